This is an optimization exercise on Yosys and OpenROAD, whose aim is small area, not a production implementation.
The RTL was checked by simulation tests, not by an equivalence proof against the original design.
The runs stand in the order in which they began. Some may have run side by side, so a run need not build on the results above it, and the first need not be the original design.
Not every run is shown, and edits may drop behaviour that the tests do not exercise.
Power is estimated from default activity; no workload was simulated.

**flow/design.v**
```verilog
package mipsPkg;
	localparam int dataWidth    = 32;
	localparam int regAddrWidth = 5;
	typedef logic [dataWidth-1:0]    word_t;
	typedef logic [regAddrWidth-1:0] regAddr_t;
	typedef enum logic [5:0] {
		opRtype    = 6'b000000,
		opJ        = 6'b000010,
		opJal      = 6'b000011,
		opBeq      = 6'b000100,
		opJr       = 6'b000111,  
		opAddi     = 6'b001000,
		opSpecial2 = 6'b011111,  
		opLw       = 6'b100011,
		opSw       = 6'b101011
	} opcode_t;
	typedef enum logic [5:0] {
		fnSllv = 6'b000100,
		fnSrlv = 6'b000110,
		fnSrav = 6'b000111,
		fnQb   = 6'b010000,  
		fnAdd  = 6'b100000,
		fnSub  = 6'b100010,
		fnAnd  = 6'b100100,
		fnOr   = 6'b100101,
		fnSlt  = 6'b101010
	} funct_t;
	typedef enum logic [3:0] {
		aluAnd    = 4'b0000,
		aluOr     = 4'b0001,
		aluAdd    = 4'b0010,
		aluSub    = 4'b0110,
		aluSlt    = 4'b0111,
		aluAdduQb = 4'b1000,
		aluSllv   = 4'b1010,
		aluSrlv   = 4'b1011,
		aluSrav   = 4'b1100,
		aluNone   = 4'b1111  
	} aluOp_t;
	localparam regAddr_t linkReg    = 5'd31;  
	localparam word_t    pcStep     = 32'd4;
	localparam regAddr_t shamtQbAdd = 5'd0;   
endpackage
module controlDecoder (
	input  mipsPkg::opcode_t opcode,
	input  mipsPkg::funct_t  funct,
	input  mipsPkg::regAddr_t shamt,
	output logic             ctrl_regWrite,
	output logic             ctrl_memToReg,
	output logic             ctrl_memWrite,
	output logic             ctrl_regDst,    
	output logic             ctrl_aluSrc,    
	output logic             ctrl_branch,
	output logic             ctrl_jump,      
	output logic             ctrl_jumpReg,   
	output mipsPkg::aluOp_t  ctrl_aluOp
);
	always_comb begin
		ctrl_regWrite = 1'b0;
		ctrl_memToReg = 1'b0;
		ctrl_memWrite = 1'b0;
		ctrl_regDst   = 1'b0;
		ctrl_aluSrc   = 1'b0;
		ctrl_branch   = 1'b0;
		ctrl_jump     = 1'b0;
		ctrl_jumpReg  = 1'b0;
		ctrl_aluOp    = mipsPkg::aluNone;
		case (opcode)
			mipsPkg::opJ: ctrl_jump = 1'b1;
			mipsPkg::opJal: begin
				ctrl_jump     = 1'b1;
				ctrl_regWrite = 1'b1;  
			end
			mipsPkg::opJr: ctrl_jumpReg = 1'b1;
			mipsPkg::opBeq: begin
				ctrl_branch = 1'b1;
				ctrl_aluOp  = mipsPkg::aluSub;  
			end
			mipsPkg::opLw: begin
				ctrl_regWrite = 1'b1;
				ctrl_memToReg = 1'b1;
				ctrl_aluSrc   = 1'b1;
				ctrl_aluOp    = mipsPkg::aluAdd;
			end
			mipsPkg::opSw: begin
				ctrl_memWrite = 1'b1;
				ctrl_aluSrc   = 1'b1;
				ctrl_aluOp    = mipsPkg::aluAdd;
			end
			mipsPkg::opAddi: begin
				ctrl_regWrite = 1'b1;
				ctrl_aluSrc   = 1'b1;
				ctrl_aluOp    = mipsPkg::aluAdd;
			end
			mipsPkg::opSpecial2: begin
				if (funct == mipsPkg::fnQb && shamt == mipsPkg::shamtQbAdd) begin
					ctrl_regWrite = 1'b1;
					ctrl_regDst   = 1'b1;
					ctrl_aluOp    = mipsPkg::aluAdduQb;
				end
			end
			mipsPkg::opRtype: begin
				case (funct)
					mipsPkg::fnAdd:   ctrl_aluOp = mipsPkg::aluAdd;
					mipsPkg::fnSub:   ctrl_aluOp = mipsPkg::aluSub;
					mipsPkg::fnAnd:   ctrl_aluOp = mipsPkg::aluAnd;
					mipsPkg::fnOr:    ctrl_aluOp = mipsPkg::aluOr;
					mipsPkg::fnSlt:   ctrl_aluOp = mipsPkg::aluSlt;
					mipsPkg::fnSllv:  ctrl_aluOp = mipsPkg::aluSllv;
					mipsPkg::fnSrlv:  ctrl_aluOp = mipsPkg::aluSrlv;
					mipsPkg::fnSrav:  ctrl_aluOp = mipsPkg::aluSrav;
					default: ctrl_aluOp = mipsPkg::aluNone;
				endcase
				ctrl_regWrite = (ctrl_aluOp != mipsPkg::aluNone);  
				ctrl_regDst   = 1'b1;
			end
			default: ;  
		endcase
	end
endmodule
module alu (
	input  mipsPkg::aluOp_t aluOp,
	input  mipsPkg::word_t  srcA,
	input  mipsPkg::word_t  srcB,
	output mipsPkg::word_t  result,
	output logic            zero
);
	localparam int laneCount = mipsPkg::dataWidth / 8;
	logic [4:0] shiftAmount;
	assign shiftAmount = srcA[4:0];  
	always_comb begin
		result = '0;
		case (aluOp)
			mipsPkg::aluAdd:  result = srcA + srcB;
			mipsPkg::aluSub:  result = srcA - srcB;
			mipsPkg::aluAnd:  result = srcA & srcB;
			mipsPkg::aluOr:   result = srcA | srcB;
			mipsPkg::aluSlt:  result = (srcA < srcB) ? mipsPkg::word_t'(1) : '0;  
			mipsPkg::aluAdduQb: begin
				for (int lane = 0; lane < laneCount; lane++) begin
					result[8*lane +: 8] = srcA[8*lane +: 8] + srcB[8*lane +: 8];
				end
			end
			mipsPkg::aluSllv: result = srcB << shiftAmount;
			mipsPkg::aluSrlv: result = srcB >> shiftAmount;
			mipsPkg::aluSrav: result = mipsPkg::word_t'($signed(srcB) >>> shiftAmount);  
			default: result = '0;
		endcase
	end
	assign zero = (result == '0);
endmodule
module registerFile #(
	parameter mipsPkg::word_t stackInit = 32'h0000_4000
) (
	input  logic              clk,
	input  logic              reset,
	input  mipsPkg::regAddr_t readAddr1,
	input  mipsPkg::regAddr_t readAddr2,
	input  mipsPkg::regAddr_t writeAddr,
	input  logic              writeEnable,
	input  mipsPkg::word_t    writeData,
	output mipsPkg::word_t    readData1,
	output mipsPkg::word_t    readData2
);
	localparam int       regCount = 2 ** mipsPkg::regAddrWidth;
	localparam mipsPkg::regAddr_t stackReg = 5'd29;  
	mipsPkg::word_t regs [regCount];
	always_ff @(posedge clk) begin
		if (reset) begin
			for (int i = 0; i < regCount; i++) begin
				regs[i] <= (mipsPkg::regAddr_t'(i) == stackReg) ? stackInit : '0;
			end
		end else if (writeEnable && writeAddr != '0) begin  
			regs[writeAddr] <= writeData;
		end
	end
	assign readData1 = regs[readAddr1];
	assign readData2 = regs[readAddr2];
endmodule
module fetchUnit #(
	parameter mipsPkg::word_t resetPc = '0
) (
	input  logic           clk,
	input  logic           reset,
	input  logic           takeBranch,
	input  logic           jump,
	input  logic           jumpReg,
	input  mipsPkg::word_t branchOffset,
	input  logic [25:0]    jumpIndex,
	input  mipsPkg::word_t jumpRegTarget,
	output mipsPkg::word_t pc,
	output mipsPkg::word_t pcPlus4
);
	mipsPkg::word_t branchTarget;
	mipsPkg::word_t jumpTarget;
	mipsPkg::word_t nextPc;
	assign pcPlus4      = pc + mipsPkg::pcStep;
	assign branchTarget = pcPlus4 + {branchOffset[mipsPkg::dataWidth-3:0], 2'b00};  
	assign jumpTarget   = {pcPlus4[mipsPkg::dataWidth-1 -: 4], jumpIndex, 2'b00};  
	always_comb begin
		if (jumpReg) begin
			nextPc = jumpRegTarget;
		end else if (jump) begin
			nextPc = jumpTarget;
		end else if (takeBranch) begin
			nextPc = branchTarget;
		end else begin
			nextPc = pcPlus4;
		end
	end
	always_ff @(posedge clk) begin
		if (reset) begin
			pc <= resetPc;
		end else begin
			pc <= nextPc;
		end
	end
endmodule
module dataPath #(
	parameter mipsPkg::word_t resetPc   = '0,
	parameter mipsPkg::word_t stackInit = 32'h0000_4000
) (
	input  logic           clk,
	input  logic           reset,
	input  mipsPkg::word_t instruction,
	input  mipsPkg::word_t memReadData,
	input  logic           ctrl_regWrite,
	input  logic           ctrl_memToReg,
	input  logic           ctrl_regDst,
	input  logic           ctrl_aluSrc,
	input  logic           ctrl_branch,
	input  logic           ctrl_jump,
	input  logic           ctrl_jumpReg,
	input  mipsPkg::aluOp_t ctrl_aluOp,
	output mipsPkg::word_t pc,
	output mipsPkg::word_t memAddr,
	output mipsPkg::word_t memWriteData
);
	mipsPkg::regAddr_t rs, rt, rd;
	mipsPkg::regAddr_t writeAddr;
	mipsPkg::word_t    signExtImm;
	mipsPkg::word_t    readData1, readData2;
	mipsPkg::word_t    aluSrcB, aluResult;
	mipsPkg::word_t    writeData;
	mipsPkg::word_t    pcPlus4;
	logic     aluZero;
	logic     takeBranch;
	assign rs         = instruction[25:21];
	assign rt         = instruction[20:16];
	assign rd         = instruction[15:11];
	assign signExtImm = {{(mipsPkg::dataWidth-16){instruction[15]}}, instruction[15:0]};
	assign aluSrcB    = ctrl_aluSrc ? signExtImm : readData2;
	assign takeBranch = ctrl_branch & aluZero;
	assign writeAddr  = ctrl_jump ? mipsPkg::linkReg : (ctrl_regDst ? rd : rt);
	assign writeData  = ctrl_jump ? pcPlus4 : (ctrl_memToReg ? memReadData : aluResult);
	assign memAddr      = aluResult;
	assign memWriteData = readData2;
	registerFile #(.stackInit(stackInit)) u_registerFile (
		.clk(clk), .reset(reset),
		.readAddr1(rs), .readAddr2(rt), .writeAddr(writeAddr),
		.writeEnable(ctrl_regWrite), .writeData(writeData),
		.readData1(readData1), .readData2(readData2)
	);
	alu u_alu (.aluOp(ctrl_aluOp), .srcA(readData1), .srcB(aluSrcB),
		.result(aluResult), .zero(aluZero));
	fetchUnit #(.resetPc(resetPc)) u_fetchUnit (
		.clk(clk), .reset(reset),
		.takeBranch(takeBranch), .jump(ctrl_jump), .jumpReg(ctrl_jumpReg),
		.branchOffset(signExtImm), .jumpIndex(instruction[25:0]),
		.jumpRegTarget(readData1),  
		.pc(pc), .pcPlus4(pcPlus4)
	);
endmodule
module processor #(
	parameter mipsPkg::word_t resetPc   = '0,
	parameter mipsPkg::word_t stackInit = 32'h0000_4000
) (
	input  logic           clk,
	input  logic           reset,
	output mipsPkg::word_t pc,
	input  mipsPkg::word_t instruction,
	output logic           memWrite,
	output mipsPkg::word_t memAddr,
	output mipsPkg::word_t memWriteData,
	input  mipsPkg::word_t memReadData
);
	logic   ctrl_regWrite, ctrl_memToReg, ctrl_memWrite, ctrl_regDst;
	logic   ctrl_aluSrc, ctrl_branch, ctrl_jump, ctrl_jumpReg;
	mipsPkg::aluOp_t ctrl_aluOp;
	controlDecoder u_controlDecoder (
		.opcode(mipsPkg::opcode_t'(instruction[31:26])),
		.funct(mipsPkg::funct_t'(instruction[5:0])),
		.shamt(instruction[10:6]),
		.ctrl_regWrite(ctrl_regWrite), .ctrl_memToReg(ctrl_memToReg),
		.ctrl_memWrite(ctrl_memWrite), .ctrl_regDst(ctrl_regDst), .ctrl_aluSrc(ctrl_aluSrc),
		.ctrl_branch(ctrl_branch), .ctrl_jump(ctrl_jump), .ctrl_jumpReg(ctrl_jumpReg),
		.ctrl_aluOp(ctrl_aluOp)
	);
	dataPath #(.resetPc(resetPc), .stackInit(stackInit)) u_dataPath (
		.clk(clk), .reset(reset),
		.instruction(instruction), .memReadData(memReadData),
		.ctrl_regWrite(ctrl_regWrite), .ctrl_memToReg(ctrl_memToReg),
		.ctrl_regDst(ctrl_regDst), .ctrl_aluSrc(ctrl_aluSrc), .ctrl_branch(ctrl_branch),
		.ctrl_jump(ctrl_jump), .ctrl_jumpReg(ctrl_jumpReg), .ctrl_aluOp(ctrl_aluOp),
		.pc(pc), .memAddr(memAddr), .memWriteData(memWriteData)
	);
	assign memWrite = ctrl_memWrite;  
endmodule
```
**flow/config.mk**
```make
export PLATFORM = sky130hd
export DESIGN_NAME = processor
export DESIGN_NICKNAME = processor
export VERILOG_FILES = /design/flow/design.v
export SDC_FILE = /design/flow/constraint.sdc
export NUM_CORES = 4
export LEC_CHECK = 0
export CAP_MARGIN = 20
export CORE_MARGIN = 2
export CORE_UTILIZATION = 40
export SETUP_SLACK_MARGIN = 0.4
export SLEW_MARGIN = 20
```
**flow/constraint.sdc**
```tcl
create_clock -name core_clock -period 10.0 [get_ports {clk}]
set_input_delay 2.0000 -clock core_clock [delete_from_list [all_inputs] [get_ports {clk}]]
set_output_delay 2.0000 -clock core_clock [all_outputs]
set_load 0.01 [all_outputs]
```
**flow/run.sh**
```bash
#!/bin/bash
# synth_recipe.tcl (not shown) runs the flow's synth.tcl, then flattens the netlist and writes it again
# the make line also repeats each setting of config.mk as NAME=value (left out here)
make -C /OpenROAD-flow-scripts/flow DESIGN_CONFIG=/design/flow/config.mk WORK_HOME=/design/flow/orfs CLKGATE_MAP_FILE= SYNTH_SCRIPT=/design/flow/synth_recipe.tcl finish
```
==> results.cfg, run 1 <==
[worst_setup_path]
slowest_delay_ns = 0.54
worstSetupStartpointType = input pin
worst-path-buf-inv = 10
crit_path_top_delay_cell = clkdlybuf4s50_1
cp_data_arrival_time_ns = 7.68
crit_required_ns = 8.00
worst_path_dominant_cell_family = buffers and inverters
critical_path_class = input pin to output port
setup.worst_path.end_class = output port
cp_max_fo = 7
crit_top_cell = buf_4

[global_route]
antenna_found_initial = 9
grt_max_degree = 61
met1_usage_pct = 45.7
met2_usage_pct = 57.1
grt_pass1_vias = 59400
grt_pass1_wl_mm = 456
busiest_layer = met2
overflow = 0
track_usage_pct = 37.3
met3_usage_pct = 8.94

[sta]
tightestPinTransition_ns = 1.31
setup_viol = 0
maxSlewViolCount = 0
fin_crit_ns = 9.68
finalHoldViolCount = 0
fmax_mhz = 103
maxSlewHeadroom_pct = 12.2
rsz0062_at_grt = yes
finClkSkew_ns = 0.0492
period_share_pct = 96.8

[status]
status = complete, no violations

[cts]
cts.sinks = 1056
cts-hold-fix-buffers = 0
clk_pin_slew_ns = 0.07
cts_root_buf = clkbuf_16
tritoncts = done
ctsLongestPathBuffers = 3
clk-insertion-delay-late_ns = 0.77
cts-buffers-inserted = 108
h-tree-depth = 3

[detailed_routing]
drc = 0
drtAntennaViolNets = 0
route.vias.total = 61100
drt_iter0_markers = 9580
wl_mm = 331
wl_per_cell_um = 36.3
dr.pass1.iters = 6
vias_per_cell = 6.70

[power]
sequentialPowerShare_pct = 37.8
internal-power_mw = 8.91
vdd.ir_drop.worst_uv = 136
power_density_nw_per_um2 = 166
power_mw = 13.5
p_comb_share_pct = 31.2
power.switching_mw = 4.57
p_sw_share_pct = 33.9
clkPwrFrac_pct = 31.0
power_leakage_nw = 30.8

[layout]
fin_area_um2 = 81200
seq_area_um2 = 31400
multi_input_area_um2 = 34200
drive_gt1_share_pct = 23.2
synthToLayoutAreaGrowth_pct = 19.6
filler_cell_count = 15400
fin_nets = 6990
fin_util_pct = 48.1

[logic_synthesis]
synth_edf_count = 1024
ys_async_sr_fraction_pct = 0
synth_area_leaders = edfxtp_1 (45%), mux4_2 (10%), mux2i_1 (8.5%)
ys.flop_type = edfxtp_1
synth_area_per_cell_um2 = 10.9
synth_top_area_share_pct = 45.3
synth_cell_types = 120
syn-instance-count = 6218
yosysWarningCount = 4
synth_top_cell_by_area = edfxtp_1
synth-seq-cells = 1056
syn_area_um2 = 67800
yosysSeqAreaShare_pct = 46.3

[flow_run]
max_cap_violations = 0

[place]
hpwl_mm = 224
port_buffers = 162
placed_cell_area_um2 = 76900
gp_congestion = 1.05

[die]
core_um2 = 169000
die_y_um = 416
rows = 151
die_w_um = 416
die-area_um2 = 173000
io_pins = 163
initial_core_util_pct = 40.2

[hold_path]
hp-class = flop to flop
==> layer usage <==
layer | up-vias | wire, µm | part of all wire [%]
li1 | 24600 | - | -
met1 | 30400 | 116000 | 35
met2 | 4803 | 146000 | 44
met3 | 1260 | 39200 | 12
met4 | 16 | 29700 | 9.0
met5 | - | 112 | 0.034
==> worst min-delay path, delay by kind of cell, from the launching register on <==
| family | cells | cell delay (ns) |
|---|---|---|
| compound gates | 1 | 0.06 |
| flops | 1 | 0.42 |
| simple gates | 1 | 0.11 |
==> Yosys cell counts, drive strengths merged, types with 18 or more instances <==
cell,number
mux2,28
and3,34
mux2i,577
xnor2,56
nand2,324
a221oi,31
o211ai,49
a21oi,312
a31oi,45
inv,112
buf,218
a22oi,263
o21ai,134
edfxtp,1024
a22o,32
o31ai,23
nor3,79
nand4,26
clkbuf,347
a211oi,43
nor4,40
or3,30
xor2,26
a2111oi,23
nand3,142
nand2b,60
a21o,25
dfxtp,32
o221ai,34
ha,123
or2,27
mux4,304
nor2b,23
and2,26
o21bai,21
o22ai,18
nor2,1274
==> power groups by stage <==
| stage | registers (mW) | clock network [mW] | logic [mW] |
|---|---|---|---|
| finish | 5.09 | 4.18 | 4.21 |
| floorplan | 5.15 | 0 | 2.09 |
| global route | 5.10 | 4.34 | 4.36 |
| global placement | 5.17 | 0 | 4.00 |
| CTS | 5.09 | 4.18 | 4.06 |
| detailed placement | 5.18 | 0 | 4.00 |
==> cell usage in the layout, fill, tap and decap left out, types with 34 or more instances in the layout <==
cell / instances
mux4_2: 302
nor2_1: 1265
xnor2_1: 56
nor3_1: 77
a21oi_2: 37
ha_1: 122
a21oi_1: 275
o211ai_1: 47
mux2i_1: 576
a211oi_1: 39
clkdlybuf4s50_1: 141
a22oi_1: 262
and3_1: 34
clkbuf_16: 113
a31oi_1: 43
buf_4: 766
buf_12: 54
inv_1: 107
edfxtp_1: 1024
nand3_1: 133
nand2_1: 293
o21ai_0: 114
==> area by class of cell <==
| class | instances | share of cell area [%] |
|---|---|---|
| clock buffer | 130 | 3.51 |
| clock inverter | 70 | 0.874 |
| sequential | 1056 | 38.7 |
| antenna | 7 | 0.0216 |
| timing repair buffer | 1002 | 10.8 |
| inverter | 114 | 0.533 |
| multi-input combinational | 4515 | 42.1 |
| tap | 2218 | 3.42 |
==> sequential cells by signal (all words and copies together), names as in the netlist <==
| name | count |
|---|---|
| u_dataPath.u_fetchUnit.pc | 32 |
| u_dataPath.u_registerFile.regs | 1024 |
==> metrics by stage <==
| stage | setup TNS, ns | std cells | setup WS, ns | hold slack (ns) |
|---|---|---|---|---|
| final | 0 | 9112 | 0.324 | 0.648 |
| after global routing | 0 | 9105 | 0.220 | 0.686 |
| after CTS | 0 | 9098 | 0.278 | 0.635 |
| after detailed placement | -4.90 | 8891 | -0.718 | 0.626 |
| after global placement | -5.00 | 8891 | -0.718 | 0.617 |
| after floorplan | 0 | 6249 | 0.415 | 0.505 |
==> timing repair <==
| item | in CTS | in global routing |
|---|---|---|
| setup buffers | 6 | 5 |
| pin swaps | 10 | 15 |
| gates cloned | 1 | 2 |
| gates resized for setup | 71 | 52 |
| setup endpoints to repair | 21 | 20 |
==> path summary, 6_finish.rpt <==
check,from,endpoint,slack [ns],cells past startpoint
min,u_dataPath.u_fetchUnit.pc[0],u_dataPath.u_fetchUnit.pc[0],0.65,2
max reg2reg,u_dataPath.u_registerFile.regs[11][0],u_dataPath.u_fetchUnit.pc[4],2.43,30
max,instruction[19],memAddr[25],0.32,26
min reg2reg,u_dataPath.u_fetchUnit.pc[0],u_dataPath.u_fetchUnit.pc[0],0.65,2
==> kinds of logic (layout without fill, tap and decap cells) <==
| kind of cell | after synthesis | in the layout | synth area share [%] |
|---|---|---|---|
| compound gates | 1229 | 1229 | 12.7 |
| xor+xnor | 82 | 82 | 1.06 |
| fa+ha+maj | 127 | 127 | 2.39 |
| buf+inv | 679 | 1316 | 4.72 |
| flops | 1056 | 1056 | 46.3 |
| mux | 909 | 909 | 19.1 |
| other cells | 1 | 39 | 0.00553 |
| simple gates | 2135 | 2136 | 13.8 |
==> run 2, diff against run 1 <==
==> flow/design.v (replaced) <==
package mipsPkg;
	localparam int dataWidth    = 32;
	localparam int regAddrWidth = 5;
	typedef logic [dataWidth-1:0]    word_t;
	typedef logic [regAddrWidth-1:0] regAddr_t;
	typedef enum logic [5:0] {
		opRtype    = 6'b000000,
		opJ        = 6'b000010,
		opJal      = 6'b000011,
		opBeq      = 6'b000100,
		opJr       = 6'b000111,  
		opAddi     = 6'b001000,
		opSpecial2 = 6'b011111,  
		opLw       = 6'b100011,
		opSw       = 6'b101011
	} opcode_t;
	typedef enum logic [5:0] {
		fnSllv = 6'b000100,
		fnSrlv = 6'b000110,
		fnSrav = 6'b000111,
		fnQb   = 6'b010000,  
		fnAdd  = 6'b100000,
		fnSub  = 6'b100010,
		fnAnd  = 6'b100100,
		fnOr   = 6'b100101,
		fnSlt  = 6'b101010
	} funct_t;
	typedef enum logic [3:0] {
		aluAnd    = 4'b0000,
		aluOr     = 4'b0001,
		aluAdd    = 4'b0010,
		aluSub    = 4'b0110,
		aluSlt    = 4'b0111,
		aluAdduQb = 4'b1000,
		aluSllv   = 4'b1010,
		aluSrlv   = 4'b1011,
		aluSrav   = 4'b1100,
		aluNone   = 4'b1111  
	} aluOp_t;
	localparam regAddr_t linkReg    = 5'd31;  
	localparam word_t    pcStep     = 32'd4;
	localparam regAddr_t shamtQbAdd = 5'd0;   
endpackage
module controlDecoder (
	input  logic [5:0] opcode,
	input  logic [5:0] funct,
	input  logic [4:0] shamt,
	output logic       ctrl_regWrite,
	output logic       ctrl_memToReg,   
	output logic       ctrl_memWrite,   
	output logic       ctrl_regDst,     
	output logic       ctrl_aluSrc,     
	output logic       ctrl_branch,     
	output logic       ctrl_jump,       
	output logic       ctrl_link,       
	output logic       ctrl_jumpReg,    
	output logic       ctrl_sub,        
	output logic       ctrl_qb,         
	output logic       ctrl_selSum,
	output logic       ctrl_selAnd,
	output logic       ctrl_selOr,
	output logic       ctrl_selSlt,
	output logic       ctrl_selSrl,     
	output logic       ctrl_selSll,
	output logic       ctrl_sra
);
	logic isR, isQb, isAddi, isLw, isSw;
	logic fAdd, fSub, fAnd, fOr, fSlt, fSll, fSrl, fSra;
	assign isR    = opcode == mipsPkg::opRtype;
	assign isQb   = opcode == mipsPkg::opSpecial2 && funct == mipsPkg::fnQb && shamt == mipsPkg::shamtQbAdd;
	assign isAddi = opcode == mipsPkg::opAddi;
	assign isLw   = opcode == mipsPkg::opLw;
	assign isSw   = opcode == mipsPkg::opSw;
	assign fAdd = isR && funct == mipsPkg::fnAdd;
	assign fSub = isR && funct == mipsPkg::fnSub;
	assign fAnd = isR && funct == mipsPkg::fnAnd;
	assign fOr  = isR && funct == mipsPkg::fnOr;
	assign fSlt = isR && funct == mipsPkg::fnSlt;
	assign fSll = isR && funct == mipsPkg::fnSllv;
	assign fSrl = isR && funct == mipsPkg::fnSrlv;
	assign fSra = isR && funct == mipsPkg::fnSrav;
	assign ctrl_branch   = opcode == mipsPkg::opBeq;
	assign ctrl_link     = opcode == mipsPkg::opJal;
	assign ctrl_jump     = opcode == mipsPkg::opJ || ctrl_link;
	assign ctrl_jumpReg  = opcode == mipsPkg::opJr;
	assign ctrl_memToReg = isLw;
	assign ctrl_memWrite = isSw;
	assign ctrl_aluSrc   = isAddi || isLw || isSw;
	assign ctrl_regDst   = isR || isQb;
	assign ctrl_sub    = fSub || fSlt || ctrl_branch;
	assign ctrl_qb     = isQb;
	assign ctrl_selSum = fAdd || fSub || isQb || ctrl_aluSrc || ctrl_branch;
	assign ctrl_selAnd = fAnd;
	assign ctrl_selOr  = fOr;
	assign ctrl_selSlt = fSlt;
	assign ctrl_selSrl = fSrl || fSra;
	assign ctrl_selSll = fSll;
	assign ctrl_sra    = fSra;
	assign ctrl_regWrite = fAdd || fSub || fAnd || fOr || fSlt || fSll || fSrl || fSra
		|| isQb || isAddi || isLw || ctrl_link;
endmodule
module alu (
	input  logic           sub,
	input  logic           qb,
	input  logic           selSum,
	input  logic           selAnd,
	input  logic           selOr,
	input  logic           selSlt,
	input  logic           selSrl,
	input  logic           selSll,
	input  logic           sra,
	input  mipsPkg::word_t srcA,
	input  mipsPkg::word_t srcB,     
	input  mipsPkg::word_t srcT,     
	output mipsPkg::word_t result,
	output logic           zero      
);
	mipsPkg::word_t bx;
	logic [35:0] x, y;
	logic [36:0] s;
	mipsPkg::word_t sum;
	logic lt;
	assign bx = srcB ^ {32{sub}};
	assign x  = {srcA[31:24], ~qb, srcA[23:16], ~qb, srcA[15:8], ~qb, srcA[7:0], 1'b1};
	assign y  = {bx[31:24], 1'b0, bx[23:16], 1'b0, bx[15:8], 1'b0, bx[7:0], sub};
	assign s  = {1'b0, x} + {1'b0, y};
	assign sum = {s[35:28], s[26:19], s[17:10], s[8:1]};
	assign lt  = ~s[36];  
	assign zero = (sum == '0);
	mipsPkg::word_t shIn, sh;
	logic fill;
	always_comb begin
		for (int i = 0; i < 32; i++) shIn[i] = selSll ? srcT[31-i] : srcT[i];
	end
	assign fill = sra & srcT[31];
	assign sh = mipsPkg::word_t'($signed({fill, shIn}) >>> srcA[4:0]);
	always_comb begin
		for (int i = 0; i < 32; i++) begin
			result[i] = (selSum & sum[i]) | (selAnd & srcA[i] & srcT[i]) | (selOr & (srcA[i] | srcT[i]))
				| (selSrl & sh[i]) | (selSll & sh[31-i]);
		end
		result[0] = result[0] | (selSlt & lt);
	end
endmodule
module registerFile #(
	parameter mipsPkg::word_t stackInit = 32'h0000_4000
) (
	input  logic              clk,
	input  logic              reset,
	input  mipsPkg::regAddr_t readAddr1,
	input  mipsPkg::regAddr_t readAddr2,
	input  mipsPkg::regAddr_t writeAddr,
	input  logic              writeEnable,
	input  mipsPkg::word_t    writeData,    
	output mipsPkg::word_t    readData1,
	output mipsPkg::word_t    readData2
);
	localparam int stackReg = 29;
	logic [31:1][31:0] regs;
	logic [31:1]       wen, sel1, sel2;
	mipsPkg::word_t    stackData;
	assign stackData = writeData | ({32{reset}} & stackInit);
	for (genvar i = 1; i < 32; i++) begin : g_reg
		assign wen[i]  = reset | (writeEnable && writeAddr == i);
		assign sel1[i] = readAddr1 == i;
		assign sel2[i] = readAddr2 == i;
		always_ff @(posedge clk) begin
			if (wen[i]) regs[i] <= (i == stackReg) ? stackData : writeData;
		end
	end
	always_comb begin
		readData1 = '0;
		readData2 = '0;
		for (int i = 1; i < 32; i++) begin
			readData1 = readData1 | ({32{sel1[i]}} & regs[i]);
			readData2 = readData2 | ({32{sel2[i]}} & regs[i]);
		end
	end
endmodule
module fetchUnit #(
	parameter mipsPkg::word_t resetPc = '0
) (
	input  logic           clk,
	input  logic           reset,
	input  logic           takeBranch,
	input  logic           jump,
	input  logic           jumpReg,
	input  logic [15:0]    branchOffset,
	input  logic [25:0]    jumpIndex,
	input  mipsPkg::word_t jumpRegTarget,
	output mipsPkg::word_t pc,
	output mipsPkg::word_t pcPlus4
);
	logic [29:0] branchWord;
	mipsPkg::word_t nextPc;
	assign pcPlus4    = {pc[31:2] + 30'd1, pc[1:0]};
	assign branchWord = pc[31:2] + {{14{branchOffset[15]}}, branchOffset} + 30'd1;
	always_comb begin
		if (jumpReg) begin
			nextPc = jumpRegTarget;
		end else if (jump) begin
			nextPc = {pcPlus4[31:28], jumpIndex, 2'b00};
		end else if (takeBranch) begin
			nextPc = {branchWord, pc[1:0]};
		end else begin
			nextPc = pcPlus4;
		end
	end
	always_ff @(posedge clk) begin
		if (reset) begin
			pc <= resetPc;
		end else begin
			pc <= nextPc;
		end
	end
endmodule
module dataPath #(
	parameter mipsPkg::word_t resetPc   = '0,
	parameter mipsPkg::word_t stackInit = 32'h0000_4000
) (
	input  logic           clk,
	input  logic           reset,
	input  mipsPkg::word_t instruction,
	input  mipsPkg::word_t memReadData,
	input  logic           ctrl_regWrite,
	input  logic           ctrl_memToReg,
	input  logic           ctrl_regDst,
	input  logic           ctrl_aluSrc,
	input  logic           ctrl_branch,
	input  logic           ctrl_jump,
	input  logic           ctrl_link,
	input  logic           ctrl_jumpReg,
	input  logic           ctrl_sub,
	input  logic           ctrl_qb,
	input  logic           ctrl_selSum,
	input  logic           ctrl_selAnd,
	input  logic           ctrl_selOr,
	input  logic           ctrl_selSlt,
	input  logic           ctrl_selSrl,
	input  logic           ctrl_selSll,
	input  logic           ctrl_sra,
	output mipsPkg::word_t pc,
	output mipsPkg::word_t memAddr,
	output mipsPkg::word_t memWriteData
);
	mipsPkg::regAddr_t rs, rt, rd;
	mipsPkg::regAddr_t writeAddr;
	mipsPkg::word_t    signExtImm;
	mipsPkg::word_t    readData1, readData2;
	mipsPkg::word_t    aluSrcB, aluResult;
	mipsPkg::word_t    writeData;
	mipsPkg::word_t    pcPlus4;
	logic              aluZero;
	logic              selLink, selMem, selAlu;
	assign rs         = instruction[25:21];
	assign rt         = instruction[20:16];
	assign rd         = instruction[15:11];
	assign signExtImm = {{(mipsPkg::dataWidth-16){instruction[15]}}, instruction[15:0]};
	assign aluSrcB   = ctrl_aluSrc ? signExtImm : readData2;
	assign writeAddr = ctrl_link ? mipsPkg::linkReg : (ctrl_regDst ? rd : rt);
	assign selLink   = ~reset & ctrl_link;
	assign selMem    = ~reset & ctrl_memToReg;
	assign selAlu    = ~reset & ~ctrl_link & ~ctrl_memToReg;
	assign writeData = ({32{selLink}} & pcPlus4) | ({32{selMem}} & memReadData)
		| ({32{selAlu}} & aluResult);
	assign memAddr      = aluResult;
	assign memWriteData = readData2;
	registerFile #(.stackInit(stackInit)) u_registerFile (
		.clk(clk), .reset(reset),
		.readAddr1(rs), .readAddr2(rt), .writeAddr(writeAddr),
		.writeEnable(ctrl_regWrite), .writeData(writeData),
		.readData1(readData1), .readData2(readData2)
	);
	alu u_alu (
		.sub(ctrl_sub), .qb(ctrl_qb), .selSum(ctrl_selSum), .selAnd(ctrl_selAnd),
		.selOr(ctrl_selOr), .selSlt(ctrl_selSlt), .selSrl(ctrl_selSrl), .selSll(ctrl_selSll),
		.sra(ctrl_sra), .srcA(readData1), .srcB(aluSrcB), .srcT(readData2),
		.result(aluResult), .zero(aluZero)
	);
	fetchUnit #(.resetPc(resetPc)) u_fetchUnit (
		.clk(clk), .reset(reset),
		.takeBranch(ctrl_branch & aluZero), .jump(ctrl_jump), .jumpReg(ctrl_jumpReg),
		.branchOffset(instruction[15:0]), .jumpIndex(instruction[25:0]),
		.jumpRegTarget(readData1),  
		.pc(pc), .pcPlus4(pcPlus4)
	);
endmodule
module processor #(
	parameter mipsPkg::word_t resetPc   = '0,
	parameter mipsPkg::word_t stackInit = 32'h0000_4000
) (
	input  logic           clk,
	input  logic           reset,
	output mipsPkg::word_t pc,
	input  mipsPkg::word_t instruction,
	output logic           memWrite,
	output mipsPkg::word_t memAddr,
	output mipsPkg::word_t memWriteData,
	input  mipsPkg::word_t memReadData
);
	logic ctrl_regWrite, ctrl_memToReg, ctrl_memWrite, ctrl_regDst, ctrl_aluSrc;
	logic ctrl_branch, ctrl_jump, ctrl_link, ctrl_jumpReg, ctrl_sub, ctrl_qb;
	logic ctrl_selSum, ctrl_selAnd, ctrl_selOr, ctrl_selSlt, ctrl_selSrl, ctrl_selSll, ctrl_sra;
	controlDecoder u_controlDecoder (
		.opcode(instruction[31:26]), .funct(instruction[5:0]), .shamt(instruction[10:6]),
		.ctrl_regWrite(ctrl_regWrite), .ctrl_memToReg(ctrl_memToReg),
		.ctrl_memWrite(ctrl_memWrite), .ctrl_regDst(ctrl_regDst), .ctrl_aluSrc(ctrl_aluSrc),
		.ctrl_branch(ctrl_branch), .ctrl_jump(ctrl_jump), .ctrl_link(ctrl_link),
		.ctrl_jumpReg(ctrl_jumpReg), .ctrl_sub(ctrl_sub), .ctrl_qb(ctrl_qb),
		.ctrl_selSum(ctrl_selSum), .ctrl_selAnd(ctrl_selAnd), .ctrl_selOr(ctrl_selOr),
		.ctrl_selSlt(ctrl_selSlt), .ctrl_selSrl(ctrl_selSrl), .ctrl_selSll(ctrl_selSll),
		.ctrl_sra(ctrl_sra)
	);
	dataPath #(.resetPc(resetPc), .stackInit(stackInit)) u_dataPath (
		.clk(clk), .reset(reset),
		.instruction(instruction), .memReadData(memReadData),
		.ctrl_regWrite(ctrl_regWrite), .ctrl_memToReg(ctrl_memToReg),
		.ctrl_regDst(ctrl_regDst), .ctrl_aluSrc(ctrl_aluSrc), .ctrl_branch(ctrl_branch),
		.ctrl_jump(ctrl_jump), .ctrl_link(ctrl_link), .ctrl_jumpReg(ctrl_jumpReg),
		.ctrl_sub(ctrl_sub), .ctrl_qb(ctrl_qb), .ctrl_selSum(ctrl_selSum),
		.ctrl_selAnd(ctrl_selAnd), .ctrl_selOr(ctrl_selOr), .ctrl_selSlt(ctrl_selSlt),
		.ctrl_selSrl(ctrl_selSrl), .ctrl_selSll(ctrl_selSll), .ctrl_sra(ctrl_sra),
		.pc(pc), .memAddr(memAddr), .memWriteData(memWriteData)
	);
	assign memWrite = ctrl_memWrite;
endmodule
==> run 2 against run 1 <==
Against the previous run: highest routed layer unchanged; worst setup slack worse by 0.035 ns; clock power up 4%; still clean; fmax down 0.36%; utilization up 4.1 points; sequential cell count down 32; non-clock buffer count up 34; final cell count down 23%; routed wire length down 3.3%; via count down 14%.
==> results.cfg, run 2 <==
[die]
die_y_um = 368
core_um2 = 131000
die-area_um2 = 135000
rows = 133
die_w_um = 368
initial_core_util_pct = 40.3
io_pins = 163

[sta]
period_share_pct = 97.1
setup_viol = 0
tightestPinTransition_ns = 1.31
maxSlewHeadroom_pct = 12.3
finalHoldViolCount = 0
hold_ws_ns = 0.575
rsz0062_at_grt = yes
maxSlewViolCount = 0
fin_crit_ns = 9.71
finClkSkew_ns = 0.0674
fmax_mhz = 103

[flow_run]
max_cap_violations = 0

[logic_synthesis]
synth_area_leaders = edfxtp_1 (56%), a22oi_1 (10%), mux2i_1 (3.5%)
syn_area_um2 = 53000
synth_top_cell_by_area = edfxtp_1
syn-instance-count = 4429
synth_area_per_cell_um2 = 12.0
ys.flop_type = edfxtp_1
yosysSeqAreaShare_pct = 57.4
yosys.cell_count.top_type = edfxtp_1
ys_async_sr_fraction_pct = 0
synth_edf_count = 992
synth_cell_types = 100
yosysWarningCount = 3
synth_top_area_share_pct = 56.2
synth_common_cells = edfxtp_1 (992), a22oi_1 (704), clkbuf_1 (296)
synth-seq-cells = 1024

[power]
p_comb_share_pct = 21.7
sequentialPowerShare_pct = 42.3
power_density_nw_per_um2 = 176
power_mw = 12.1
internal-power_mw = 8.39
power.switching_mw = 3.66
power_leakage_nw = 26.0
p_sw_share_pct = 30.4
vdd.ir_drop.worst_uv = 155
clkPwrFrac_pct = 36.0

[worst_setup_path]
worstSetupStartpointType = input pin
setup.worst_path.end_class = output port
cp_data_arrival_time_ns = 7.71
crit_required_ns = 8.00
critical_path_class = input pin to output port
r2r_slack_ns = 3.16
cp_max_fo = 25

[cts]
clk_pin_slew_ns = 0.06
ctsLongestPathBuffers = 3
cts_root_buf = clkbuf_16
cts-hold-fix-buffers = 0
cts.sinks = 1024
cts-buffers-inserted = 107
h-tree-depth = 3
tritoncts = done
clk-insertion-delay-late_ns = 0.81

[layout]
final_cell_mix = edfxtp_1 (992), buf_4 (756), a22oi_1 (686)
fin_util_pct = 52.2
drive_gt1_share_pct = 26.7
largest_register = u_dataPath.u_registerFile.regs
largest_register_ffs = 992
synthToLayoutAreaGrowth_pct = 29.4
fin_nets = 5332
filler_cell_count = 11500
top_regs = u_dataPath.u_registerFile.regs: 992 flops, u_dataPath.u_fetchUnit.pc: 32 flops
fin_area_um2 = 68600
layout_commonest_cell = edfxtp_1

[global_route]
grt_pass1_wl_mm = 422
overflow = 0
grt_pass1_vias = 48900
track_usage_pct = 45.6
antenna_found_initial = 12
grt_max_degree = 53

[place]
placed_cell_area_um2 = 63000
port_buffers = 162
gp_congestion = 1.08
hpwl_mm = 221

[detailed_routing]
wl_mm = 320
wl_per_cell_um = 45.3
route.vias.total = 52800
drc = 0
drt_iter0_markers = 11100
drtAntennaViolNets = 0
dr.pass1.iters = 10
vias_per_cell = 7.48

[hold_path]
hp-class = flop to flop

[status]
status = complete, no violations
==> run 2: cell count changes after synthesis, sizes merged, moves of 143 or more <==
cell	change
a21oi	-195
a22oi	+441
and3	+198
buf	-143
mux2i	-393
mux4	-304
nor2	-1078
==> run 2: final timing paths <==
kind	startpoint	end	depth (start not counted)
worst max-delay path	instruction[23]	memAddr[29]	22
worst min-delay path	u_dataPath.u_fetchUnit.pc[0]	u_dataPath.u_fetchUnit.pc[0]	2
worst min register to register	u_dataPath.u_fetchUnit.pc[0]	u_dataPath.u_fetchUnit.pc[0]	2
worst max register to register	u_dataPath.u_registerFile.regs[2]	u_dataPath.u_fetchUnit.pc[6]	25
==> run 2: kinds of logic after synthesis <==
logic type / Yosys count / synth area share, %
AOI/OAI and AO/OA: 1335 / 18.9
xor gates and xnor gates: 103 / 1.70
adders and majority gates: 95 / 2.10
buffers and inverters: 410 / 3.01
DFF: 1024 / 57.4
muxes: 205 / 3.92
and+or+nand+nor: 1257 / 13.0
==> run 2: area by class of cell <==
| class | instances | area (µm²) | area share, % |
|---|---|---|---|
| well taps | 1755 | 2200 | 3.20 |
| inverters | 38 | 143 | 0.208 |
| diodes | 10 | 25.0 | 0.0365 |
| multi-input cells | 2996 | 22700 | 33.1 |
| clock inverters | 77 | 967 | 1.41 |
| repair buffers | 1036 | 9340 | 13.6 |
| flip-flops and latches | 1024 | 30400 | 44.4 |
| clock buffers | 123 | 2790 | 4.07 |
==> run 2: routing by layer <==
layer / vias up / part of all wire [%] / GRT usage (%)
met5: - / 0.053 / 0
met4: 8 / 9.8 / 33.2
met3: 1632 / 16 / 18.1
met1: 25700 / 34 / 56.6
li1: 19700 / - / -
met2: 5736 / 40 / 64.0
==> run 2: power groups by stage <==
stage               clock [mW]  sequential (mW)  combinational (mW)
floorplan                    0             5.10               0.987
global placement             0             5.17                2.34
detailed placement           0             5.17                2.33
CTS                       4.31             5.08                2.41
global route              4.49             5.10                2.63
finish                    4.34             5.10                2.61
==> run 2: critical path, stage by stage <==
cell and delay, ns:
clkdlybuf4s50_1 0.50, buf_12 0.20, nand3b_1 0.19, buf_4 0.20, nor2_4 0.87, buf_4 0.35, a22oi_1 0.13, nand4_1 0.09
or3_1 0.37, ha_1 0.34, buf_4 0.18, a211oi_1 0.31, a31oi_2 0.10, o2111ai_2 0.13, a31oi_1 0.15, buf_4 0.17
o21a_1 0.20, o21a_2 0.23, o2111a_1 0.26, a311oi_2 0.33, o221ai_2 0.17, buf_2 0.20
==> run 2: what timing repair did <==
item	in CTS	in global routing
cloned	1	0
pin swaps	36	68
resized for setup	186	178
setup buffers	34	37
setup endpoints to repair	30	31
==> run 2: stage by stage <==
| stage | instances | worst slack, ns | TNS (ns) |
|---|---|---|---|
| final | 7059 | 0.290 | 0 |
| after CTS | 7012 | 0.185 | 0 |
| after detailed placement | 6777 | -0.613 | -8.44 |
| after floorplan | 4429 | 0.825 | 0 |
| after global placement | 6777 | -0.549 | -8.07 |
| after global routing | 7049 | 0.310 | 0 |
==> run 3, diff against run 2 <==
--- a/flow/design.v
+++ b/flow/design.v
@@ -25,22 +25,59 @@
 		fnOr   = 6'b100101,
 		fnSlt  = 6'b101010
 	} funct_t;
-	typedef enum logic [3:0] {
-		aluAnd    = 4'b0000,
-		aluOr     = 4'b0001,
-		aluAdd    = 4'b0010,
-		aluSub    = 4'b0110,
-		aluSlt    = 4'b0111,
-		aluAdduQb = 4'b1000,
-		aluSllv   = 4'b1010,
-		aluSrlv   = 4'b1011,
-		aluSrav   = 4'b1100,
-		aluNone   = 4'b1111  
-	} aluOp_t;
 	localparam regAddr_t linkReg    = 5'd31;  
-	localparam word_t    pcStep     = 32'd4;
 	localparam regAddr_t shamtQbAdd = 5'd0;   
 endpackage
+module aoi222 (
+	input  logic a1, a2, b1, b2, c1, c2,
+	output logic y
+);
+	assign y = ~((a1 & a2) | (b1 & b2) | (c1 & c2));
+endmodule
+module aoi22 (
+	input  logic a1, a2, b1, b2,
+	output logic y
+);
+	assign y = ~((a1 & a2) | (b1 & b2));
+endmodule
+module muxInv (
+	input  logic s, d0, d1,
+	output logic y
+);
+	assign y = ~(s ? d1 : d0);
+endmodule
+module halfAdd (
+	input  logic a, b,
+	output logic g, p
+);
+	assign g = a & b;
+	assign p = a ^ b;
+endmodule
+module fullAdd (
+	input  logic a, b, c,
+	output logic s, co
+);
+	assign s  = a ^ b ^ c;
+	assign co = (a & b) | (c & (a ^ b));
+endmodule
+module xor2 (
+	input  logic a, b,
+	output logic y
+);
+	assign y = a ^ b;
+endmodule
+module nor2 (
+	input  logic a, b,
+	output logic y
+);
+	assign y = ~(a | b);
+endmodule
+module oai21 (
+	input  logic a1, a2, b1,
+	output logic y
+);
+	assign y = ~((a1 | a2) & b1);
+endmodule
 module controlDecoder (
 	input  logic [5:0] opcode,
 	input  logic [5:0] funct,
@@ -115,32 +152,94 @@
 	output mipsPkg::word_t result,
 	output logic           zero      
 );
-	mipsPkg::word_t bx;
-	logic [35:0] x, y;
-	logic [36:0] s;
-	mipsPkg::word_t sum;
-	logic lt;
-	assign bx = srcB ^ {32{sub}};
-	assign x  = {srcA[31:24], ~qb, srcA[23:16], ~qb, srcA[15:8], ~qb, srcA[7:0], 1'b1};
-	assign y  = {bx[31:24], 1'b0, bx[23:16], 1'b0, bx[15:8], 1'b0, bx[7:0], sub};
-	assign s  = {1'b0, x} + {1'b0, y};
-	assign sum = {s[35:28], s[26:19], s[17:10], s[8:1]};
-	assign lt  = ~s[36];  
-	assign zero = (sum == '0);
-	mipsPkg::word_t shIn, sh;
-	logic fill;
-	always_comb begin
-		for (int i = 0; i < 32; i++) shIn[i] = selSll ? srcT[31-i] : srcT[i];
-	end
-	assign fill = sra & srcT[31];
-	assign sh = mipsPkg::word_t'($signed({fill, shIn}) >>> srcA[4:0]);
-	always_comb begin
-		for (int i = 0; i < 32; i++) begin
-			result[i] = (selSum & sum[i]) | (selAnd & srcA[i] & srcT[i]) | (selOr & (srcA[i] | srcT[i]))
-				| (selSrl & sh[i]) | (selSll & sh[31-i]);
+	mipsPkg::word_t sum, g, p, sh;
+	logic cout, selG;
+	logic [31:0] t0, t1;
+	aluAdder u_adder (.a(srcA), .b(srcB), .cin(sub), .qb(qb),
+		.sum(sum), .g(g), .p(p), .cout(cout));
+	assign zero = ~|sum;
+	aluShifter u_shifter (.left(selSll), .arith(sra), .amount(srcA[4:0]), .d(srcT), .y(sh));
+	assign selG = selAnd | selOr;
+	for (genvar i = 0; i < 32; i++) begin : g_res
+		aoi222 u_t0 (.a1(selSum), .a2(sum[i]), .b1(selG), .b2(g[i]), .c1(selOr), .c2(p[i]), .y(t0[i]));
+		if (i == 0) begin : g_lsb
+			aoi222 u_t1 (.a1(selSrl), .a2(sh[i]), .b1(selSll), .b2(sh[31-i]), .c1(selSlt), .c2(~cout),
+				.y(t1[i]));
+		end else begin : g_msb
+			aoi22 u_t1 (.a1(selSrl), .a2(sh[i]), .b1(selSll), .b2(sh[31-i]), .y(t1[i]));
+		end
+		assign result[i] = ~(t0[i] & t1[i]);
+	end
+endmodule
+module aluAdder (
+	input  mipsPkg::word_t a,
+	input  mipsPkg::word_t b,
+	input  logic           cin,
+	input  logic           qb,
+	output mipsPkg::word_t sum,
+	output mipsPkg::word_t g,
+	output mipsPkg::word_t p,
+	output logic           cout
+);
+	logic [8:0] bc;    
+	logic [7:0] bg, bp;
+	for (genvar i = 0; i < 32; i++) begin : g_ha
+		halfAdd u_ha (.a(a[i]), .b(b[i]), .g(g[i]), .p(p[i]));
+	end
+	assign bc[0] = cin;
+	for (genvar k = 0; k < 8; k++) begin : g_blk
+		claBlock4 u_blk (.g(g[4*k +: 4]), .p(p[4*k +: 4]), .cin(bc[k]),
+			.sum(sum[4*k +: 4]), .bg(bg[k]), .bp(bp[k]));
+		if (k == 1 || k == 3 || k == 5) begin : g_lane
+			assign bc[k+1] = ~qb & (bg[k] | (bp[k] & bc[k]));
+		end else begin : g_plain
+			assign bc[k+1] = bg[k] | (bp[k] & bc[k]);
+		end
+	end
+	assign cout = bc[8];
+endmodule
+module claBlock4 (
+	input  logic [3:0] g,
+	input  logic [3:0] p,
+	input  logic       cin,
+	output logic [3:0] sum,
+	output logic       bg,
+	output logic       bp
+);
+	logic [3:0] c;
+	assign c[0] = cin;
+	assign c[1] = g[0] | (p[0] & c[0]);
+	assign c[2] = g[1] | (p[1] & c[1]);
+	assign c[3] = g[2] | (p[2] & c[2]);
+	assign sum = p ^ c;
+	assign bg = g[3] | (p[3] & (g[2] | (p[2] & (g[1] | (p[1] & g[0])))));
+	assign bp = &p;
+endmodule
+module aluShifter (
+	input  logic       left,
+	input  logic       arith,
+	input  logic [4:0] amount,
+	input  mipsPkg::word_t d,
+	output mipsPkg::word_t y
+);
+	logic [5:0][31:0] st;
+	logic fill, fillN;
+	assign fill  = arith & d[31];
+	assign fillN = ~fill;
+	for (genvar i = 0; i < 32; i++) begin : g_in
+		muxInv u_m (.s(left), .d0(d[i]), .d1(d[31-i]), .y(st[0][i]));   
+	end
+	for (genvar s = 0; s < 5; s++) begin : g_stage
+		for (genvar i = 0; i < 32; i++) begin : g_bit
+			if (i + (1 << s) < 32) begin : g_mid
+				muxInv u_m (.s(amount[s]), .d0(st[s][i]), .d1(st[s][i + (1 << s)]), .y(st[s+1][i]));
+			end else begin : g_top
+				muxInv u_m (.s(amount[s]), .d0(st[s][i]), .d1((s % 2 == 0) ? fillN : fill),
+					.y(st[s+1][i]));
+			end
 		end
-		result[0] = result[0] | (selSlt & lt);
 	end
+	assign y = st[5];
 endmodule
 module registerFile #(
 	parameter mipsPkg::word_t stackInit = 32'h0000_4000
@@ -160,29 +259,83 @@
 	logic [31:1]       wen, sel1, sel2;
 	mipsPkg::word_t    stackData;
 	assign stackData = writeData | ({32{reset}} & stackInit);
+	writeDecode u_wdec (.addr(writeAddr), .en(writeEnable), .reset(reset), .sel(wen));
+	readDecode u_rdec1 (.addr(readAddr1), .sel(sel1));
+	readDecode u_rdec2 (.addr(readAddr2), .sel(sel2));
 	for (genvar i = 1; i < 32; i++) begin : g_reg
-		assign wen[i]  = reset | (writeEnable && writeAddr == i);
-		assign sel1[i] = readAddr1 == i;
-		assign sel2[i] = readAddr2 == i;
 		always_ff @(posedge clk) begin
 			if (wen[i]) regs[i] <= (i == stackReg) ? stackData : writeData;
 		end
 	end
-	always_comb begin
-		readData1 = '0;
-		readData2 = '0;
-		for (int i = 1; i < 32; i++) begin
-			readData1 = readData1 | ({32{sel1[i]}} & regs[i]);
-			readData2 = readData2 | ({32{sel2[i]}} & regs[i]);
+	for (genvar b = 0; b < 32; b++) begin : g_bit
+		logic [31:1] d;
+		for (genvar i = 1; i < 32; i++) begin : g_d
+			assign d[i] = regs[i][b];
 		end
+		readMux31 u_rd1 (.sel(sel1), .d(d), .y(readData1[b]));
+		readMux31 u_rd2 (.sel(sel2), .d(d), .y(readData2[b]));
+	end
+endmodule
+module writeDecode (
+	input  logic [4:0]  addr,
+	input  logic        en,
+	input  logic        reset,
+	output logic [31:1] sel
+);
+	logic [3:0] hiN;
+	logic [7:0] loN;
+	logic       resetN;
+	assign resetN = ~reset;
+	for (genvar j = 0; j < 4; j++) begin : g_hi
+		assign hiN[j] = ~(en & (addr[4:3] == j));
+	end
+	for (genvar k = 0; k < 8; k++) begin : g_lo
+		assign loN[k] = ~(addr[2:0] == k);
+	end
+	for (genvar i = 1; i < 32; i++) begin : g_sel
+		oai21 u_g (.a1(hiN[i/8]), .a2(loN[i%8]), .b1(resetN), .y(sel[i]));
+	end
+endmodule
+module readDecode (
+	input  logic [4:0]  addr,
+	output logic [31:1] sel
+);
+	logic [3:0] hiN;
+	logic [7:0] loN;
+	for (genvar j = 0; j < 4; j++) begin : g_hi
+		assign hiN[j] = ~(addr[4:3] == j);
+	end
+	for (genvar k = 0; k < 8; k++) begin : g_lo
+		assign loN[k] = ~(addr[2:0] == k);
+	end
+	for (genvar i = 1; i < 32; i++) begin : g_sel
+		nor2 u_g (.a(hiN[i/8]), .b(loN[i%8]), .y(sel[i]));
+	end
+endmodule
+module readMux31 (
+	input  logic [31:1] sel,
+	input  logic [31:1] d,
+	output logic        y
+);
+	logic [10:0] t;
+	for (genvar k = 0; k < 10; k++) begin : g_aoi
+		aoi222 u_aoi (
+			.a1(sel[3*k+1]), .a2(d[3*k+1]),
+			.b1(sel[3*k+2]), .b2(d[3*k+2]),
+			.c1(sel[3*k+3]), .c2(d[3*k+3]),
+			.y(t[k])
+		);
 	end
+	assign t[10] = ~(sel[31] & d[31]);
+	assign y = ~&t;
 endmodule
 module fetchUnit #(
 	parameter mipsPkg::word_t resetPc = '0
 ) (
 	input  logic           clk,
 	input  logic           reset,
-	input  logic           takeBranch,
+	input  logic           branch,        
+	input  logic           equal,         
 	input  logic           jump,
 	input  logic           jumpReg,
 	input  logic [15:0]    branchOffset,
@@ -191,27 +344,54 @@
 	output mipsPkg::word_t pc,
 	output mipsPkg::word_t pcPlus4
 );
-	logic [29:0] branchWord;
-	mipsPkg::word_t nextPc;
-	assign pcPlus4    = {pc[31:2] + 30'd1, pc[1:0]};
-	assign branchWord = pc[31:2] + {{14{branchOffset[15]}}, branchOffset} + 30'd1;
-	always_comb begin
-		if (jumpReg) begin
-			nextPc = jumpRegTarget;
-		end else if (jump) begin
-			nextPc = {pcPlus4[31:28], jumpIndex, 2'b00};
-		end else if (takeBranch) begin
-			nextPc = {branchWord, pc[1:0]};
-		end else begin
-			nextPc = pcPlus4;
+	logic [29:0] incC;        
+	logic [16:0] bc;          
+	logic [15:0] bLo;
+	logic [13:0] bHi, allOne, allZero;
+	logic        up, down;
+	mipsPkg::word_t branchTarget, jumpTarget, nextPc;
+	logic        sReg, sJmp, sBr, sSeq;
+	logic [31:0] t0, t1;
+	assign incC[0] = 1'b1;
+	for (genvar i = 0; i < 30; i++) begin : g_inc
+		if (i < 29) begin : g_c
+			halfAdd u_ha (.a(pc[i+2]), .b(incC[i]), .g(incC[i+1]), .p(pcPlus4[i+2]));
+		end else begin : g_top
+			xor2 u_x (.a(pc[i+2]), .b(incC[i]), .y(pcPlus4[i+2]));
 		end
 	end
+	assign pcPlus4[1:0] = pc[1:0];
+	assign bc[0] = 1'b1;
+	for (genvar i = 0; i < 16; i++) begin : g_blo
+		fullAdd u_fa (.a(pc[i+2]), .b(branchOffset[i]), .c(bc[i]), .s(bLo[i]), .co(bc[i+1]));
+	end
+	assign up   = bc[16] & ~branchOffset[15];
+	assign down = ~bc[16] & branchOffset[15];
+	assign allOne[0]  = 1'b1;
+	assign allZero[0] = 1'b1;
+	for (genvar i = 1; i < 14; i++) begin : g_pre
+		assign allOne[i]  = allOne[i-1] & pc[i+17];
+		assign allZero[i] = allZero[i-1] & ~pc[i+17];
+	end
+	for (genvar i = 0; i < 14; i++) begin : g_bhi
+		logic flip;
+		assign flip = (up & allOne[i]) | (down & allZero[i]);
+		assign bHi[i] = pc[i+18] ^ flip;
+	end
+	assign branchTarget = {bHi, bLo, pc[1:0]};
+	assign jumpTarget   = {pcPlus4[31:28], jumpIndex, 2'b00};
+	assign sReg = ~reset & jumpReg;
+	assign sJmp = ~reset & jump;
+	assign sBr  = ~reset & branch & equal;
+	assign sSeq = ~reset & ~jumpReg & ~jump & ~(branch & equal);
+	for (genvar i = 0; i < 32; i++) begin : g_next
+		aoi222 u_t0 (.a1(sReg), .a2(jumpRegTarget[i]), .b1(sJmp), .b2(jumpTarget[i]),
+			.c1(sBr), .c2(branchTarget[i]), .y(t0[i]));
+		assign t1[i] = ~(sSeq & pcPlus4[i]);
+		assign nextPc[i] = ~(t0[i] & t1[i]);
+	end
 	always_ff @(posedge clk) begin
-		if (reset) begin
-			pc <= resetPc;
-		end else begin
-			pc <= nextPc;
-		end
+		pc <= nextPc | ({32{reset}} & resetPc);
 	end
 endmodule
 module dataPath #(
@@ -256,13 +436,17 @@
 	assign rt         = instruction[20:16];
 	assign rd         = instruction[15:11];
 	assign signExtImm = {{(mipsPkg::dataWidth-16){instruction[15]}}, instruction[15:0]};
-	assign aluSrcB   = ctrl_aluSrc ? signExtImm : readData2;
 	assign writeAddr = ctrl_link ? mipsPkg::linkReg : (ctrl_regDst ? rd : rt);
-	assign selLink   = ~reset & ctrl_link;
-	assign selMem    = ~reset & ctrl_memToReg;
-	assign selAlu    = ~reset & ~ctrl_link & ~ctrl_memToReg;
-	assign writeData = ({32{selLink}} & pcPlus4) | ({32{selMem}} & memReadData)
-		| ({32{selAlu}} & aluResult);
+	assign selLink = ~reset & ctrl_link;
+	assign selMem  = ~reset & ctrl_memToReg;
+	assign selAlu  = ~reset & ~ctrl_link & ~ctrl_memToReg;
+	for (genvar i = 0; i < 32; i++) begin : g_bit
+		logic wdN;
+		assign aluSrcB[i] = ctrl_aluSrc ? signExtImm[i] : (readData2[i] ^ ctrl_sub);
+		aoi222 u_wd (.a1(selLink), .a2(pcPlus4[i]), .b1(selMem), .b2(memReadData[i]),
+			.c1(selAlu), .c2(aluResult[i]), .y(wdN));
+		assign writeData[i] = ~wdN;
+	end
 	assign memAddr      = aluResult;
 	assign memWriteData = readData2;
 	registerFile #(.stackInit(stackInit)) u_registerFile (
@@ -279,7 +463,7 @@
 	);
 	fetchUnit #(.resetPc(resetPc)) u_fetchUnit (
 		.clk(clk), .reset(reset),
-		.takeBranch(ctrl_branch & aluZero), .jump(ctrl_jump), .jumpReg(ctrl_jumpReg),
+		.branch(ctrl_branch), .equal(aluZero), .jump(ctrl_jump), .jumpReg(ctrl_jumpReg),
 		.branchOffset(instruction[15:0]), .jumpIndex(instruction[25:0]),
 		.jumpRegTarget(readData1),  
 		.pc(pc), .pcPlus4(pcPlus4)
--- a/flow/config.mk
+++ b/flow/config.mk
@@ -10,3 +10,4 @@
 export CORE_UTILIZATION = 40
 export SETUP_SLACK_MARGIN = 0.4
 export SLEW_MARGIN = 20
+export SYNTH_HIERARCHICAL = 1
==> run 3 against run 2 <==
Against the previous run: design area is 9.8% lower; synthesized area is 12% lower; synthesized cell count is 33% lower; global-route usage is 13 points lower; highest routed layer unchanged; clock-buffer cell count is 5 lower; sequential cell count stayed put; clock skew is 0.020 ns lower; non-clock buffer count is 146 lower; largest cell class unchanged; fmax is 0.14% lower; worst hold slack worse by 0.095 ns; worst setup slack worse by 0.014 ns; critical endpoint is now memAddr[31].
==> results.cfg, run 3 <==
[logic_synthesis]
synth_area_leaders = edfxtp_1 (64%), a222oi_1 (16%), mux2i_1 (4.1%)
yosysSeqAreaShare_pct = 64.9
syn_area_um2 = 46900
synth-seq-cells = 1024
synth_common_cells = edfxtp_1 (992), a222oi_1 (737), nand2_1 (196)
yosysWarningCount = 8
synth_edf_count = 992
ys.flop_type = edfxtp_1
synth-xor-area-share_pct = 1.03
synth_top_area_share_pct = 63.5
synth_top_cell_by_area = edfxtp_1
synthAdderAreaFrac_pct = 3.00
yosys.area_share.simple_pct = 5.97
synthMuxAreaShare_pct = 4.55
synth_compound_gate_area_share_pct = 19.4
synth_area_per_cell_um2 = 15.8
synth_comb_area_leader = compound AO/OA/AOI/OAI gates
yosys.cell_count.top_type = edfxtp_1
syn-instance-count = 2963
synth_cell_types = 62
ys_async_sr_fraction_pct = 0

[sta]
fmax_mhz = 103
period_share_pct = 97.2
finClkSkew_ns = 0.0475
tightestPinTransition_ns = 1.16
fin_ws_ns = 0.276
setup_viol = 0
finalHoldViolCount = 0
maxSlewHeadroom_pct = 22.5
rsz0062_at_grt = yes
setup_tns_ns = 0
fin_crit_ns = 9.72
maxSlewViolCount = 0

[power]
power_mw = 11.0
power_leakage_nw = 23.1
power_density_nw_per_um2 = 178
vdd.ir_drop.worst_uv = 138

[detailed_routing]
dr.pass1.iters = 15
drt_iter0_markers = 9882
vias_per_cell = 7.20
drc = 0
wl_per_cell_um = 36.9
drtAntennaViolNets = 0
route.vias.total = 39900
wl_mm = 204

[die]
die_w_um = 346
rows = 125
die-area_um2 = 120000
io_pins = 163
die_y_um = 346
initial_core_util_pct = 40.4
core_um2 = 116000

[cts]
clk-insertion-delay-late_ns = 0.74
ctsLongestPathBuffers = 3
tritoncts = done
cts.sinks = 1024
clk_pin_slew_ns = 0.06
cts-buffers-inserted = 107
cts_root_buf = clkbuf_16
h-tree-depth = 3

[worst_setup_path]
crit_required_ns = 8.00
cp_data_arrival_time_ns = 7.72
setup.worst_path.end_class = output port
critical_path_class = input pin to output port
cp_max_fo = 6
worstSetupStartpointType = input pin

[place]
place_ws_ns = -0.509
placedCellCount = 5223
hpwl_mm = 137
port_buffers = 162
gp_congestion = 0.974

[global_route]
grt_pass1_vias = 37800
grt_pass1_wl_mm = 280
grt_max_degree = 34
overflow = 0
track_usage_pct = 32.6
antenna_found_initial = 8

[status]
status = complete, no violations

[layout]
final_cell_mix = edfxtp_1 (992), a222oi_1 (737), buf_4 (613)
top_regs = u_dataPath.u_registerFile.regs: 992 flops, u_dataPath.u_fetchUnit.pc: 32 flops
synthToLayoutAreaGrowth_pct = 31.9
fin_nets = 4093
drive_gt1_share_pct = 29.6
final_cells = 5542
layout_commonest_cell = edfxtp_1
filler_cell_count = 9381
largest_register = u_dataPath.u_registerFile.regs
largest_register_ffs = 992

[flow_run]
max_cap_violations = 0

[hold_path]
hp-class = flop to flop
run 3: cell count changes after synthesis, moves of 53 or more:
cell       change
buf_1         -56
nor2_1       -103
o21ai_0       -64
a22oi_1      -703
nand3_1      -168
and3_1       -231
a222oi_1     +695
a2111o_1      +62
a2111oi_0     -67
a32oi_1       -56
clkbuf_1     -287
a21oi_1       -96
nor3_1        -53
run 3: final timing paths:
check / start / end / slack [ns] / cells past startpoint
worst max register to register: u_dataPath.u_fetchUnit.pc[2] / u_dataPath.u_fetchUnit.pc[27] / 1.89 / 25
worst min register to register: u_dataPath.u_fetchUnit.pc[1] / u_dataPath.u_fetchUnit.pc[1] / 0.48 / 2
worst min-delay path: u_dataPath.u_fetchUnit.pc[1] / u_dataPath.u_fetchUnit.pc[1] / 0.48 / 2
worst max-delay path: instruction[25] / memAddr[31] / 0.28 / 27
run 3: kinds of logic after synthesis:
kind of cell / count (synthesis)
other: 2
buffers and inverters: 92
adders and majority gates: 103
muxes: 211
AOI/OAI and AO/OA: 934
xor gates and xnor gates: 55
and+or+nand+nor: 542
DFF: 1024
run 3: final cells by class:
class                           count  area, µm²  area share (%)
Timing Repair Buffer              890       8260            13.4
Antenna cell                        3       7.51          0.0121
Clock inverter                     82        862            1.39
Clock buffer                      118       2740            4.43
Sequential cell                  1024      30400            49.2
Inverter                           39        146           0.237
Tap cell                         1524       1910            3.08
Multi-Input combinational cell   1862      17500            28.3
run 3: critical path, cell delays in order:
cell and delay (ns):
clkdlybuf4s50_1 0.39, buf_4 0.19, buf_6 0.15, nand2_8 0.09
buf_12 0.15, nor2_4 0.09, buf_12 0.15, buf_4 0.13
a222oi_1 0.61, nand4_1 0.34, a2111o_1 0.45, ha_4 0.28
and4_1 0.20, a21oi_2 0.22, o22ai_1 0.11, a21o_1 0.23
a21o_1 0.20, ha_2 0.16, or2_1 0.23, ha_2 0.17
or2_4 0.25, ha_4 0.16, nor2_4 0.09, xnor2_2 0.08
a222oi_1 0.31, nand2_1 0.12, buf_2 0.15
run 3: per-module statistics from Yosys, one instance, submodules excluded, excerpt:
module	flip-flops and latches	times used	cell area, µm²	cells
alu	0	1	203	45
aoi22	0	31	12.5	1
halfAdd	0	61	12.5	1
muxInv	0	192	10.0	1
readDecode	0	2	82.6	12
oai21	0	31	5.00	1
xor2	0	1	8.76	1
aoi222	0	737	10.0	1
writeDecode	0	1	92.6	13
readMux31	0	64	27.5	4
fullAdd	0	16	20.0	1
run 3: per-layer routing:
layer	up-vias	track usage [%]	routed length, µm	share of wire [%]
met1	19900	41.6	73100	36
met4	10	16.9	11900	5.8
met2	3375	48.8	88600	43
li1	16000	-	-	-
met3	597	11.4	30700	15
met5	-	0.320	115	0.056
run 3: repair_timing:
item                       CTS  global route
setup endpoints to repair   34            34
pin swaps                  138           154
setup buffers               62            35
hold buffers                 0             0
gates cloned                15             1
resized for setup          117           121
run 3: metrics by stage:
| step | area (µm²) | utilization (%) | hold slack, ns |
|---|---|---|---|
| finish | 61900 | 53.2 | 0.480 |
| global route | 61900 | 53.2 | 0.514 |
| CTS | 61000 | 52.5 | 0.481 |
| detailed placement | 56300 | 48.5 | 0.473 |
| global placement | 56300 | 48.5 | 0.463 |
| floorplan | 46900 | - | 0.449 |
run 3: where the power goes:
part	total [mW]	internal, mW	switching, mW
combinational	1.83	0.755	1.07
sequential	5.06	4.94	0.120
clock	4.11	2.32	1.78
==> run 4, diff against run 3 <==
--- a/flow/design.v
+++ b/flow/design.v
@@ -78,31 +78,80 @@
 );
 	assign y = ~((a1 | a2) & b1);
 endmodule
+module inv (
+	input  logic a,
+	output logic y
+);
+	assign y = ~a;
+endmodule
+module nand2 (
+	input  logic a, b,
+	output logic y
+);
+	assign y = ~(a & b);
+endmodule
+module nand3 (
+	input  logic a, b, c,
+	output logic y
+);
+	assign y = ~(a & b & c);
+endmodule
+module nand4 (
+	input  logic a, b, c, d,
+	output logic y
+);
+	assign y = ~(a & b & c & d);
+endmodule
+module or3 (
+	input  logic a, b, c,
+	output logic y
+);
+	assign y = a | b | c;
+endmodule
+module aoi22Nand (
+	input  logic t, a1, a2, b1, b2,
+	output logic y
+);
+	assign y = ~(t & ~((a1 & a2) | (b1 & b2)));
+endmodule
+module ao21 (
+	input  logic a1, a2, b1,
+	output logic y
+);
+	assign y = (a1 & a2) | b1;
+endmodule
 module controlDecoder (
 	input  logic [5:0] opcode,
 	input  logic [5:0] funct,
 	input  logic [4:0] shamt,
+	input  logic       reset,
 	output logic       ctrl_regWrite,
-	output logic       ctrl_memToReg,   
 	output logic       ctrl_memWrite,   
 	output logic       ctrl_regDst,     
-	output logic       ctrl_aluSrc,     
 	output logic       ctrl_branch,     
 	output logic       ctrl_jump,       
 	output logic       ctrl_link,       
 	output logic       ctrl_jumpReg,    
-	output logic       ctrl_sub,        
 	output logic       ctrl_qb,         
-	output logic       ctrl_selSum,
-	output logic       ctrl_selAnd,
-	output logic       ctrl_selOr,
+	output logic       ctrl_sub,        
 	output logic       ctrl_selSlt,
-	output logic       ctrl_selSrl,     
-	output logic       ctrl_selSll,
-	output logic       ctrl_sra
+	output logic       ctrl_sra,
+	output logic [3:0] ctrl_subQ,       
+	output logic [3:0] ctrl_aluSrcQ,    
+	output logic [3:0] ctrl_selSumQ,
+	output logic [3:0] ctrl_selGQ,      
+	output logic [3:0] ctrl_selOrQ,
+	output logic [3:0] ctrl_selSrlQ,    
+	output logic [3:0] ctrl_selSllQ,
+	output logic [3:0] ctrl_leftQ,      
+	output logic [3:0] ctrl_wbLinkQ,    
+	output logic [3:0] ctrl_wbMemQ,     
+	output logic [3:0] ctrl_wbAluQ      
 );
-	logic isR, isQb, isAddi, isLw, isSw;
+	logic isR, isQb, isAddi, isLw, isSw, aluSrc;
 	logic fAdd, fSub, fAnd, fOr, fSlt, fSll, fSrl, fSra;
+	logic selSum, selG, selOr, selSrl;
+	logic wbLink, wbMem, wbAlu;
 	assign isR    = opcode == mipsPkg::opRtype;
 	assign isQb   = opcode == mipsPkg::opSpecial2 && funct == mipsPkg::fnQb && shamt == mipsPkg::shamtQbAdd;
 	assign isAddi = opcode == mipsPkg::opAddi;
@@ -120,32 +169,59 @@
 	assign ctrl_link     = opcode == mipsPkg::opJal;
 	assign ctrl_jump     = opcode == mipsPkg::opJ || ctrl_link;
 	assign ctrl_jumpReg  = opcode == mipsPkg::opJr;
-	assign ctrl_memToReg = isLw;
 	assign ctrl_memWrite = isSw;
-	assign ctrl_aluSrc   = isAddi || isLw || isSw;
 	assign ctrl_regDst   = isR || isQb;
+	assign aluSrc        = isAddi || isLw || isSw;
 	assign ctrl_sub    = fSub || fSlt || ctrl_branch;
 	assign ctrl_qb     = isQb;
-	assign ctrl_selSum = fAdd || fSub || isQb || ctrl_aluSrc || ctrl_branch;
-	assign ctrl_selAnd = fAnd;
-	assign ctrl_selOr  = fOr;
 	assign ctrl_selSlt = fSlt;
-	assign ctrl_selSrl = fSrl || fSra;
-	assign ctrl_selSll = fSll;
 	assign ctrl_sra    = fSra;
+	assign selSum = fAdd || fSub || isQb || aluSrc || ctrl_branch;
+	assign selG   = fAnd || fOr;
+	assign selOr  = fOr;
+	assign selSrl = fSrl || fSra;
 	assign ctrl_regWrite = fAdd || fSub || fAnd || fOr || fSlt || fSll || fSrl || fSra
 		|| isQb || isAddi || isLw || ctrl_link;
+	assign wbLink = ~reset & ctrl_link;
+	assign wbMem  = ~reset & isLw;
+	assign wbAlu  = ~reset & ~ctrl_link & ~isLw;
+	logic subN, aluSrcN, selSumN, selGN, selOrN, selSrlN, sllN, wbLinkN, wbMemN, wbAluN;
+	assign subN    = ~ctrl_sub;
+	assign aluSrcN = ~aluSrc;
+	assign selSumN = ~selSum;
+	assign selGN   = ~selG;
+	assign selOrN  = ~selOr;
+	assign selSrlN = ~selSrl;
+	assign sllN    = ~fSll;
+	assign wbLinkN = ~wbLink;
+	assign wbMemN  = ~wbMem;
+	assign wbAluN  = ~wbAlu;
+	for (genvar q = 0; q < 4; q++) begin : g_q
+		inv u_sub (.a(subN), .y(ctrl_subQ[q]));
+		inv u_src (.a(aluSrcN), .y(ctrl_aluSrcQ[q]));
+		inv u_sum (.a(selSumN), .y(ctrl_selSumQ[q]));
+		inv u_g (.a(selGN), .y(ctrl_selGQ[q]));
+		inv u_or (.a(selOrN), .y(ctrl_selOrQ[q]));
+		inv u_srl (.a(selSrlN), .y(ctrl_selSrlQ[q]));
+		inv u_sll (.a(sllN), .y(ctrl_selSllQ[q]));
+		inv u_left (.a(sllN), .y(ctrl_leftQ[q]));
+		inv u_wl (.a(wbLinkN), .y(ctrl_wbLinkQ[q]));
+		inv u_wm (.a(wbMemN), .y(ctrl_wbMemQ[q]));
+		inv u_wa (.a(wbAluN), .y(ctrl_wbAluQ[q]));
+	end
 endmodule
 module alu (
 	input  logic           sub,
 	input  logic           qb,
-	input  logic           selSum,
-	input  logic           selAnd,
-	input  logic           selOr,
 	input  logic           selSlt,
-	input  logic           selSrl,
-	input  logic           selSll,
 	input  logic           sra,
+	input  logic [3:0]     selSumQ,
+	input  logic [3:0]     selGQ,     
+	input  logic [3:0]     selOrQ,
+	input  logic [3:0]     selSrlQ,
+	input  logic [3:0]     selSllQ,
+	input  logic [3:0]     leftQ,
+	input  logic [3:0][4:0] amountQ,  
 	input  mipsPkg::word_t srcA,
 	input  mipsPkg::word_t srcB,     
 	input  mipsPkg::word_t srcT,     
@@ -153,22 +229,25 @@
 	output logic           zero      
 );
 	mipsPkg::word_t sum, g, p, sh;
-	logic cout, selG;
-	logic [31:0] t0, t1;
+	logic cout;
+	logic [31:0] t0;
 	aluAdder u_adder (.a(srcA), .b(srcB), .cin(sub), .qb(qb),
 		.sum(sum), .g(g), .p(p), .cout(cout));
 	assign zero = ~|sum;
-	aluShifter u_shifter (.left(selSll), .arith(sra), .amount(srcA[4:0]), .d(srcT), .y(sh));
-	assign selG = selAnd | selOr;
+	aluShifter u_shifter (.leftQ(leftQ), .arith(sra), .amountQ(amountQ), .d(srcT), .y(sh));
 	for (genvar i = 0; i < 32; i++) begin : g_res
-		aoi222 u_t0 (.a1(selSum), .a2(sum[i]), .b1(selG), .b2(g[i]), .c1(selOr), .c2(p[i]), .y(t0[i]));
+		localparam int q = i / 8;
+		aoi222 u_t0 (.a1(selSumQ[q]), .a2(sum[i]), .b1(selGQ[q]), .b2(g[i]), .c1(selOrQ[q]), .c2(p[i]),
+			.y(t0[i]));
 		if (i == 0) begin : g_lsb
-			aoi222 u_t1 (.a1(selSrl), .a2(sh[i]), .b1(selSll), .b2(sh[31-i]), .c1(selSlt), .c2(~cout),
-				.y(t1[i]));
+			logic t1;
+			aoi222 u_t1 (.a1(selSrlQ[q]), .a2(sh[i]), .b1(selSllQ[q]), .b2(sh[31-i]), .c1(selSlt), .c2(~cout),
+				.y(t1));
+			nand2 u_r (.a(t0[i]), .b(t1), .y(result[i]));
 		end else begin : g_msb
-			aoi22 u_t1 (.a1(selSrl), .a2(sh[i]), .b1(selSll), .b2(sh[31-i]), .y(t1[i]));
+			aoi22Nand u_r (.t(t0[i]), .a1(selSrlQ[q]), .a2(sh[i]), .b1(selSllQ[q]), .b2(sh[31-i]),
+				.y(result[i]));
 		end
-		assign result[i] = ~(t0[i] & t1[i]);
 	end
 endmodule
 module aluAdder (
@@ -207,34 +286,39 @@
 	output logic       bp
 );
 	logic [3:0] c;
+	logic [1:0] h;
 	assign c[0] = cin;
-	assign c[1] = g[0] | (p[0] & c[0]);
-	assign c[2] = g[1] | (p[1] & c[1]);
-	assign c[3] = g[2] | (p[2] & c[2]);
-	assign sum = p ^ c;
-	assign bg = g[3] | (p[3] & (g[2] | (p[2] & (g[1] | (p[1] & g[0])))));
+	ao21 u_c1 (.a1(p[0]), .a2(c[0]), .b1(g[0]), .y(c[1]));
+	ao21 u_c2 (.a1(p[1]), .a2(c[1]), .b1(g[1]), .y(c[2]));
+	ao21 u_c3 (.a1(p[2]), .a2(c[2]), .b1(g[2]), .y(c[3]));
+	for (genvar i = 0; i < 4; i++) begin : g_sum
+		xor2 u_s (.a(p[i]), .b(c[i]), .y(sum[i]));
+	end
+	ao21 u_h0 (.a1(p[1]), .a2(g[0]), .b1(g[1]), .y(h[0]));
+	ao21 u_h1 (.a1(p[2]), .a2(h[0]), .b1(g[2]), .y(h[1]));
+	ao21 u_bg (.a1(p[3]), .a2(h[1]), .b1(g[3]), .y(bg));
 	assign bp = &p;
 endmodule
 module aluShifter (
-	input  logic       left,
-	input  logic       arith,
-	input  logic [4:0] amount,
-	input  mipsPkg::word_t d,
-	output mipsPkg::word_t y
+	input  logic [3:0]      leftQ,
+	input  logic            arith,
+	input  logic [3:0][4:0] amountQ,
+	input  mipsPkg::word_t  d,
+	output mipsPkg::word_t  y
 );
 	logic [5:0][31:0] st;
 	logic fill, fillN;
 	assign fill  = arith & d[31];
 	assign fillN = ~fill;
 	for (genvar i = 0; i < 32; i++) begin : g_in
-		muxInv u_m (.s(left), .d0(d[i]), .d1(d[31-i]), .y(st[0][i]));   
+		muxInv u_m (.s(leftQ[i/8]), .d0(d[i]), .d1(d[31-i]), .y(st[0][i]));   
 	end
 	for (genvar s = 0; s < 5; s++) begin : g_stage
 		for (genvar i = 0; i < 32; i++) begin : g_bit
 			if (i + (1 << s) < 32) begin : g_mid
-				muxInv u_m (.s(amount[s]), .d0(st[s][i]), .d1(st[s][i + (1 << s)]), .y(st[s+1][i]));
+				muxInv u_m (.s(amountQ[i/8][s]), .d0(st[s][i]), .d1(st[s][i + (1 << s)]), .y(st[s+1][i]));
 			end else begin : g_top
-				muxInv u_m (.s(amount[s]), .d0(st[s][i]), .d1((s % 2 == 0) ? fillN : fill),
+				muxInv u_m (.s(amountQ[i/8][s]), .d0(st[s][i]), .d1((s % 2 == 0) ? fillN : fill),
 					.y(st[s+1][i]));
 			end
 		end
@@ -250,21 +334,29 @@
 	input  mipsPkg::regAddr_t readAddr2,
 	input  mipsPkg::regAddr_t writeAddr,
 	input  logic              writeEnable,
-	input  mipsPkg::word_t    writeData,    
+	input  logic [1:0][31:0]  writeData,    
 	output mipsPkg::word_t    readData1,
-	output mipsPkg::word_t    readData2
+	output mipsPkg::word_t    readData2,
+	output logic [3:0][4:0]   shiftAmount   
 );
 	localparam int stackReg = 29;
 	logic [31:1][31:0] regs;
-	logic [31:1]       wen, sel1, sel2;
+	logic [1:0][31:1]  wen, sel1, sel2;
+	logic [3:0][4:0]   amt;
 	mipsPkg::word_t    stackData;
-	assign stackData = writeData | ({32{reset}} & stackInit);
-	writeDecode u_wdec (.addr(writeAddr), .en(writeEnable), .reset(reset), .sel(wen));
-	readDecode u_rdec1 (.addr(readAddr1), .sel(sel1));
-	readDecode u_rdec2 (.addr(readAddr2), .sel(sel2));
+	assign stackData = writeData[stackReg/16] | ({32{reset}} & stackInit);
+	for (genvar q = 0; q < 2; q++) begin : g_q
+		writeDecode u_wdec (.addr(writeAddr), .en(writeEnable), .reset(reset), .sel(wen[q]));
+		readDecode u_rdec1 (.addr(readAddr1), .sel(sel1[q]));
+		readDecode u_rdec2 (.addr(readAddr2), .sel(sel2[q]));
+	end
 	for (genvar i = 1; i < 32; i++) begin : g_reg
+		mipsPkg::word_t d;
+		assign d = (i == stackReg) ? stackData : writeData[i/16];
 		always_ff @(posedge clk) begin
-			if (wen[i]) regs[i] <= (i == stackReg) ? stackData : writeData;
+			for (int q = 0; q < 2; q++) begin
+				if (wen[q][i]) regs[i][16*q +: 16] <= d[16*q +: 16];
+			end
 		end
 	end
 	for (genvar b = 0; b < 32; b++) begin : g_bit
@@ -272,8 +364,14 @@
 		for (genvar i = 1; i < 32; i++) begin : g_d
 			assign d[i] = regs[i][b];
 		end
-		readMux31 u_rd1 (.sel(sel1), .d(d), .y(readData1[b]));
-		readMux31 u_rd2 (.sel(sel2), .d(d), .y(readData2[b]));
+		if (b < 5) begin : g_amt
+			readMux31Amt u_rd1 (.sel(sel1[b/16]), .d(d), .y(readData1[b]),
+				.y0(shiftAmount[0][b]), .y1(shiftAmount[1][b]), .y2(shiftAmount[2][b]),
+				.y3(shiftAmount[3][b]));
+		end else begin : g_plain
+			readMux31 u_rd1 (.sel(sel1[b/16]), .d(d), .y(readData1[b]));
+		end
+		readMux31 u_rd2 (.sel(sel2[b/16]), .d(d), .y(readData2[b]));
 	end
 endmodule
 module writeDecode (
@@ -284,16 +382,14 @@
 );
 	logic [3:0] hiN;
 	logic [7:0] loN;
-	logic       resetN;
-	assign resetN = ~reset;
 	for (genvar j = 0; j < 4; j++) begin : g_hi
-		assign hiN[j] = ~(en & (addr[4:3] == j));
+		assign hiN[j] = ~(reset | (en & (addr[4:3] == j)));
 	end
 	for (genvar k = 0; k < 8; k++) begin : g_lo
-		assign loN[k] = ~(addr[2:0] == k);
+		assign loN[k] = ~(reset | (addr[2:0] == k));
 	end
 	for (genvar i = 1; i < 32; i++) begin : g_sel
-		oai21 u_g (.a1(hiN[i/8]), .a2(loN[i%8]), .b1(resetN), .y(sel[i]));
+		nor2 u_g (.a(hiN[i/8]), .b(loN[i%8]), .y(sel[i]));
 	end
 endmodule
 module readDecode (
@@ -318,6 +414,29 @@
 	output logic        y
 );
 	logic [10:0] t;
+	logic [2:0]  u;
+	for (genvar k = 0; k < 10; k++) begin : g_aoi
+		aoi222 u_aoi (
+			.a1(sel[3*k+1]), .a2(d[3*k+1]),
+			.b1(sel[3*k+2]), .b2(d[3*k+2]),
+			.c1(sel[3*k+3]), .c2(d[3*k+3]),
+			.y(t[k])
+		);
+	end
+	nand2 u_t10 (.a(sel[31]), .b(d[31]), .y(t[10]));
+	nand4 u_u0 (.a(t[0]), .b(t[1]), .c(t[2]), .d(t[3]), .y(u[0]));
+	nand4 u_u1 (.a(t[4]), .b(t[5]), .c(t[6]), .d(t[7]), .y(u[1]));
+	nand3 u_u2 (.a(t[8]), .b(t[9]), .c(t[10]), .y(u[2]));
+	or3 u_y (.a(u[0]), .b(u[1]), .c(u[2]), .y(y));
+endmodule
+module readMux31Amt (
+	input  logic [31:1] sel,
+	input  logic [31:1] d,
+	output logic        y,
+	output logic        y0, y1, y2, y3
+);
+	logic [10:0] t;
+	logic [2:0]  u;
 	for (genvar k = 0; k < 10; k++) begin : g_aoi
 		aoi222 u_aoi (
 			.a1(sel[3*k+1]), .a2(d[3*k+1]),
@@ -326,8 +445,15 @@
 			.y(t[k])
 		);
 	end
-	assign t[10] = ~(sel[31] & d[31]);
-	assign y = ~&t;
+	nand2 u_t10 (.a(sel[31]), .b(d[31]), .y(t[10]));
+	nand4 u_u0 (.a(t[0]), .b(t[1]), .c(t[2]), .d(t[3]), .y(u[0]));
+	nand4 u_u1 (.a(t[4]), .b(t[5]), .c(t[6]), .d(t[7]), .y(u[1]));
+	nand3 u_u2 (.a(t[8]), .b(t[9]), .c(t[10]), .y(u[2]));
+	or3 u_y (.a(u[0]), .b(u[1]), .c(u[2]), .y(y));
+	or3 u_y0 (.a(u[0]), .b(u[1]), .c(u[2]), .y(y0));
+	or3 u_y1 (.a(u[0]), .b(u[1]), .c(u[2]), .y(y1));
+	or3 u_y2 (.a(u[0]), .b(u[1]), .c(u[2]), .y(y2));
+	or3 u_y3 (.a(u[0]), .b(u[1]), .c(u[2]), .y(y3));
 endmodule
 module fetchUnit #(
 	parameter mipsPkg::word_t resetPc = '0
@@ -350,7 +476,8 @@
 	logic [13:0] bHi, allOne, allZero;
 	logic        up, down;
 	mipsPkg::word_t branchTarget, jumpTarget, nextPc;
-	logic        sReg, sJmp, sBr, sSeq;
+	logic        sRegN, sJmpN, sBrN, sSeqN;
+	logic [3:0]  sReg, sJmp, sBr, sSeq;
 	logic [31:0] t0, t1;
 	assign incC[0] = 1'b1;
 	for (genvar i = 0; i < 30; i++) begin : g_inc
@@ -380,15 +507,22 @@
 	end
 	assign branchTarget = {bHi, bLo, pc[1:0]};
 	assign jumpTarget   = {pcPlus4[31:28], jumpIndex, 2'b00};
-	assign sReg = ~reset & jumpReg;
-	assign sJmp = ~reset & jump;
-	assign sBr  = ~reset & branch & equal;
-	assign sSeq = ~reset & ~jumpReg & ~jump & ~(branch & equal);
+	assign sRegN = ~(~reset & jumpReg);
+	assign sJmpN = ~(~reset & jump);
+	assign sBrN  = ~(~reset & branch & equal);
+	assign sSeqN = ~(~reset & ~jumpReg & ~jump & ~(branch & equal));
+	for (genvar q = 0; q < 4; q++) begin : g_sel
+		inv u_r (.a(sRegN), .y(sReg[q]));
+		inv u_j (.a(sJmpN), .y(sJmp[q]));
+		inv u_b (.a(sBrN), .y(sBr[q]));
+		inv u_s (.a(sSeqN), .y(sSeq[q]));
+	end
 	for (genvar i = 0; i < 32; i++) begin : g_next
-		aoi222 u_t0 (.a1(sReg), .a2(jumpRegTarget[i]), .b1(sJmp), .b2(jumpTarget[i]),
-			.c1(sBr), .c2(branchTarget[i]), .y(t0[i]));
-		assign t1[i] = ~(sSeq & pcPlus4[i]);
-		assign nextPc[i] = ~(t0[i] & t1[i]);
+		localparam int q = i / 8;
+		aoi222 u_t0 (.a1(sReg[q]), .a2(jumpRegTarget[i]), .b1(sJmp[q]), .b2(jumpTarget[i]),
+			.c1(sBr[q]), .c2(branchTarget[i]), .y(t0[i]));
+		nand2 u_t1 (.a(sSeq[q]), .b(pcPlus4[i]), .y(t1[i]));
+		nand2 u_n (.a(t0[i]), .b(t1[i]), .y(nextPc[i]));
 	end
 	always_ff @(posedge clk) begin
 		pc <= nextPc | ({32{reset}} & resetPc);
@@ -403,22 +537,26 @@
 	input  mipsPkg::word_t instruction,
 	input  mipsPkg::word_t memReadData,
 	input  logic           ctrl_regWrite,
-	input  logic           ctrl_memToReg,
 	input  logic           ctrl_regDst,
-	input  logic           ctrl_aluSrc,
 	input  logic           ctrl_branch,
 	input  logic           ctrl_jump,
 	input  logic           ctrl_link,
 	input  logic           ctrl_jumpReg,
-	input  logic           ctrl_sub,
 	input  logic           ctrl_qb,
-	input  logic           ctrl_selSum,
-	input  logic           ctrl_selAnd,
-	input  logic           ctrl_selOr,
+	input  logic           ctrl_sub,
 	input  logic           ctrl_selSlt,
-	input  logic           ctrl_selSrl,
-	input  logic           ctrl_selSll,
 	input  logic           ctrl_sra,
+	input  logic [3:0]     ctrl_subQ,
+	input  logic [3:0]     ctrl_aluSrcQ,
+	input  logic [3:0]     ctrl_selSumQ,
+	input  logic [3:0]     ctrl_selGQ,
+	input  logic [3:0]     ctrl_selOrQ,
+	input  logic [3:0]     ctrl_selSrlQ,
+	input  logic [3:0]     ctrl_selSllQ,
+	input  logic [3:0]     ctrl_leftQ,
+	input  logic [3:0]     ctrl_wbLinkQ,
+	input  logic [3:0]     ctrl_wbMemQ,
+	input  logic [3:0]     ctrl_wbAluQ,
 	output mipsPkg::word_t pc,
 	output mipsPkg::word_t memAddr,
 	output mipsPkg::word_t memWriteData
@@ -428,24 +566,24 @@
 	mipsPkg::word_t    signExtImm;
 	mipsPkg::word_t    readData1, readData2;
 	mipsPkg::word_t    aluSrcB, aluResult;
-	mipsPkg::word_t    writeData;
+	logic [1:0][31:0]  writeData;
+	logic [3:0][4:0]   shiftAmount;
 	mipsPkg::word_t    pcPlus4;
 	logic              aluZero;
-	logic              selLink, selMem, selAlu;
 	assign rs         = instruction[25:21];
 	assign rt         = instruction[20:16];
 	assign rd         = instruction[15:11];
 	assign signExtImm = {{(mipsPkg::dataWidth-16){instruction[15]}}, instruction[15:0]};
 	assign writeAddr = ctrl_link ? mipsPkg::linkReg : (ctrl_regDst ? rd : rt);
-	assign selLink = ~reset & ctrl_link;
-	assign selMem  = ~reset & ctrl_memToReg;
-	assign selAlu  = ~reset & ~ctrl_link & ~ctrl_memToReg;
 	for (genvar i = 0; i < 32; i++) begin : g_bit
+		localparam int q = i / 8;
 		logic wdN;
-		assign aluSrcB[i] = ctrl_aluSrc ? signExtImm[i] : (readData2[i] ^ ctrl_sub);
-		aoi222 u_wd (.a1(selLink), .a2(pcPlus4[i]), .b1(selMem), .b2(memReadData[i]),
-			.c1(selAlu), .c2(aluResult[i]), .y(wdN));
-		assign writeData[i] = ~wdN;
+		assign aluSrcB[i] = ctrl_aluSrcQ[q] ? signExtImm[i] : (readData2[i] ^ ctrl_subQ[q]);
+		aoi222 u_wd (.a1(ctrl_wbLinkQ[q]), .a2(pcPlus4[i]), .b1(ctrl_wbMemQ[q]), .b2(memReadData[i]),
+			.c1(ctrl_wbAluQ[q]), .c2(aluResult[i]), .y(wdN));
+		for (genvar c = 0; c < 2; c++) begin : g_copy
+			inv u_wd (.a(wdN), .y(writeData[c][i]));
+		end
 	end
 	assign memAddr      = aluResult;
 	assign memWriteData = readData2;
@@ -453,12 +591,13 @@
 		.clk(clk), .reset(reset),
 		.readAddr1(rs), .readAddr2(rt), .writeAddr(writeAddr),
 		.writeEnable(ctrl_regWrite), .writeData(writeData),
-		.readData1(readData1), .readData2(readData2)
+		.readData1(readData1), .readData2(readData2), .shiftAmount(shiftAmount)
 	);
 	alu u_alu (
-		.sub(ctrl_sub), .qb(ctrl_qb), .selSum(ctrl_selSum), .selAnd(ctrl_selAnd),
-		.selOr(ctrl_selOr), .selSlt(ctrl_selSlt), .selSrl(ctrl_selSrl), .selSll(ctrl_selSll),
-		.sra(ctrl_sra), .srcA(readData1), .srcB(aluSrcB), .srcT(readData2),
+		.sub(ctrl_sub), .qb(ctrl_qb), .selSlt(ctrl_selSlt), .sra(ctrl_sra),
+		.selSumQ(ctrl_selSumQ), .selGQ(ctrl_selGQ), .selOrQ(ctrl_selOrQ), .selSrlQ(ctrl_selSrlQ),
+		.selSllQ(ctrl_selSllQ), .leftQ(ctrl_leftQ), .amountQ(shiftAmount),
+		.srcA(readData1), .srcB(aluSrcB), .srcT(readData2),
 		.result(aluResult), .zero(aluZero)
 	);
 	fetchUnit #(.resetPc(resetPc)) u_fetchUnit (
@@ -482,28 +621,32 @@
 	output mipsPkg::word_t memWriteData,
 	input  mipsPkg::word_t memReadData
 );
-	logic ctrl_regWrite, ctrl_memToReg, ctrl_memWrite, ctrl_regDst, ctrl_aluSrc;
-	logic ctrl_branch, ctrl_jump, ctrl_link, ctrl_jumpReg, ctrl_sub, ctrl_qb;
-	logic ctrl_selSum, ctrl_selAnd, ctrl_selOr, ctrl_selSlt, ctrl_selSrl, ctrl_selSll, ctrl_sra;
+	logic       ctrl_regWrite, ctrl_memWrite, ctrl_regDst, ctrl_branch, ctrl_jump, ctrl_link;
+	logic       ctrl_jumpReg, ctrl_qb, ctrl_sub, ctrl_selSlt, ctrl_sra;
+	logic [3:0] ctrl_subQ, ctrl_aluSrcQ, ctrl_selSumQ, ctrl_selGQ, ctrl_selOrQ, ctrl_selSrlQ;
+	logic [3:0] ctrl_selSllQ, ctrl_leftQ, ctrl_wbLinkQ, ctrl_wbMemQ, ctrl_wbAluQ;
 	controlDecoder u_controlDecoder (
 		.opcode(instruction[31:26]), .funct(instruction[5:0]), .shamt(instruction[10:6]),
-		.ctrl_regWrite(ctrl_regWrite), .ctrl_memToReg(ctrl_memToReg),
-		.ctrl_memWrite(ctrl_memWrite), .ctrl_regDst(ctrl_regDst), .ctrl_aluSrc(ctrl_aluSrc),
+		.reset(reset),
+		.ctrl_regWrite(ctrl_regWrite), .ctrl_memWrite(ctrl_memWrite), .ctrl_regDst(ctrl_regDst),
 		.ctrl_branch(ctrl_branch), .ctrl_jump(ctrl_jump), .ctrl_link(ctrl_link),
-		.ctrl_jumpReg(ctrl_jumpReg), .ctrl_sub(ctrl_sub), .ctrl_qb(ctrl_qb),
-		.ctrl_selSum(ctrl_selSum), .ctrl_selAnd(ctrl_selAnd), .ctrl_selOr(ctrl_selOr),
-		.ctrl_selSlt(ctrl_selSlt), .ctrl_selSrl(ctrl_selSrl), .ctrl_selSll(ctrl_selSll),
-		.ctrl_sra(ctrl_sra)
+		.ctrl_jumpReg(ctrl_jumpReg), .ctrl_qb(ctrl_qb), .ctrl_sub(ctrl_sub),
+		.ctrl_selSlt(ctrl_selSlt), .ctrl_sra(ctrl_sra),
+		.ctrl_subQ(ctrl_subQ), .ctrl_aluSrcQ(ctrl_aluSrcQ), .ctrl_selSumQ(ctrl_selSumQ),
+		.ctrl_selGQ(ctrl_selGQ), .ctrl_selOrQ(ctrl_selOrQ), .ctrl_selSrlQ(ctrl_selSrlQ),
+		.ctrl_selSllQ(ctrl_selSllQ), .ctrl_leftQ(ctrl_leftQ), .ctrl_wbLinkQ(ctrl_wbLinkQ),
+		.ctrl_wbMemQ(ctrl_wbMemQ), .ctrl_wbAluQ(ctrl_wbAluQ)
 	);
 	dataPath #(.resetPc(resetPc), .stackInit(stackInit)) u_dataPath (
 		.clk(clk), .reset(reset),
 		.instruction(instruction), .memReadData(memReadData),
-		.ctrl_regWrite(ctrl_regWrite), .ctrl_memToReg(ctrl_memToReg),
-		.ctrl_regDst(ctrl_regDst), .ctrl_aluSrc(ctrl_aluSrc), .ctrl_branch(ctrl_branch),
+		.ctrl_regWrite(ctrl_regWrite), .ctrl_regDst(ctrl_regDst), .ctrl_branch(ctrl_branch),
 		.ctrl_jump(ctrl_jump), .ctrl_link(ctrl_link), .ctrl_jumpReg(ctrl_jumpReg),
-		.ctrl_sub(ctrl_sub), .ctrl_qb(ctrl_qb), .ctrl_selSum(ctrl_selSum),
-		.ctrl_selAnd(ctrl_selAnd), .ctrl_selOr(ctrl_selOr), .ctrl_selSlt(ctrl_selSlt),
-		.ctrl_selSrl(ctrl_selSrl), .ctrl_selSll(ctrl_selSll), .ctrl_sra(ctrl_sra),
+		.ctrl_qb(ctrl_qb), .ctrl_sub(ctrl_sub), .ctrl_selSlt(ctrl_selSlt), .ctrl_sra(ctrl_sra),
+		.ctrl_subQ(ctrl_subQ), .ctrl_aluSrcQ(ctrl_aluSrcQ), .ctrl_selSumQ(ctrl_selSumQ),
+		.ctrl_selGQ(ctrl_selGQ), .ctrl_selOrQ(ctrl_selOrQ), .ctrl_selSrlQ(ctrl_selSrlQ),
+		.ctrl_selSllQ(ctrl_selSllQ), .ctrl_leftQ(ctrl_leftQ), .ctrl_wbLinkQ(ctrl_wbLinkQ),
+		.ctrl_wbMemQ(ctrl_wbMemQ), .ctrl_wbAluQ(ctrl_wbAluQ),
 		.pc(pc), .memAddr(memAddr), .memWriteData(memWriteData)
 	);
 	assign memWrite = ctrl_memWrite;
--- a/flow/config.mk
+++ b/flow/config.mk
@@ -8,6 +8,7 @@
 export CAP_MARGIN = 20
 export CORE_MARGIN = 2
 export CORE_UTILIZATION = 40
-export SETUP_SLACK_MARGIN = 0.4
+export GPL_TIMING_DRIVEN = 0
+export SETUP_SLACK_MARGIN = 0.2
 export SLEW_MARGIN = 20
 export SYNTH_HIERARCHICAL = 1
==> run 4 against run 3 <==
Against the previous run: still clean on timing, DRC and antenna; sequential power hardly changed; clock power is 4% lower; synthesized cell count is 10% higher; clock skew is 0.031 ns higher; non-clock buffer count is 492 lower; die area is 1.7% higher; fmax is 0.22% higher; sequential share of layout area is 3.5 points higher; register-to-register slack worse by 0.30 ns; routed wire length is 4.4% lower; critical path depth is 5 lower; critical path type unchanged; largest power group unchanged; highest routed layer unchanged.
==> results.cfg, run 4 <==
[status]
status = complete, no violations

[logic_synthesis]
syn-instance-count = 3262
synth_area_per_cell_um2 = 14.6
synth_top_cell_by_area = edfxtp_1
yosysSeqAreaShare_pct = 63.8
ys_async_sr_fraction_pct = 0
synthAdderAreaFrac_pct = 2.32
synth_comb_area_leader = compound AO/OA/AOI/OAI gates
synth-seq-cells = 1024
synth-xor-area-share_pct = 1.45
yosysWarningCount = 8
synth_top_area_share_pct = 62.4
yosys.cell_count.top_type = edfxtp_1
synth_compound_gate_area_share_pct = 17.7
synth_area_leaders = edfxtp_1 (62%), a222oi_1 (15%), mux2i_1 (4.1%)
syn_area_um2 = 47700
synth_cell_types = 63
synth_common_cells = edfxtp_1 (992), a222oi_1 (737), nor2_1 (202)
yosys.area_share.simple_pct = 8.39
synth_edf_count = 992
ys.flop_type = edfxtp_1
synthMuxAreaShare_pct = 4.45

[global_route]
overflow = 0
grt_pass1_wl_mm = 268
antenna_found_initial = 8
grt_pass1_vias = 36700
track_usage_pct = 30.8
grt_max_degree = 22
met1_usage_pct = 39.2
met2_usage_pct = 46.8
busiest_layer = met2
met3_usage_pct = 10.1

[sta]
fin_crit_ns = 9.70
finClkSkew_ns = 0.0785
maxSlewViolCount = 0
fin_ws_ns = 0.297
maxSlewHeadroom_pct = 18.8
finalHoldViolCount = 0
tightestPinTransition_ns = 1.21
fmax_mhz = 103
period_share_pct = 97.0
rsz0062_at_grt = yes
setup_viol = 0
setup_tns_ns = 0

[worst_setup_path]
worst-path-buf-inv = 3
crit_required_ns = 8.00
cp_data_arrival_time_ns = 7.70
crit_path_top_delay_cell = or3_4
setup.worst_path.end_class = output port
crit_top_cell = a21o_1
critical_path_class = input pin to output port
cp_cell_sequence = buf_8 > nand3b_1 > nor2_2 > buf_6 > a222oi_1 > nand4_1 > or3_4 > xnor2_1 > o21ai_1 > ha_1 > a21o_1 > a21o_1 > a21o_1 > a211oi_4 > nor3_2 > a21o_1 > a21o_1 > a21o_1 > xor2_1 > a222oi_1 > nand2_1 > clkdlybuf4s50_1
slowest_delay_ns = 0.60
worst_path_dominant_cell_family = compound AO/OA/AOI/OAI gates
cp_max_fo = 18
worstSetupStartpointType = input pin

[power]
p_sw_share_pct = 27.7
power_leakage_nw = 21.3
power_mw = 10.8
clkPwrFrac_pct = 36.6
vdd.ir_drop.worst_uv = 132
p_comb_share_pct = 16.3
power.switching_mw = 2.98
sequentialPowerShare_pct = 47.0
internal-power_mw = 7.78
power_density_nw_per_um2 = 186

[detailed_routing]
drt_iter0_markers = 10200
drc = 0
dr.pass1.iters = 12
drtAntennaViolNets = 0
wl_per_cell_um = 36.5
route.vias.total = 38800
vias_per_cell = 7.25
wl_mm = 195

[die]
io_pins = 163
rows = 126
die_w_um = 349
die-area_um2 = 122000
core_um2 = 118000
initial_core_util_pct = 40.4
die_y_um = 349

[hold_path]
hp-class = flop to flop

[cts]
cts_root_buf = clkbuf_16
clk_pin_slew_ns = 0.06
h-tree-depth = 3
ctsLongestPathBuffers = 3
tritoncts = done
cts-hold-fix-buffers = 0
clk-insertion-delay-late_ns = 0.73
cts-buffers-inserted = 106
cts.sinks = 1024

[layout]
largest_register_ffs = 992
fin_nets = 3863
layout_commonest_cell = edfxtp_1
largest_register = u_dataPath.u_registerFile.regs
drive_gt1_share_pct = 17.8
multi_input_area_um2 = 17300
synthToLayoutAreaGrowth_pct = 21.0
top_regs = u_dataPath.u_registerFile.regs: 992 flops, u_dataPath.u_fetchUnit.pc: 32 flops
final_cell_mix = edfxtp_1 (992), a222oi_1 (737), mux2i_1 (194)
filler_cell_count = 10100
seq_area_um2 = 30400
fin_area_um2 = 57800

[place]
place_ws_ns = -1.61
port_buffers = 162
gp_congestion = 0.964
placed_cell_area_um2 = 53700
hpwl_mm = 143

[flow_run]
max_cap_violations = 0
[run 4: changes by cell type after synthesis, moves of 32 or more]
cell / previous run / this run
a2111o_1: 64 / 1
a21o_1: 5 / 53
a22oi_2: 32 / 0
inv_1: 39 / 138
nand3_1: 10 / 70
nor2_1: 90 / 202
o21ai_1: 39 / 1
or3_1: 3 / 90
xor2_1: 18 / 51
[run 4: Yosys stat by module, one instance, submodules excluded, excerpt]
module / copies in the design / cells / flip-flops and latches
aoi222: 737 / 1 / 0
xor2: 33 / 1 / 0
or3: 84 / 1 / 0
nand4: 128 / 1 / 0
nand3: 64 / 1 / 0
nand2: 129 / 1 / 0
[run 4: metal layers]
metal	wire length, µm	vias to the layer above
met4	11700	4
met5	27	-
met3	29800	508
li1	-	15700
met2	85200	3325
met1	68700	19200
[run 4: area by class of cell]
type / instances / share of cell area, %
multi-input cells: 2046 / 29.9
clock inverters: 73 / 1.25
inverters: 142 / 0.923
flip-flops and latches: 1024 / 52.7
well taps: 1536 / 3.33
clock buffers: 122 / 4.70
diodes: 4 / 0.0173
plain buffers: 52 / 0.643
repair buffers: 346 / 6.51
[run 4: worst paths after layout]
path	startpoint	to	slack [ns]	cells after the start
worst max-delay path	instruction[17]	memAddr[11]	0.30	22
worst min-delay path	u_dataPath.u_fetchUnit.pc[0]	u_dataPath.u_fetchUnit.pc[0]	0.54	2
worst max register to register	u_dataPath.u_fetchUnit.pc[2]	u_dataPath.u_fetchUnit.pc[31]	1.59	25
worst min register to register	u_dataPath.u_fetchUnit.pc[0]	u_dataPath.u_fetchUnit.pc[0]	0.54	2
[run 4: worst register-to-register path, delay by kind of cell (launching register included)]
kind / cells / cell delay [ns]
fa+ha+maj: 17 / 6.30
compound gates: 2 / 0.43
flops: 1 / 0.37
xor+xnor: 1 / 0.17
buf+inv: 2 / 0.22
simple gates: 3 / 0.77
[run 4: timing repair]
action                                  4_1_cts  5_1_grt
setup buffers                                30       13
resized for setup                           124       32
endpoints found under the setup margin      150       27
pin swaps                                    26       24
[run 4: logic make-up (layout without fill, tap and decap cells)]
logic type / Yosys count / after routing
other cells: 2 / 8
compound gates: 888 / 888
fa+ha+maj: 79 / 79
xor+xnor: 79 / 79
mux: 210 / 210
flops: 1024 / 1024
buf+inv: 194 / 735
simple gates: 786 / 786
[run 4: power by group through the flow]
stage | sequential [mW] | combinational (mW) | clock [mW]
finish | 5.06 | 1.76 | 3.94
global route | 5.07 | 1.82 | 4.13
CTS | 5.05 | 1.69 | 3.96
detailed placement | 5.14 | 1.65 | 0
global placement | 5.13 | 1.58 | 0
floorplan | 5.11 | 0.936 | 0
[run 4: through the flow]
step | std cells | util (%) | hold slack [ns]
floorplan | 3264 | - | 0.444
global placement | 4962 | 43.4 | 0.498
detailed placement | 5102 | 45.4 | 0.496
CTS | 5327 | 48.7 | 0.528
global route | 5341 | 48.8 | 0.552
finish | 5345 | 48.8 | 0.539
==> run 5, diff against run 4 <==
--- a/flow/design.v
+++ b/flow/design.v
@@ -341,11 +341,11 @@
 );
 	localparam int stackReg = 29;
 	logic [31:1][31:0] regs;
-	logic [1:0][31:1]  wen, sel1, sel2;
+	logic [3:0][31:1]  wen, sel1, sel2;
 	logic [3:0][4:0]   amt;
 	mipsPkg::word_t    stackData;
 	assign stackData = writeData[stackReg/16] | ({32{reset}} & stackInit);
-	for (genvar q = 0; q < 2; q++) begin : g_q
+	for (genvar q = 0; q < 4; q++) begin : g_q
 		writeDecode u_wdec (.addr(writeAddr), .en(writeEnable), .reset(reset), .sel(wen[q]));
 		readDecode u_rdec1 (.addr(readAddr1), .sel(sel1[q]));
 		readDecode u_rdec2 (.addr(readAddr2), .sel(sel2[q]));
@@ -354,8 +354,8 @@
 		mipsPkg::word_t d;
 		assign d = (i == stackReg) ? stackData : writeData[i/16];
 		always_ff @(posedge clk) begin
-			for (int q = 0; q < 2; q++) begin
-				if (wen[q][i]) regs[i][16*q +: 16] <= d[16*q +: 16];
+			for (int q = 0; q < 4; q++) begin
+				if (wen[q][i]) regs[i][8*q +: 8] <= d[8*q +: 8];
 			end
 		end
 	end
@@ -365,13 +365,13 @@
 			assign d[i] = regs[i][b];
 		end
 		if (b < 5) begin : g_amt
-			readMux31Amt u_rd1 (.sel(sel1[b/16]), .d(d), .y(readData1[b]),
+			readMux31Amt u_rd1 (.sel(sel1[b/8]), .d(d), .y(readData1[b]),
 				.y0(shiftAmount[0][b]), .y1(shiftAmount[1][b]), .y2(shiftAmount[2][b]),
 				.y3(shiftAmount[3][b]));
 		end else begin : g_plain
-			readMux31 u_rd1 (.sel(sel1[b/16]), .d(d), .y(readData1[b]));
+			readMux31 u_rd1 (.sel(sel1[b/8]), .d(d), .y(readData1[b]));
 		end
-		readMux31 u_rd2 (.sel(sel2[b/16]), .d(d), .y(readData2[b]));
+		readMux31 u_rd2 (.sel(sel2[b/8]), .d(d), .y(readData2[b]));
 	end
 endmodule
 module writeDecode (
==> flow/flow/run.sh (new file) <==
#!/bin/bash
set -euo pipefail
bash standard.sh synth > synth.log 2>&1
bash standard.sh \
  "BUFFER_PORTS_ARGS=-buffer_cell sky130_fd_sc_hd__buf_1" \
  "CTS_ARGS=-sink_clustering_enable -repair_clock_nets -dont_use_dummy_load -sink_clustering_size 18 -sink_clustering_max_diameter 80 -buf_list sky130_fd_sc_hd__clkbuf_16" \
  finish > layout.log 2>&1
==> flow/standard.sh (new file) <==
#!/bin/bash
# synth_recipe.tcl (not shown) runs the flow's synth.tcl, then flattens the netlist and writes it again
# the make line also repeats each setting of config.mk as NAME=value (left out here)
make -C /OpenROAD-flow-scripts/flow DESIGN_CONFIG=/design/flow/config.mk WORK_HOME=/design/flow/orfs CLKGATE_MAP_FILE= SYNTH_SCRIPT=/design/flow/synth_recipe.tcl "${@:-finish}"
removed: flow/run.sh
==> run 5 against run 4 <==
Against the previous run: synthesized cell count is 8.3% higher; critical endpoint is now memAddr[23]; synthesized area is 2.6% higher; die area is 2.5% higher.
==> results.cfg, run 5 <==
[die]
die-area_um2 = 125000
initial_core_util_pct = 40.3
die_y_um = 354
core_um2 = 122000
rows = 128
io_pins = 163
die_w_um = 354

[layout]
final_cell_mix = edfxtp_1 (992), a222oi_1 (737), nor2_1 (365)
fin_area_um2 = 54300
seq_area_um2 = 30400
synthToLayoutAreaGrowth_pct = 11.0
filler_cell_count = 11000
top_regs = u_dataPath.u_registerFile.regs: 992 flops, u_dataPath.u_fetchUnit.pc: 32 flops
multi_input_area_um2 = 17800
fin_nets = 3972
fin_util_pct = 44.7
drive_gt1_share_pct = 8.18
largest_register = u_dataPath.u_registerFile.regs
largest_register_ffs = 992
layout_commonest_cell = edfxtp_1

[worst_setup_path]
worstSetupStartpointType = input pin
worst_path_dominant_cell_family = compound AO/OA/AOI/OAI gates
cp_max_fo = 17
setup.worst_path.end_class = output port
cp_data_arrival_time_ns = 7.84
crit_required_ns = 8.00
crit_top_cell = a21o_1
critical_path_class = input pin to output port
slowest_delay_ns = 0.58
crit_path_top_delay_cell = or3_1
cp_cell_sequence = clkbuf_4 > nand3b_1 > nor2_1 > a222oi_1 > nand4_1 > or3_1 > ha_1 > a21o_1 > a21o_1 > a21o_1 > a211oi_4 > nor4b_1 > o2bb2ai_1 > a21o_1 > a21o_1 > a21o_1 > a21o_1 > xor2_1 > a222oi_1 > nand2_2 > buf_1
worst-path-buf-inv = 2

[detailed_routing]
route.vias.total = 39200
drtAntennaViolNets = 0
drc = 0
vias_per_cell = 7.18
wl_per_cell_um = 34.0
drt_iter0_markers = 8741
wl_mm = 186
dr.pass1.iters = 11

[logic_synthesis]
yosys.cell_count.top_type = edfxtp_1
synth_top_cell_by_area = edfxtp_1
ys.flop_type = edfxtp_1
syn-instance-count = 3532
synth_common_cells = edfxtp_1 (992), a222oi_1 (737), nor2_1 (388)
synth_area_per_cell_um2 = 13.9
synth_edf_count = 992
synth-seq-cells = 1024
syn_area_um2 = 48900
synth_cell_types = 63
yosysSeqAreaShare_pct = 62.2
synth_top_area_share_pct = 60.9
ys_async_sr_fraction_pct = 0
synth_area_leaders = edfxtp_1 (61%), a222oi_1 (15%), mux2i_1 (4.0%)
yosysWarningCount = 8

[cts]
cts-buffers-inserted = 70
clk_pin_slew_ns = 0.08
cts-hold-fix-buffers = 0
cts.sinks = 1024
clk-insertion-delay-late_ns = 0.67
ctsLongestPathBuffers = 3
h-tree-depth = 3
cts_root_buf = clkbuf_16
tritoncts = done

[global_route]
antenna_found_initial = 8
overflow = 0
met1_usage_pct = 37.8
met3_usage_pct = 6.20
busiest_layer = met2
grt_pass1_wl_mm = 258
track_usage_pct = 28.3
met2_usage_pct = 44.0
grt_pass1_vias = 37000
grt_max_degree = 22

[flow_run]
max_cap_violations = 0

[power]
power_leakage_nw = 19.5
sequentialPowerShare_pct = 54.1
vdd.ir_drop.worst_uv = 124
clkPwrFrac_pct = 28.1
internal-power_mw = 6.72
p_comb_share_pct = 17.8
power.switching_mw = 2.62
power_density_nw_per_um2 = 172
p_sw_share_pct = 28.0

[place]
gp_congestion = 1.00
placed_cell_area_um2 = 52000
hpwl_mm = 137
place_ws_ns = -0.946
port_buffers = 162

[sta]
fmax_mhz = 102
finalHoldViolCount = 0
period_share_pct = 98.4
fin_ws_ns = 0.158
setup_viol = 0
tightestPinTransition_ns = 1.29
rsz0062_at_grt = yes
finClkSkew_ns = 0.0558
maxSlewViolCount = 0
fin_crit_ns = 9.84
maxSlewHeadroom_pct = 13.8

[hold_path]
hp-class = flop to flop

[status]
status = complete, no violations
[run 5: per-module statistics from Yosys, one instance, submodules excluded, a selection]
| module | copies in the design | cell area, µm² |
|---|---|---|
| controlDecoder | 1 | 322 |
| aluShifter | 1 | 250 |
| aluAdder | 1 | 129 |
| writeDecode | 4 | 98.8 |
| fullAdd | 16 | 20.0 |
| aoi222 | 737 | 10.0 |
| muxInv | 192 | 10.0 |
| claBlock4 | 8 | 8.76 |
| or3 | 84 | 6.26 |
| nand3 | 64 | 5.00 |
| nand2 | 129 | 3.75 |
[run 5: repair_timing]
item,in CTS,in global routing
pin swaps,6,56
endpoints found under the hold margin,0,0
cloned,0,0
setup buffers,6,39
resized for setup,23,67
endpoints found under the setup margin,16,17
[run 5: path summary, 6_finish.rpt]
check                           cells after the start                         start                       endpoint  slack, ns
worst max-delay path                               21               instruction[23]                    memAddr[23]       0.16
worst min-delay path                                2  u_dataPath.u_fetchUnit.pc[1]   u_dataPath.u_fetchUnit.pc[1]       0.52
worst max register to register                     25  u_dataPath.u_fetchUnit.pc[2]  u_dataPath.u_fetchUnit.pc[30]       1.49
worst min register to register                      2  u_dataPath.u_fetchUnit.pc[1]   u_dataPath.u_fetchUnit.pc[1]       0.52
[run 5: logic make-up after synthesis]
logic type      synth area share [%]
xor+xnor                        1.41
fa+ha+maj                       2.27
other cells                   0.0153
simple gates                    10.3
buf+inv                         1.95
flops                           62.2
mux                             4.34
compound gates                  17.6
[run 5: per-layer routing]
metal	wire, µm	up-vias
li1	-	16200
met1	69600	19500
met2	82900	3021
met3	22800	500
met4	10300	8
met5	59	-
[run 5: worst register-to-register path: stages (launching register included)]
cell and delay (ns):
dfxtp_1 0.36, fa_2 0.40, fa_2 0.35, fa_2 0.35, fa_2 0.35, fa_2 0.37, fa_2 0.50, fa_2 0.43
fa_2 0.35, fa_2 0.35, fa_2 0.34, fa_2 0.35, fa_2 0.35, fa_2 0.36, fa_2 0.48, fa_2 0.37
fa_2 0.36, inv_1 0.07, ha_2 0.18, or4b_4 0.50, nor4_4 0.30, buf_4 0.17, a32oi_1 0.10, xnor2_1 0.19
a222oi_1 0.33, nand2_1 0.09
[run 5: area by class of cell]
cell class / instances / share of cell area (%)
diodes: 11 / 0.0507
plain buffers: 54 / 0.702
clock buffers: 70 / 3.22
inverters: 152 / 1.06
multi-input cells: 2304 / 32.8
flip-flops and latches: 1024 / 56.0
well taps: 1625 / 3.74
repair buffers: 221 / 2.45
[run 5: stage by stage]
stage	power (mW)	instances	setup TNS, ns	hold WS, ns
after floorplan	6.08	3534	0	0.444
after global placement	6.66	5321	-206.27	0.506
after detailed placement	6.69	5335	-8.55	0.515
after CTS	9.29	5411	0	0.524
after global routing	9.60	5451	0	0.553
final	9.34	5461	0	0.523
[run 5: power groups by stage]
stage                     registers [mW]  clock network (mW)  logic (mW)
after global placement              5.13                   0        1.53
after CTS                           5.04                2.67        1.57
after detailed placement            5.14                   0        1.55
after global routing                5.07                2.80        1.73
final                               5.05                2.62        1.67
after floorplan                     5.11                   0       0.970
==> run 6, diff against run 5 <==
==> flow/run.sh (new file) <==
#!/bin/bash
# synth_recipe.tcl (not shown) runs the flow's synth.tcl, then flattens the netlist and writes it again
# the make line also repeats each setting of config.mk as NAME=value (left out here)
make -C /OpenROAD-flow-scripts/flow DESIGN_CONFIG=/design/flow/config.mk WORK_HOME=/design/flow/orfs CLKGATE_MAP_FILE= SYNTH_SCRIPT=/design/flow/synth_recipe.tcl finish
--- a/flow/config.mk
+++ b/flow/config.mk
@@ -8,6 +8,9 @@
 export CAP_MARGIN = 20
 export CORE_MARGIN = 2
 export CORE_UTILIZATION = 40
+export CTS_BUF_LIST = sky130_fd_sc_hd__clkbuf_16
+export CTS_CLUSTER_DIAMETER = 80
+export CTS_CLUSTER_SIZE = 18
 export GPL_TIMING_DRIVEN = 0
 export SETUP_SLACK_MARGIN = 0.2
 export SLEW_MARGIN = 20
removed: flow/flow/run.sh
removed: flow/standard.sh
==> run 6 against run 5 <==
Against the previous run: first-iteration DRC count up 8.6%; still clean on timing, DRC and antenna; highest routed layer unchanged; register-to-register slack better by 0.05 ns; worst setup slack better by 0.062 ns; non-clock buffer count down 13; largest cell class unchanged; sequential cell count unchanged; design area up 2.1%; clock power up 7%; sequential power about the same; clock skew down 0.012 ns; final cell count up 0.27%.
==> results.cfg, run 6 <==
[layout]
fin_area_um2 = 55500
drive_gt1_share_pct = 8.18
fin_nets = 3959
top_regs = u_dataPath.u_registerFile.regs: 992 flops, u_dataPath.u_fetchUnit.pc: 32 flops
synthToLayoutAreaGrowth_pct = 13.4
largest_register = u_dataPath.u_registerFile.regs
layout_commonest_cell = edfxtp_1
largest_register_ffs = 992
final_cell_mix = edfxtp_1 (992), a222oi_1 (737), nor2_1 (375)

[sta]
rsz0062_at_grt = yes
maxSlewViolCount = 0
finClkSkew_ns = 0.0442
maxSlewHeadroom_pct = 24.4
finalHoldViolCount = 0
setup_viol = 0
fin_crit_ns = 9.78
period_share_pct = 97.8
tightestPinTransition_ns = 1.13
fmax_mhz = 102

[cts]
clk_pin_slew_ns = 0.07
ctsLongestPathBuffers = 3
tritoncts = done
cts_root_buf = clkbuf_16
cts-buffers-inserted = 70
h-tree-depth = 3
cts-hold-fix-buffers = 0
clk-insertion-delay-late_ns = 0.68
cts.sinks = 1024

[power]
vdd.ir_drop.worst_uv = 123
power_density_nw_per_um2 = 172
power_leakage_nw = 20.1
power_mw = 9.57

[logic_synthesis]
synth_area_per_cell_um2 = 13.9
syn-instance-count = 3532
synth_edf_count = 992
yosys.cell_count.top_type = edfxtp_1
synth_top_cell_by_area = edfxtp_1
synth-seq-cells = 1024
synth_cell_types = 63
synth_common_cells = edfxtp_1 (992), a222oi_1 (737), nor2_1 (388)
syn_area_um2 = 48900
yosysWarningCount = 8
synth_top_area_share_pct = 60.9
synth_area_leaders = edfxtp_1 (61%), a222oi_1 (15%), mux2i_1 (4.0%)
ys_async_sr_fraction_pct = 0
yosysSeqAreaShare_pct = 62.2
ys.flop_type = edfxtp_1

[die]
die_y_um = 354
die_w_um = 354
io_pins = 163
die-area_um2 = 125000
rows = 128
core_um2 = 122000
initial_core_util_pct = 40.3

[detailed_routing]
drt_iter0_markers = 9493
route.vias.total = 39200
drtAntennaViolNets = 0
vias_per_cell = 7.15
wl_per_cell_um = 33.9
dr.pass1.iters = 12
wl_mm = 185
drc = 0

[worst_setup_path]
cp_max_fo = 17
r2r_slack_ns = 1.54
reg2regPathDepth = 25
worstReg2RegStart = u_dataPath.u_fetchUnit.pc[2]
crit_required_ns = 8.00
setup.worst_path.end_class = output port
cp_data_arrival_time_ns = 7.78
r2r_end = u_dataPath.u_fetchUnit.pc[29]
critical_path_class = input pin to output port
worstSetupStartpointType = input pin

[hold_path]
worstHoldStart = u_dataPath.u_fetchUnit.pc[1]
min_path_cells = 2
holdPathEnd = u_dataPath.u_fetchUnit.pc[1]
hp-class = flop to flop

[global_route]
grt_pass1_vias = 37200
antenna_found_initial = 5
track_usage_pct = 28.3
overflow = 0
grt_pass1_wl_mm = 259
grt_max_degree = 22

[place]
gp_congestion = 1.02
hpwl_mm = 136
port_buffers = 162
placed_cell_area_um2 = 52900

[status]
status = complete, no violations

[flow_run]
max_cap_violations = 0
run 6: cell counts after synthesis:
No cell type changed its count.
run 6: kinds of logic after synthesis:
logic type	Yosys count	synth area share (%)
XOR/XNOR	79	1.41
AND/OR/NAND/NOR	1020	10.3
adder cells (fa/ha/maj)	79	2.27
multiplexers	210	4.34
buffers and inverters	206	1.95
flip-flops	1024	62.2
AO/OA/AOI/OAI	912	17.6
other	2	0.0153
run 6: metal layers:
layer	GRT usage (%)	vias to the layer above	wire (µm)
met5	0	-	13
met4	13.0	2	9800
met3	6.73	490	23400
met2	43.8	3022	82400
met1	37.8	19500	69800
li1	-	16200	-
run 6: area by class of cell:
type / instances / area [µm²]
inverters: 152 / 574
diodes: 2 / 5.00
clock buffers: 74 / 1850
repair buffers: 208 / 2170
fillers: 10900 / 66100
multi-input cells: 2304 / 17800
clock inverters: 33 / 198
well taps: 1625 / 2030
plain buffers: 54 / 382
flip-flops and latches: 1024 / 30400
run 6: stage by stage:
stage / util (%) / hold WS (ns) / cells / setup slack, ns / setup TNS, ns
after floorplan: - / 0.444 / 3534 / 0.221 / 0
after global placement: 43.3 / 0.511 / 5321 / -2.09 / -345.49
after detailed placement: 43.5 / 0.497 / 5335 / -1.32 / -19.07
after CTS: 45.5 / 0.508 / 5465 / 0.171 / 0
after global routing: 45.6 / 0.524 / 5474 / 0.110 / 0
final: 45.6 / 0.516 / 5476 / 0.220 / 0
run 6: modules after synthesis, one instance, submodules excluded, a selection:
module          cell area, µm²  flops+latches
halfAdd                   12.5              0
alu                       76.3              0
claBlock4                 8.76              0
aluShifter                 250              0
nand3                     5.00              0
inv                       3.75              0
ao21                      7.51              0
nor2                      3.75              0
aluAdder                   129              0
xor2                      8.76              0
nand4                     6.26              0
controlDecoder             322              0
muxInv                    10.0              0
writeDecode               98.8              0
run 6: power by group:
group	total [mW]	switching, mW	internal, mW
clock network	2.80	1.46	1.34
registers	5.05	0.110	4.94
logic	1.71	1.12	0.595
total	9.57	2.69	6.88
run 6: how the worst max path moves through the flow:
stage	from	endpoint	slack [ns]
2_1_floorplan	instruction[0]	u_dataPath.u_fetchUnit.pc[29]	0.22
3_3_place_gp	instruction[18]	memAddr[31]	-2.09
3_5_place_dp	instruction[0]	u_dataPath.u_fetchUnit.pc[29]	-1.32
4_1_cts	instruction[30]	memAddr[31]	0.17
5_1_grt	instruction[16]	memAddr[18]	0.11
6_report	instruction[23]	memAddr[18]	0.22
run 6: critical path: stages:
cell and delay (ns):
clkbuf_4 0.29, nand3b_1 0.31, nor2_1 0.24, a222oi_1 0.59
nand4_1 0.45, or3_1 0.59, ha_1 0.29, a21o_1 0.16
a21o_1 0.15, a21o_1 0.19, a211oi_4 0.35, nor4b_2 0.12
o2bb2ai_2 0.20, a21o_1 0.21, a21o_1 0.19, xor2_1 0.17
a222oi_1 0.46, nand2_2 0.25, clkdlybuf4s50_1 0.54
run 6: timing repair:
action,in CTS,in global routing
setup buffers,23,9
setup endpoints to repair,34,36
resized for setup,57,42
pin swaps,38,40
==> run 7, diff against run 6 <==
==> flow/flow/run.sh (new file) <==
#!/bin/bash
set -euo pipefail
bash standard.sh synth > synth.log 2>&1
bash standard.sh \
  "BUFFER_PORTS_ARGS=-buffer_cell sky130_fd_sc_hd__buf_1" \
  "CTS_ARGS=-sink_clustering_enable -repair_clock_nets -dont_use_dummy_load -sink_clustering_size 18 -sink_clustering_max_diameter 80 -buf_list sky130_fd_sc_hd__clkbuf_16" \
  finish > layout.log 2>&1
==> flow/standard.sh (new file) <==
#!/bin/bash
# synth_recipe.tcl (not shown) runs the flow's synth.tcl, then flattens the netlist and writes it again
# the make line also repeats each setting of config.mk as NAME=value (left out here)
make -C /OpenROAD-flow-scripts/flow DESIGN_CONFIG=/design/flow/config.mk WORK_HOME=/design/flow/orfs CLKGATE_MAP_FILE= SYNTH_SCRIPT=/design/flow/synth_recipe.tcl "${@:-finish}"
--- a/flow/config.mk
+++ b/flow/config.mk
@@ -7,10 +7,7 @@
 export LEC_CHECK = 0
 export CAP_MARGIN = 20
 export CORE_MARGIN = 2
-export CORE_UTILIZATION = 40
-export CTS_BUF_LIST = sky130_fd_sc_hd__clkbuf_16
-export CTS_CLUSTER_DIAMETER = 80
-export CTS_CLUSTER_SIZE = 18
+export CORE_UTILIZATION = 46
 export GPL_TIMING_DRIVEN = 0
 export SETUP_SLACK_MARGIN = 0.2
 export SLEW_MARGIN = 20
removed: flow/run.sh
==> run 7 against run 6 <==
Against the previous run: sequential power is essentially flat; routed wire length grew 0.52%; design area shrank 1.7%; die area shrank 13%; fmax is essentially flat; sequential cell count is the same; utilization grew 6.1 points; critical endpoint is now memAddr[23]; combinational power is essentially flat.
==> results.cfg, run 7 <==
[status]
status = complete, no violations

[cts]
tritoncts = done
clk_pin_slew_ns = 0.08
h-tree-depth = 3
cts_root_buf = clkbuf_16
ctsLongestPathBuffers = 3
cts.sinks = 1024
clk-insertion-delay-late_ns = 0.67
cts-hold-fix-buffers = 0
cts-buffers-inserted = 70

[logic_synthesis]
ys_async_sr_fraction_pct = 0
synth_common_cells = edfxtp_1 (992), a222oi_1 (737), nor2_1 (388)
synth_edf_count = 992
synth_cell_types = 63
synth_area_per_cell_um2 = 13.9
synth-seq-cells = 1024
syn-instance-count = 3532
synth_area_leaders = edfxtp_1 (61%), a222oi_1 (15%), mux2i_1 (4.0%)
synth_top_cell_by_area = edfxtp_1
yosysSeqAreaShare_pct = 62.2
yosys.cell_count.top_type = edfxtp_1
yosysWarningCount = 8
syn_area_um2 = 48900
synth_top_area_share_pct = 60.9
ys.flop_type = edfxtp_1

[sta]
tightestPinTransition_ns = 1.40
finClkSkew_ns = 0.0727
fin_crit_ns = 9.78
maxSlewHeadroom_pct = 6.71
setup_viol = 0
fmax_mhz = 102
period_share_pct = 97.8
rsz0062_at_grt = yes
fin_ws_ns = 0.215
finalHoldViolCount = 0
maxSlewViolCount = 0

[global_route]
grt_pass1_wl_mm = 253
busiest_layer = met2
grt_pass1_vias = 36500
met2_usage_pct = 50.2
track_usage_pct = 32.3
antenna_found_initial = 18
met1_usage_pct = 41.6
met3_usage_pct = 8.67
grt_max_degree = 30
overflow = 0

[die]
die_y_um = 330
die_w_um = 330
io_pins = 163
die-area_um2 = 109000
rows = 119
core_um2 = 105000
initial_core_util_pct = 46.4

[worst_setup_path]
worstSetupStartpointType = input pin
setup.worst_path.end_class = output port
cp_data_arrival_time_ns = 7.78
crit_required_ns = 8.00
cp-startpoint = instruction[21]
cp_max_fo = 20
critical_path_class = input pin to output port
worstReg2RegStart = u_dataPath.u_fetchUnit.pc[2]

[layout]
fin_util_pct = 51.7
final_cell_mix = edfxtp_1 (992), a222oi_1 (737), nor2_1 (355)
fin_nets = 3999
fin_area_um2 = 54500
drive_gt1_share_pct = 9.48
largest_register_ffs = 992
top_regs = u_dataPath.u_registerFile.regs: 992 flops, u_dataPath.u_fetchUnit.pc: 32 flops
final_cells = 5253
layout_commonest_cell = edfxtp_1
synthToLayoutAreaGrowth_pct = 11.4
largest_register = u_dataPath.u_registerFile.regs

[detailed_routing]
vias_per_cell = 7.47
route.vias.total = 39300
dr.pass1.iters = 28
drtAntennaViolNets = 0
drt_iter0_markers = 9889
wl_mm = 186
drc = 0
wl_per_cell_um = 35.5

[flow_run]
max_cap_violations = 0

[power]
power_density_nw_per_um2 = 172
sequentialPowerShare_pct = 54.0
power_mw = 9.35
clkPwrFrac_pct = 27.9
vdd.ir_drop.worst_uv = 177
power_leakage_nw = 19.7
internal-power_mw = 6.75
power.switching_mw = 2.60
p_sw_share_pct = 27.8
p_comb_share_pct = 18.1

[hold_path]
worstHoldStart = u_dataPath.u_fetchUnit.pc[1]
hp-class = flop to flop

[place]
placed_cell_area_um2 = 51600
place_ws_ns = -0.817
gp_congestion = 1.03
hpwl_mm = 135
port_buffers = 162
placedCellCount = 5100
[run 7: cell families (layout without fill, tap and decap cells)]
kind of cell             count (synthesis)  in the layout  share of synthesized area (%)
flip-flops                            1024           1024                           62.2
AND/OR/NAND/NOR                       1020           1020                           10.3
AO/OA/AOI/OAI                          912            912                           17.6
multiplexers                           210            210                           4.34
buffers and inverters                  206            524                           1.95
adder cells (fa/ha/maj)                 79             79                           2.27
XOR/XNOR                                79             79                           1.41
other                                    2             14                         0.0153
[run 7: metrics by stage]
stage / hold slack [ns] / TNS, ns
floorplan: 0.444 / 0
global placement: 0.537 / -150.22
detailed placement: 0.536 / -7.39
CTS: 0.547 / 0
global route: 0.565 / 0
finish: 0.563 / 0
[run 7: path summary, 6_finish.rpt]
path                                         to  slack, ns  cells past startpoint
hold / removal     u_dataPath.u_fetchUnit.pc[1]       0.56                      2
hold reg to reg    u_dataPath.u_fetchUnit.pc[1]       0.56                      2
setup reg to reg  u_dataPath.u_fetchUnit.pc[24]       1.37                     25
setup / recovery                    memAddr[23]       0.22                     20
[run 7: Yosys stat by module (local to each module, per instance), a selection]
module | flip-flops and latches | times used | cells inside
muxInv | 0 | 192 | 1
nor2 | 0 | 372 | 1
nand2 | 0 | 129 | 1
or3 | 0 | 84 | 1
writeDecode | 0 | 4 | 18
aoi22Nand | 0 | 31 | 2
[run 7: critical path, stage by stage]
cell       delay (ns)
buf_4            0.25
buf_16           0.21
nand3b_1         0.32
nor2_2           0.16
a222oi_1         0.59
nand4_1          0.46
or3_1            0.59
ha_1             0.39
and4_1           0.26
a211oi_4         0.39
nor4b_1          0.13
o2bb2ai_1        0.25
a21o_1           0.26
a21o_1           0.18
a21o_1           0.18
a21o_1           0.17
xor2_1           0.18
a222oi_1         0.36
nand2_1          0.24
buf_1            0.19
[run 7: final cells by class]
cell class,count,area [µm²]
well taps,1391,1740
multi-input cells,2304,17900
diodes,10,25.0
fillers,9014,50900
repair buffers,248,1680
flip-flops and latches,1024,30400
inverters,152,574
clock buffers,70,1750
plain buffers,54,382
[run 7: routing by layer]
layer  vias up  part of all wire (%)  wire length, µm
met1     19400                    36            66700
met4        14                   6.4            11800
met2      3037                    44            82800
met5         -                 0.049               92
met3       573                    13            24900
li1      16200                     -                -
[run 7: what timing repair did]
item	in CTS	in global routing
endpoints found under the setup margin	19	20
gates resized for setup	27	104
gates cloned	0	7
pin swaps	26	103
setup buffers	12	54
[run 7: power groups by stage]
stage	registers, mW	logic [mW]	clock network [mW]
after floorplan	5.11	0.970	0
after global placement	5.13	1.51	0
after detailed placement	5.14	1.53	0
after CTS	5.05	1.56	2.64
after global routing	5.07	1.76	2.79
final	5.05	1.69	2.61
==> run 8, diff against run 7 <==
==> flow/flow/run.sh (replaced) <==
#!/bin/bash
set -euo pipefail
bash standard.sh synth > synth.log 2>&1
bash standard.sh \
  "BUFFER_PORTS_ARGS=-buffer_cell sky130_fd_sc_hd__buf_1" \
  "CTS_ARGS=-sink_clustering_enable -repair_clock_nets -dont_use_dummy_load -sink_clustering_size 22 -sink_clustering_max_diameter 90 -buf_list sky130_fd_sc_hd__clkbuf_16" \
  finish > layout.log 2>&1
--- a/flow/config.mk
+++ b/flow/config.mk
@@ -7,7 +7,7 @@
 export LEC_CHECK = 0
 export CAP_MARGIN = 20
 export CORE_MARGIN = 2
-export CORE_UTILIZATION = 46
+export CORE_UTILIZATION = 40
 export GPL_TIMING_DRIVEN = 0
 export SETUP_SLACK_MARGIN = 0.2
 export SLEW_MARGIN = 20
==> run 8 against run 7 <==
Against the previous run: critical endpoint is now memAddr[31]; register-to-register slack gained 0.12 ns; still clean on timing, DRC and antenna; sequential cell count is the same; design area shrank 1.2%; sequential share of layout area grew 0.65 points; highest routed layer unchanged; final cell count grew 3.5%; clock-buffer cell count shrank 15; combinational power is essentially flat; fmax shrank 0.16%.
==> results.cfg, run 8 <==
[status]
status = complete, no violations

[logic_synthesis]
synth_top_area_share_pct = 60.9
synth_common_cells = edfxtp_1 (992), a222oi_1 (737), nor2_1 (388)
syn-instance-count = 3532
synth_cell_types = 63
synth-seq-cells = 1024
synth_edf_count = 992
yosys.cell_count.top_type = edfxtp_1
yosysSeqAreaShare_pct = 62.2
synth_top_cell_by_area = edfxtp_1
yosysWarningCount = 8
ys.flop_type = edfxtp_1
ys_async_sr_fraction_pct = 0
synth_area_leaders = edfxtp_1 (61%), a222oi_1 (15%), mux2i_1 (4.0%)
synth_area_per_cell_um2 = 13.9
syn_area_um2 = 48900

[cts]
ctsLongestPathBuffers = 3
cts_root_buf = clkbuf_16
cts-buffers-inserted = 55
h-tree-depth = 2
clk_pin_slew_ns = 0.09
cts.sinks = 1024
clk-insertion-delay-late_ns = 0.69
tritoncts = done

[worst_setup_path]
setup.worst_path.end_class = output port
crit_top_cell = a21o_1
worst-path-buf-inv = 2
cp_max_fo = 18
slowest_delay_ns = 0.61
worst_path_dominant_cell_family = compound AO/OA/AOI/OAI gates
crit_path_top_delay_cell = a222oi_1
cp_cell_sequence = buf_6 > nand3b_1 > nor2_1 > a222oi_1 > nand4_1 > or3_4 > xnor2_1 > o21ai_0 > ha_1 > a21o_1 > a21o_1 > a21o_1 > a21oi_2 > o22ai_1 > a21o_1 > a21o_1 > a21o_1 > a21o_1 > a21o_1 > xor2_1 > a222oi_1 > nand2_1 > buf_1
reg2regPathDepth = 25
worstSetupStartpointType = input pin
cp_data_arrival_time_ns = 7.80
crit_required_ns = 8.00
critical_path_class = input pin to output port
cp.depth = 23

[sta]
maxSlewHeadroom_pct = 13.4
hold_ws_ns = 0.534
setup_tns_ns = 0
finClkSkew_ns = 0.0510
maxSlewViolCount = 0
rsz0062_at_grt = yes
period_share_pct = 98.0
setup_viol = 0
finalHoldViolCount = 0
fmax_mhz = 102
fin_crit_ns = 9.80
tightestPinTransition_ns = 1.30

[power]
clkPwrFrac_pct = 25.4
p_sw_share_pct = 28.2
power_mw = 9.00
power_leakage_nw = 19.3
vdd.ir_drop.worst_uv = 131
power_density_nw_per_um2 = 167
power.switching_mw = 2.54
internal-power_mw = 6.46
p_comb_share_pct = 18.5
sequentialPowerShare_pct = 56.1

[place]
placedCellCount = 5335
hpwl_mm = 137
gp_congestion = 1.00
port_buffers = 162
placed_cell_area_um2 = 52000

[die]
die_w_um = 354
initial_core_util_pct = 40.3
io_pins = 163
die_y_um = 354
rows = 128
core_um2 = 122000
die-area_um2 = 125000

[detailed_routing]
dr.pass1.iters = 13
route.vias.total = 39000
wl_mm = 185
drt_iter0_markers = 8785
drc = 0
drtAntennaViolNets = 0
wl_per_cell_um = 34.0
vias_per_cell = 7.17

[global_route]
antenna_found_initial = 10
grt_pass1_vias = 36900
overflow = 0
grt_max_degree = 23
grt_pass1_wl_mm = 258
track_usage_pct = 28.2

[layout]
largest_register = u_dataPath.u_registerFile.regs
filler_cell_count = 11000
fin_area_um2 = 53900
top_regs = u_dataPath.u_registerFile.regs: 992 flops, u_dataPath.u_fetchUnit.pc: 32 flops
final_cell_mix = edfxtp_1 (992), a222oi_1 (737), nor2_1 (375)
layout_commonest_cell = edfxtp_1
final_cells = 5436
synthToLayoutAreaGrowth_pct = 10.1
drive_gt1_share_pct = 7.47
fin_nets = 3950
largest_register_ffs = 992

[flow_run]
max_cap_violations = 0

[hold_path]
hp-class = flop to flop
min_path_cells = 2
[run 8: worst paths after layout]
path                            slack, ns                    startpoint                            end
worst min-delay path                 0.53  u_dataPath.u_fetchUnit.pc[1]   u_dataPath.u_fetchUnit.pc[1]
worst min register to register       0.53  u_dataPath.u_fetchUnit.pc[1]   u_dataPath.u_fetchUnit.pc[1]
worst max register to register       1.49  u_dataPath.u_fetchUnit.pc[2]  u_dataPath.u_fetchUnit.pc[30]
worst max-delay path                 0.20               instruction[17]                    memAddr[31]
[run 8: per-stage QoR]
| step | worst slack [ns] | util [%] |
|---|---|---|
| final | 0.200 | 44.3 |
| after floorplan | 0.221 | - |
| after global routing | 0.159 | 44.3 |
| after CTS | 0.201 | 44.0 |
| after detailed placement | -0.946 | 42.7 |
| after global placement | -1.51 | 42.4 |
[run 8: cell type report]
class | instances | area, µm² | area share, %
diodes | 8 | 20.0 | 0.0371
clock buffers | 55 | 1380 | 2.55
well taps | 1625 | 2030 | 3.77
flip-flops and latches | 1024 | 30400 | 56.5
plain buffers | 54 | 382 | 0.708
repair buffers | 214 | 1280 | 2.37
multi-input cells | 2304 | 17800 | 33.0
inverters | 152 | 574 | 1.07
[run 8: Yosys stat by module (local to each module, per instance), excerpt]
module | flops+latches | area [µm²] | cells
nor2 | 0 | 3.75 | 1
fullAdd | 0 | 20.0 | 1
aluShifter | 0 | 250 | 34
readDecode | 0 | 82.6 | 12
alu | 0 | 76.3 | 12
aoi222 | 0 | 10.0 | 1
ao21 | 0 | 7.51 | 1
halfAdd | 0 | 12.5 | 1
[run 8: what timing repair did]
item                       4_1_cts  5_1_grt
hold buffers                     0        0
resized for setup               22       62
setup buffers                    6       32
pin swaps                        6       54
setup endpoints to repair       16       18
[run 8: cells by family after synthesis]
kind of cell             synth area share (%)
XOR/XNOR                                 1.41
flip-flops                               62.2
AND/OR/NAND/NOR                          10.3
buffers and inverters                    1.95
adder cells (fa/ha/maj)                  2.27
multiplexers                             4.34
AO/OA/AOI/OAI                            17.6
other                                  0.0153
[run 8: layer usage]
| metal | routed length, µm | GRT usage [%] |
|---|---|---|
| met5 | 28 | 0 |
| met2 | 82100 | 44.0 |
| met4 | 10500 | 13.0 |
| met3 | 22800 | 6.66 |
| met1 | 69500 | 37.5 |
[run 8: worst register-to-register path, stage by stage, from the launching register on]
cell and delay, ns:
dfxtp_1 0.36, fa_2 0.40, fa_2 0.34, fa_2 0.34, fa_2 0.35, fa_2 0.37, fa_2 0.50, fa_2 0.43
fa_2 0.35, fa_2 0.35, fa_2 0.34, fa_2 0.35, fa_2 0.35, fa_2 0.36, fa_2 0.48, fa_2 0.37
fa_2 0.36, inv_1 0.07, ha_1 0.18, or4b_4 0.51, nor4_4 0.30, buf_4 0.17, a32oi_1 0.10, xnor2_1 0.19
a222oi_1 0.34, nand2_1 0.09
[run 8: power by group through the flow]
stage	Sequential, mW	Combinational [mW]	Clock (mW)
after CTS	5.04	1.57	2.33
final	5.05	1.66	2.28
after detailed placement	5.14	1.55	0
after global routing	5.07	1.73	2.47
after global placement	5.13	1.53	0
after floorplan	5.11	0.970	0

static timing again, ports no longer ideal:
The results above use ideal ports. As a check the final layouts listed here were re-extracted and re-timed, cells and wires unchanged. Step 1 sets driving cells, clkbuf_16 on the clock port and buf_2 on the other inputs (assumed; they add their load-dependent delay and slew). Step 2 times the ports against the registers' clock, not the clock port: input delays grow and output delays shrink by t, the midpoint of the rising clock arrivals with the driver on. Slacks: ideal / step 1 / step 2; pairs: ideal / step 1.
| run | t (ns) | setup WS [ns] | hold slack, ns | pins driven straight from the clock port |
|---|---|---|---|---|
| run 1 | 0.830 | 0.324 / 0.258 / 0.258 | 0.648 / 0.648 / 0.648 | 1 |
| run 2 | 0.853 | 0.290 / 0.265 / 0.265 | 0.575 / 0.575 / 0.575 | 1 |
| run 3 | 0.784 | 0.276 / 0.198 / -0.044 | 0.480 / 0.480 / 0.480 | 1 |
| run 4 | 0.756 | 0.297 / 0.147 / -0.171 | 0.539 / 0.539 / 0.539 | 1 |
| run 5 | 0.716 | 0.158 / 0.063 / -0.314 | 0.523 / 0.523 / 0.523 | 1 |
| run 6 | 0.717 | 0.220 / 0.189 / -0.290 | 0.516 / 0.516 / 0.516 | 1 |
| run 7 | 0.702 | 0.215 / 0.132 / -0.317 | 0.563 / 0.563 / 0.563 | 1 |
| run 8 | 0.730 | 0.200 / 0.094 / -0.315 | 0.534 / 0.534 / 0.534 | 1 |
Met with ideal ports but missed after step 2: setup timing in 6 of these runs. The setup slack of run 7, which loses most, moves by -0.083 ns with the drivers and by -0.532 ns with both steps.
